Source: an optimization exercise on an open RTL-to-GDS flow (aim: small area). Production flows keep margins and buffers that such runs may drop. In this exercise RTL edits were held to simulation tests only and were not proved equivalent to the original. Runs are listed by start time; runs that overlapped did not see each other's results, and the first one shown may already differ from the original design. The series may have gaps, and a smaller design here may also do less where the tests do not look. Power figures rest on the tool's default switching activity, not on a simulated workload. No driver is modelled on the clock port, so clocking that relies on it looks cheaper here than on a real chip.

==> flow/design.v <==
package reg_file_pkg;
  localparam int DATA_W_DEF = 32;
  localparam int ADDR_W_DEF = 5;
  localparam int NUM_RD_MAX = 4;
  function automatic integer cnt_width(input integer n);
    cnt_width = $clog2(n + 1);
  endfunction
endpackage
module reg_scoreboard
#(
  parameter int ADDR_W = reg_file_pkg::ADDR_W_DEF
) (
  input  logic                       clk,
  input  logic                       rst_n,
  input  logic                       i_clr_en,
  input  logic [ADDR_W-1:0]          i_clr_addr,
  input  logic                       i_set_en,
  input  logic [ADDR_W-1:0]          i_set_addr,
  output logic [(2**ADDR_W)-1:0]     o_pending,
  output logic [ADDR_W:0]            o_pend_cnt
);
  localparam int DEPTH = 2**ADDR_W;
  localparam int CNT_W = reg_file_pkg::cnt_width(DEPTH);
  logic [DEPTH-1:0] r_pend;
  logic [CNT_W-1:0] r_cnt;
  logic [DEPTH-1:0] w_pend_nxt;
  logic             w_same;
  logic             w_do_clr;
  logic             w_do_set;
  always_comb begin
    w_pend_nxt = r_pend;
    w_same     = i_clr_en && i_set_en && (i_clr_addr == i_set_addr);
    w_do_clr   = i_clr_en && (i_clr_addr != '0) && r_pend[i_clr_addr] && !w_same;
    w_do_set   = i_set_en && (i_set_addr != '0) && !r_pend[i_set_addr];
    if (w_do_clr) w_pend_nxt[i_clr_addr] = 1'b0;
    if (w_do_set) w_pend_nxt[i_set_addr] = 1'b1;
  end
  always_ff @(posedge clk) begin
    if (!rst_n) begin
      r_pend <= '0;
      r_cnt  <= '0;
    end else begin
      r_pend <= w_pend_nxt;
      r_cnt  <= r_cnt + CNT_W'(w_do_set) - CNT_W'(w_do_clr);
    end
  end
  assign o_pending  = r_pend;
  assign o_pend_cnt = r_cnt;
endmodule
module reg_file_mp
#(
  parameter int DATA_W = reg_file_pkg::DATA_W_DEF,
  parameter int ADDR_W = reg_file_pkg::ADDR_W_DEF,
  parameter int NUM_RD = 2,
  parameter bit BYPASS = 1'b1
) (
  input  logic                     clk,
  input  logic                     rst_n,
  input  logic [NUM_RD*ADDR_W-1:0] rd_addr,
  output logic [NUM_RD*DATA_W-1:0] rd_data,
  output logic [NUM_RD-1:0]        rd_busy,
  output logic                     hazard,
  input  logic                     wr_en,
  input  logic [ADDR_W-1:0]        wr_addr,
  input  logic [DATA_W-1:0]        wr_data,
  input  logic                     iss_en,
  input  logic [ADDR_W-1:0]        iss_addr,
  output logic [ADDR_W:0]          pend_cnt
);
  localparam int DEPTH = 2**ADDR_W;
  localparam int NRD   = (NUM_RD < reg_file_pkg::NUM_RD_MAX) ? NUM_RD : reg_file_pkg::NUM_RD_MAX;
  logic [DATA_W-1:0] r_mem [DEPTH];
  logic [DEPTH-1:0]  w_pend;
  always_ff @(posedge clk) begin
    if (!rst_n) begin
      for (int i = 0; i < DEPTH; i++) r_mem[i] <= '0;
    end else if (wr_en && (wr_addr != '0)) begin
      r_mem[wr_addr] <= wr_data;
    end
  end
  reg_scoreboard #(
    .ADDR_W (ADDR_W)
  ) u_sb (
    .clk        (clk),
    .rst_n      (rst_n),
    .i_clr_en   (wr_en),
    .i_clr_addr (wr_addr),
    .i_set_en   (iss_en),
    .i_set_addr (iss_addr),
    .o_pending  (w_pend),
    .o_pend_cnt (pend_cnt)
  );
  for (genvar gi = 0; gi < NRD; gi++) begin : g_rd
    logic [ADDR_W-1:0] w_ra;
    logic              w_fwd;
    logic              w_live;
    assign w_ra   = rd_addr[gi*ADDR_W +: ADDR_W];
    assign w_live = rst_n && (w_ra != '0);
    assign w_fwd  = BYPASS && wr_en && (wr_addr == w_ra);
    assign rd_data[gi*DATA_W +: DATA_W] = !w_live ? '0 :
                                          w_fwd   ? wr_data : r_mem[w_ra];
    assign rd_busy[gi] = w_live && w_pend[w_ra] && !w_fwd;
  end
  assign hazard = |rd_busy;
endmodule
==> flow/run.sh <==
#!/bin/bash
# synth_recipe.tcl (not shown) runs the flow's synth.tcl, then flattens the netlist and writes it again
# the make line also repeats each setting of config.mk as NAME=value (left out here)
make -C /OpenROAD-flow-scripts/flow DESIGN_CONFIG=/design/flow/config.mk WORK_HOME=/design/flow/orfs CLKGATE_MAP_FILE= SYNTH_SCRIPT=/design/flow/synth_recipe.tcl finish
==> flow/config.mk <==
export PLATFORM = sky130hd
export DESIGN_NAME = reg_file_mp
export DESIGN_NICKNAME = reg_file_mp
export VERILOG_FILES = /design/flow/design.v
export SDC_FILE = /design/flow/constraint.sdc
export NUM_CORES = 4
export LEC_CHECK = 0
export CAP_MARGIN = 20
export CORE_MARGIN = 2
export CORE_UTILIZATION = 40
export SLEW_MARGIN = 20
==> flow/constraint.sdc <==
create_clock -name core_clock -period 6.0 [get_ports {clk}]
set_input_delay 1.2000 -clock core_clock [delete_from_list [all_inputs] [get_ports {clk}]]
set_output_delay 1.2000 -clock core_clock [all_outputs]
set_load 0.01 [all_outputs]
==> flow_metrics.tcl, run 1 <==
set metrics [dict create \
    num-nets-final 4576 \
    drtIter0Drc 6426 \
    syn-cell-area_um2 58900 \
    cts_resized 0 \
    critical_path_arrival_ns 4.42 \
    synth_top_area_frac 0.522 \
    r2r-start "u_sb.r_pend[16]$_SDFF_PN0_" \
    hold_viol 0 \
    status "no timing/DRC/antenna violations" \
    viasPerCell 6.47 \
    clock_latency_ns 0.72 \
    clk_path_buf_depth 3 \
    endpoint_kind "output pin" \
    whs_endpoint "u_sb.r_pend[14]$_SDFF_PN0_" \
    post_drt_wl_per_cell_um 34.4 \
    rr_worst_depth 12 \
    fmax_mhz 178 \
    dpl.hpwl_um 139000 \
    core-area_um2 146000 \
    yosys.area.top_type "edfxtp_1" \
    async_flop_share 0 \
    cp_max_fo 10 \
    grt_use_total 0.294 \
    cts_root_buf "clkbuf_16" \
    grt_first_pass_wirelength_um 315000 \
    wirelength_um 225000 \
    synth.area.top_cells "edfxtp_1 (52%), and2_1 (11%), mux4_2 (10%), mux2i_1 (9.1%), a221oi_1 (4.2%)" \
    drv_cap 0 \
    critical_path_class "in -> out" \
    p_total_mw 18.4 \
    dieHeight_um 388 \
    rsz0062_at_grt "false" \
    numClockSinks 1062 \
    vias 42300 \
    r2r_end "u_sb.r_cnt[4]$_SDFF_PN0_" \
    netlist_instances 4475 \
    ir_drop_uv 233 \
    syn_avg_cell_area_um2 13.2 \
    ys_seq_area_frac 0.535 \
    io_buffers 128 \
    power.density_nw_per_um2 273 \
    ys.flop_type "edfxtp_1" \
    postLayoutCoreUtil 0.463 \
    htreeDepth 3 \
    gp_congestion 0.896 \
    layout_commonest_cell "and2_1" \
    setup_viol_count_final 0 \
    finalClockSkew_ns 0.00851 \
    synth_cell_type_count 63 \
    min_period_ns 5.62 \
    row_count 140 \
    clk_pin_slew_ns 0.06 \
    whs_path_depth 2 \
    antenna_found_initial 25 \
    max_slew_margin 0.221 \
    grt_pass1_vias 41500 \
    area_growth_syn_to_layout_pct 14.8 \
    cts_hold_buf 0 \
    synth_edf_count 1024 \
    overflow 0 \
    cts_setup_buffers 0 \
    cts_made_buffers 113 \
    yosysWarnings 2 \
    drc 0 \
    cts_tree "done" \
    maxSlewViolCount 0 \
    dpl.cell_count 6306 \
    ys_ff_latch 1062 \
    grt_max_degree 80 \
    stdcell_count 6533 \
    detail-route-antenna-nets 0 \
    final_cell_mix "and2_1 (1028), edfxtp_1 (1024), mux2i_1 (536), a221oi_1 (282), mux4_2 (271)" \
    die_area_um2 150000 \
    setup_tns_ns 0 \
    p_leak_nw 24.1 \
    fin_crit_sh 0.936 \
    ios 129 \
    drive_gt1_frac 0.170 \
    min_path_type "reg -> reg" \
    start_util 0.404 \
    worstPathRequired_ns 4.80 \
    drtPass1Iterations 6 \
    hp-start "u_sb.r_pend[14]$_SDFF_PN0_" \
    worstMarginPinSlew_ns 1.17 \
    start_kind "input port" \
    r2r_slack_ns 2.78 \
    dieWidth_um 388 \
    syn-num-nets 4547 \
]
## flip-flops by register name, summed over array words and instances (netlist names)
| signal | cells |
|---|---|
| r_mem | 1024 |
| u_sb.r_cnt | 6 |
| u_sb.r_pend | 32 |
## worst max-delay path, cell delays in order
cell,delay (ns)
clkdlybuf4s50_1,0.43
xnor2_1,0.15
nand4_1,0.14
or2_2,0.17
buf_4,0.16
nand3_2,0.53
buf_4,0.43
o21ai_0,0.54
clkdlybuf4s50_1,0.66
## metrics by stage
stage | setup WS [ns] | area [um2] | hold WS (ns)
floorplan | 0.296 | 58900 | 0.481
global placement | 0.292 | 63900 | 0.536
detailed placement | 0.430 | 64000 | 0.539
CTS | 0.424 | 67600 | 0.558
global route | 0.384 | 67600 | 0.587
finish | 0.381 | 67600 | 0.572
## logic make-up (layout without fill, tap and decap cells)
group	after synthesis	in the layout	share of synthesized area
flip-flops	1062	1062	0.535
other	0	13	0
adder cells (fa/ha/maj)	16	16	0.00353
XOR/XNOR	28	28	0.00416
multiplexers	816	816	0.197
AND/OR/NAND/NOR	1283	1283	0.129
AO/OA/AOI/OAI	782	782	0.0978
buffers and inverters	488	616	0.0338
## power breakdown
part	internal (mW)	switching (mW)
registers	8.53	0.210
logic	1.04	1.63
clock network	3.91	3.10
## layer usage
metal | wire length, um | global-route usage | part of all wire
met1 | 87800 | 0.398 | 0.39
met5 | 23 | 0 | 0.00010
met4 | 11400 | 0.136 | 0.050
met2 | 101000 | 0.451 | 0.45
met3 | 24300 | 0.0652 | 0.11
## synthesized netlist by cell type (10+ instances only)
cell	number
and2_1	1028
edfxtp_1	1024
mux2i_1	536
clkbuf_1	334
a221oi_1	282
mux4_2	271
nor2_1	150
o21ai_0	124
a21oi_1	105
a22oi_1	103
buf_2	101
o21bai_1	64
dfxtp_1	38
a221o_1	28
o311ai_0	24
buf_1	22
inv_1	22
nand2_1	22
nand3_1	22
xnor2_1	18
ha_1	15
nor3_1	11
xor2_1	10
## worst max-delay path by stage
| stage | to | cells past startpoint | slack [ns] | startpoint |
|---|---|---|---|---|
| floorplan | r_mem[24][0]$_SDFFCE_PN0P_ | 11 | 0.30 | wr_addr[1] |
| global placement | rd_data[18] | 8 | 0.29 | wr_addr[2] |
| detailed placement | rd_data[13] | 9 | 0.43 | wr_addr[3] |
| CTS | rd_data[13] | 9 | 0.42 | wr_addr[1] |
| global route | rd_data[19] | 9 | 0.38 | wr_addr[1] |
| finish | rd_data[13] | 9 | 0.38 | wr_addr[2] |
## cell type report
class                   count  area (um2)
flip-flops and latches   1062       31500
multi-input cells        2925       26100
well taps                1917        2400
repair buffers            377        3880
fillers                 12700       78300
inverters                  25        98.8
clock buffers             147        3050
diodes                     13        32.5
clock inverters            67         564
==> run 2, diff against run 1 <==
==> flow/design.v (replaced) <==
package reg_file_pkg;
  localparam int DATA_W_DEF = 32;
  localparam int ADDR_W_DEF = 5;
  localparam int NUM_RD_MAX = 4;
  function automatic integer cnt_width(input integer n);
    cnt_width = $clog2(n + 1);
  endfunction
endpackage
module reg_scoreboard
#(
  parameter int ADDR_W = reg_file_pkg::ADDR_W_DEF
) (
  input  logic                       clk,
  input  logic                       rst_n,
  input  logic [(2**ADDR_W)-1:0]     i_clr_hit,    
  input  logic [(2**ADDR_W)-1:0]     i_set_hit,    
  output logic [(2**ADDR_W)-1:0]     o_pending,
  output logic [ADDR_W:0]            o_pend_cnt
);
  localparam int DEPTH = 2**ADDR_W;
  localparam int CNT_W = reg_file_pkg::cnt_width(DEPTH);
  logic [DEPTH-1:1] r_pend;
  logic [CNT_W-1:0] r_cnt;
  logic             w_do_clr;
  logic             w_do_set;
  assign w_do_set = |(i_set_hit[DEPTH-1:1] & ~r_pend);
  assign w_do_clr = |(i_clr_hit[DEPTH-1:1] & r_pend & ~i_set_hit[DEPTH-1:1]);
  always_ff @(posedge clk) begin
    if (!rst_n) begin
      r_pend <= '0;
      r_cnt  <= '0;
    end else begin
      r_pend <= i_set_hit[DEPTH-1:1] | (r_pend & ~i_clr_hit[DEPTH-1:1]);
      r_cnt  <= r_cnt + CNT_W'(w_do_set) - CNT_W'(w_do_clr);
    end
  end
  assign o_pending  = {r_pend, 1'b0};
  assign o_pend_cnt = r_cnt;
endmodule
module reg_file_mp
#(
  parameter int DATA_W = reg_file_pkg::DATA_W_DEF,
  parameter int ADDR_W = reg_file_pkg::ADDR_W_DEF,
  parameter int NUM_RD = 2,
  parameter bit BYPASS = 1'b1
) (
  input  logic                     clk,
  input  logic                     rst_n,
  input  logic [NUM_RD*ADDR_W-1:0] rd_addr,
  output logic [NUM_RD*DATA_W-1:0] rd_data,
  output logic [NUM_RD-1:0]        rd_busy,
  output logic                     hazard,
  input  logic                     wr_en,
  input  logic [ADDR_W-1:0]        wr_addr,
  input  logic [DATA_W-1:0]        wr_data,
  input  logic                     iss_en,
  input  logic [ADDR_W-1:0]        iss_addr,
  output logic [ADDR_W:0]          pend_cnt
);
  localparam int DEPTH = 2**ADDR_W;
  localparam int NRD   = (NUM_RD < reg_file_pkg::NUM_RD_MAX) ? NUM_RD : reg_file_pkg::NUM_RD_MAX;
  logic [DEPTH-1:0]  w_pend;
  logic [DEPTH-1:0]  w_wr_hit;
  logic [DEPTH-1:0]  w_iss_hit;
  logic [DATA_W-1:0] w_wdata;
  logic [DEPTH-1:0]  w_bits [DATA_W];
  for (genvar gi = 0; gi < DEPTH; gi++) begin : g_dec
    assign w_wr_hit[gi]  = wr_en  && (wr_addr  == ADDR_W'(gi));
    assign w_iss_hit[gi] = iss_en && (iss_addr == ADDR_W'(gi));
  end
  assign w_wdata = wr_data & {DATA_W{rst_n}};
  for (genvar gi = 1; gi < DEPTH; gi++) begin : g_mem
    logic [DATA_W-1:0] r_q;
    always_ff @(posedge clk) begin
      if (!rst_n || w_wr_hit[gi]) r_q <= w_wdata;
    end
    for (genvar gb = 0; gb < DATA_W; gb++) begin : g_t
      assign w_bits[gb][gi] = r_q[gb];
    end
  end
  for (genvar gb = 0; gb < DATA_W; gb++) begin : g_z
    assign w_bits[gb][0] = 1'b0;
  end
  reg_scoreboard #(
    .ADDR_W (ADDR_W)
  ) u_sb (
    .clk        (clk),
    .rst_n      (rst_n),
    .i_clr_hit  (w_wr_hit),
    .i_set_hit  (w_iss_hit),
    .o_pending  (w_pend),
    .o_pend_cnt (pend_cnt)
  );
  for (genvar gp = 0; gp < NRD; gp++) begin : g_rd
    logic [ADDR_W-1:0] w_ra;
    logic              w_fwd;
    logic [DEPTH-1:0]  w_sel;
    assign w_ra  = rd_addr[gp*ADDR_W +: ADDR_W];
    assign w_fwd = BYPASS && rst_n && wr_en && (wr_addr == w_ra) && (w_ra != '0);
    assign w_sel[0] = w_fwd;
    for (genvar gi = 1; gi < DEPTH; gi++) begin : g_sel
      assign w_sel[gi] = rst_n && !w_fwd && (w_ra == ADDR_W'(gi));
    end
    for (genvar gb = 0; gb < DATA_W; gb++) begin : g_bit
      rf_ao_tree #(.N(DEPTH)) u_ao (
        .i_d   ({w_bits[gb][DEPTH-1:1], wr_data[gb]}),
        .i_s   (w_sel),
        .o_y   (rd_data[gp*DATA_W + gb])
      );
    end
    rf_ao_tree #(.N(DEPTH-1)) u_busy (
      .i_d   (w_pend[DEPTH-1:1]),
      .i_s   (w_sel[DEPTH-1:1]),
      .o_y   (rd_busy[gp])
    );
  end
  assign hazard = |rd_busy;
endmodule
module rf_ao_tree
#(
  parameter int N = 32
) (
  input  logic [N-1:0] i_d,
  input  logic [N-1:0] i_s,
  output logic         o_y
);
  localparam int NG = N / 3;
  localparam int NR = N - 3*NG;
  logic [NG-1:0] w_n;
  for (genvar gg = 0; gg < NG; gg++) begin : g_grp
    rf_aoi222 u_g (
      .a1(i_d[3*gg]),   .a2(i_s[3*gg]),
      .b1(i_d[3*gg+1]), .b2(i_s[3*gg+1]),
      .c1(i_d[3*gg+2]), .c2(i_s[3*gg+2]),
      .y (w_n[gg]));
  end
  if (NR == 0) begin : g_r0
    rf_nand_n #(.N(NG)) u_nand (.i_a(w_n), .o_y(o_y));
  end else begin : g_rn
    rf_nand_ao #(.N(NG), .M(NR)) u_nand (
      .i_a(w_n), .i_d(i_d[N-1 -: NR]), .i_s(i_s[N-1 -: NR]), .o_y(o_y));
  end
endmodule
module rf_aoi222 (
  input  logic a1, a2, b1, b2, c1, c2,
  output logic y
);
  assign y = ~((a1 & a2) | (b1 & b2) | (c1 & c2));
endmodule
module rf_nand_n
#(
  parameter int N = 11
) (
  input  logic [N-1:0] i_a,
  output logic         o_y
);
  assign o_y = ~&i_a;
endmodule
module rf_nand_ao
#(
  parameter int N = 10,
  parameter int M = 2
) (
  input  logic [N-1:0] i_a,
  input  logic [M-1:0] i_d,
  input  logic [M-1:0] i_s,
  output logic         o_y
);
  assign o_y = ~&i_a | (|(i_d & i_s));
endmodule
--- a/flow/config.mk
+++ b/flow/config.mk
@@ -9,3 +9,4 @@
 export CORE_MARGIN = 2
 export CORE_UTILIZATION = 40
 export SLEW_MARGIN = 20
+export SYNTH_HIERARCHICAL = 1
==> run 2 against run 1 <==
Non-clock buffer count grew 36. Synthesized area fell by 28%. Power decreased by 9.0%. Critical path depth increased by 1. First-iteration DRC count rose by 45%. Critical path type unchanged. The layout now fails its checks (negative setup slack). Routed wire length down 19%. Sequential share of layout area grew 11 points. Utilization rose by 4.0 points. Flip-flop and latch count fell by 33. Clock skew grew 0.032 ns. Via count fell by 19%.
==> flow_metrics.tcl, run 2 <==
set metrics [dict create \
    critical_path_class "in -> out" \
    clk_path_buf_depth 3 \
    cts_made_buffers 106 \
    hold_viol 0 \
    viasPerCell 7.59 \
    cts_root_buf "clkbuf_16" \
    dpl.hpwl_um 111000 \
    row_count 119 \
    finalClockSkew_ns 0.0408 \
    worstMarginPinSlew_ns 1.35 \
    fin_crit_sh 1.01 \
    wirelength_um 183000 \
    gp_congestion 0.923 \
    grt_pass1_vias 33800 \
    io_buffers 128 \
    post_drt_wl_per_cell_um 40.6 \
    min_path_type "reg -> reg" \
    grt_use_total 0.326 \
    grt_max_degree 66 \
    drc 0 \
    endpoint_kind "output pin" \
    worstPathRequired_ns 4.80 \
    min_period_ns 6.04 \
    syn-cell-area_um2 42400 \
    antenna_found_initial 3 \
    vias 34200 \
    regMostFlops "g_mem.r_q" \
    drtIter0Drc 9344 \
    num-nets-final 3085 \
    nFillCells 8622 \
    syn_avg_cell_area_um2 16.7 \
    numClockSinks 1029 \
    start_util 0.403 \
    drtPass1Iterations 12 \
    clk_pin_slew_ns 0.06 \
    dieWidth_um 330 \
    dpl_cell_area_um2 49400 \
    yosysWarnings 9 \
    die_area_um2 109000 \
    postLayoutCoreUtil 0.503 \
    area_growth_syn_to_layout_pct 24.9 \
    setup_viol_count_final 4 \
    grt_first_pass_wirelength_um 250000 \
    power.density_nw_per_um2 316 \
    cts_hold_buf 0 \
    layout_commonest_cell "edfxtp_1" \
    ios 129 \
    critical_path_arrival_ns 4.84 \
    pre_cts_ws_ns -0.165 \
    p_leak_nw 17.8 \
    p_total_mw 16.8 \
    fmax_mhz 166 \
    final_cell_mix "edfxtp_1 (992), a222oi_1 (660), buf_4 (174), nand4_1 (137), nand2_1 (114)" \
    drive_gt1_frac 0.200 \
    so.violations "negative setup slack" \
    maxSlewViolCount 0 \
    cp_max_fo 11 \
    largestRegisters "g_mem.r_q (992), u_sb.r_pend (31), u_sb.r_cnt (6)" \
    whs_path_depth 2 \
    rr_worst_depth 13 \
    rsz0062_at_grt "true" \
    fin_area_um2 53000 \
    core-area_um2 105000 \
    netlist_instances 2532 \
    detail-route-antenna-nets 0 \
    syn-num-nets 2595 \
    setup_tns_ns -0.0632 \
    clock_latency_ns 0.70 \
    max_slew_margin 0.101 \
    cts_tree "done" \
    start_kind "input port" \
    largest_register_ffs 992 \
    htreeDepth 3 \
    overflow 0 \
    status "failed layout checks" \
    ir_drop_uv 349 \
    dieHeight_um 330 \
    fin_ws_ns -0.0358 \
    drv_cap 0 \
]
run 2: through the flow:
stage / hold WS, ns / instances
final: 0.565 / 4503
after global routing: 0.588 / 4502
after CTS: 0.556 / 4493
after detailed placement: 0.546 / 4295
after global placement: 0.536 / 4293
after floorplan: 0.493 / 2532
run 2: timing repair:
item | 4_1_cts | 5_1_grt
setup endpoints to repair | 44 | 51
pin swaps | 28 | 51
gates resized for setup | 17 | 33
setup buffers | 1 | 4
hold endpoints to repair | 0 | 0
gates cloned | 1 | 2
run 2: critical path, cell delays in order:
cell and delay (ns):
clkdlybuf4s50_1 0.59, inv_1 0.12, o2111ai_4 0.27, o2111ai_1 0.16, buf_6 0.22, nor2_2 1.02
a222oi_1 0.30, nand4_1 0.20, or4_4 0.18, clkdlybuf4s50_1 0.55
run 2: worst paths after layout:
kind | start | to | slack, ns
worst max-delay path | wr_addr[4] | rd_data[56] | -0.04
worst min-delay path | u_sb.r_pend[7]$_SDFF_PN0_ | u_sb.r_pend[7]$_SDFF_PN0_ | 0.56
worst max register to register | u_sb.r_pend[10]$_SDFF_PN0_ | u_sb.r_cnt[4]$_SDFF_PN0_ | 2.81
worst min register to register | u_sb.r_pend[7]$_SDFF_PN0_ | u_sb.r_pend[7]$_SDFF_PN0_ | 0.56
run 2: layout make-up:
cell class,instances,area [um2],share of cell area
Sequential cell,1029,30500,0.576
Multi-Input combinational cell,1431,12400,0.234
Timing Repair Buffer,413,4790,0.0905
Clock buffer,140,2820,0.0533
Tap cell,1391,1740,0.0329
Clock inverter,56,515,0.00973
Inverter,41,154,0.00291
Antenna cell,2,5.00,0.0000945
run 2: power by group:
part | switching (mW) | leakage (nW) | internal [mW]
Sequential | 0.324 | 9.89 | 8.57
Clock | 2.85 | 1.61 | 3.61
Combinational | 0.914 | 6.28 | 0.488
Total | 4.09 | 17.8 | 12.7
run 2: routing by layer:
layer	track usage	part of all wire
met3	0.111	0.16
met1	0.422	0.35
met4	0.180	0.066
met5	0.00913	0.00091
met2	0.482	0.43
==> run 3, diff against run 2 <==
--- a/flow/design.v
+++ b/flow/design.v
@@ -91,6 +91,8 @@
     .o_pending  (w_pend),
     .o_pend_cnt (pend_cnt)
   );
+  logic [DEPTH-1:0]  w_keep;
+  assign w_keep = {DEPTH{rst_n}} & ~w_wr_hit;
   for (genvar gp = 0; gp < NRD; gp++) begin : g_rd
     logic [ADDR_W-1:0] w_ra;
     logic              w_fwd;
@@ -99,7 +101,7 @@
     assign w_fwd = BYPASS && rst_n && wr_en && (wr_addr == w_ra) && (w_ra != '0);
     assign w_sel[0] = w_fwd;
     for (genvar gi = 1; gi < DEPTH; gi++) begin : g_sel
-      assign w_sel[gi] = rst_n && !w_fwd && (w_ra == ADDR_W'(gi));
+      assign w_sel[gi] = w_keep[gi] && (w_ra == ADDR_W'(gi));
     end
     for (genvar gb = 0; gb < DATA_W; gb++) begin : g_bit
       rf_ao_tree #(.N(DEPTH)) u_ao (
@@ -134,18 +136,42 @@
       .c1(i_d[3*gg+2]), .c2(i_s[3*gg+2]),
       .y (w_n[gg]));
   end
-  if (NR == 0) begin : g_r0
-    rf_nand_n #(.N(NG)) u_nand (.i_a(w_n), .o_y(o_y));
-  end else begin : g_rn
-    rf_nand_ao #(.N(NG), .M(NR)) u_nand (
-      .i_a(w_n), .i_d(i_d[N-1 -: NR]), .i_s(i_s[N-1 -: NR]), .o_y(o_y));
+  logic [NR:0] w_r;
+  assign w_r[NR] = 1'b1;
+  for (genvar gr = 0; gr < NR; gr++) begin : g_r
+    rf_nand2 u_r (.a(i_d[3*NG+gr]), .b(i_s[3*NG+gr]), .y(w_r[gr]));
   end
+  rf_nand_n #(.N(NG + NR)) u_nand (.i_a({w_r[NR-1:0], w_n}), .o_y(o_y));
 endmodule
 module rf_aoi222 (
   input  logic a1, a2, b1, b2, c1, c2,
   output logic y
 );
   assign y = ~((a1 & a2) | (b1 & b2) | (c1 & c2));
+endmodule
+module rf_nand2 (
+  input  logic a, b,
+  output logic y
+);
+  assign y = ~(a & b);
+endmodule
+module rf_nand3 (
+  input  logic a, b, c,
+  output logic y
+);
+  assign y = ~(a & b & c);
+endmodule
+module rf_nand4 (
+  input  logic a, b, c, d,
+  output logic y
+);
+  assign y = ~(a & b & c & d);
+endmodule
+module rf_or3 (
+  input  logic a, b, c,
+  output logic y
+);
+  assign y = a | b | c;
 endmodule
 module rf_nand_n
 #(
@@ -154,17 +180,19 @@
   input  logic [N-1:0] i_a,
   output logic         o_y
 );
-  assign o_y = ~&i_a;
+  if (N == 12) begin : g_12
+    logic [2:0] w_g;
+    rf_nand4 u_n0 (.a(i_a[0]), .b(i_a[1]), .c(i_a[2]),  .d(i_a[3]),  .y(w_g[0]));
+    rf_nand4 u_n1 (.a(i_a[4]), .b(i_a[5]), .c(i_a[6]),  .d(i_a[7]),  .y(w_g[1]));
+    rf_nand4 u_n2 (.a(i_a[8]), .b(i_a[9]), .c(i_a[10]), .d(i_a[11]), .y(w_g[2]));
+    rf_or3   u_o  (.a(w_g[0]), .b(w_g[1]), .c(w_g[2]), .y(o_y));
+  end else if (N == 11) begin : g_11
+    logic [2:0] w_g;
+    rf_nand4 u_n0 (.a(i_a[0]), .b(i_a[1]), .c(i_a[2]),  .d(i_a[3]), .y(w_g[0]));
+    rf_nand4 u_n1 (.a(i_a[4]), .b(i_a[5]), .c(i_a[6]),  .d(i_a[7]), .y(w_g[1]));
+    rf_nand3 u_n2 (.a(i_a[8]), .b(i_a[9]), .c(i_a[10]),             .y(w_g[2]));
+    rf_or3   u_o  (.a(w_g[0]), .b(w_g[1]), .c(w_g[2]), .y(o_y));
+  end else begin : g_n
+    assign o_y = ~&i_a;
+  end
 endmodule
-module rf_nand_ao
-#(
-  parameter int N = 10,
-  parameter int M = 2
-) (
-  input  logic [N-1:0] i_a,
-  input  logic [M-1:0] i_d,
-  input  logic [M-1:0] i_s,
-  output logic         o_y
-);
-  assign o_y = ~&i_a | (|(i_d & i_s));
-endmodule
==> flow/flow/run.sh (new file) <==
#!/bin/bash
# Standard layout (standard.sh: standard synthesis, ORFS floorplan to
# finish) with one change: the port buffers are buf_2 cells instead of the
# slow clkdlybuf4s50_1 that buffer_ports picks by default.
set -euo pipefail
bash standard.sh "BUFFER_PORTS_ARGS=-buffer_cell sky130_fd_sc_hd__buf_2" finish > standard.log 2>&1
==> flow/standard.sh (new file) <==
#!/bin/bash
# synth_recipe.tcl (not shown) runs the flow's synth.tcl, then flattens the netlist and writes it again
# the make line also repeats each setting of config.mk as NAME=value (left out here)
make -C /OpenROAD-flow-scripts/flow DESIGN_CONFIG=/design/flow/config.mk WORK_HOME=/design/flow/orfs CLKGATE_MAP_FILE= SYNTH_SCRIPT=/design/flow/synth_recipe.tcl "${@:-finish}"
==> flow/config.mk (replaced) <==
export PLATFORM = sky130hd
export DESIGN_NAME = reg_file_mp
export DESIGN_NICKNAME = reg_file_mp
export VERILOG_FILES = /design/flow/design.v
export SDC_FILE = /design/flow/constraint.sdc
export NUM_CORES = 4
export LEC_CHECK = 0
export CAP_MARGIN = 5
export CORE_MARGIN = 2
export CORE_UTILIZATION = 65
export CTS_BUF_LIST = sky130_fd_sc_hd__clkbuf_16
export CTS_CLUSTER_DIAMETER = 60
export CTS_CLUSTER_SIZE = 30
export SLEW_MARGIN = 5
export SYNTH_HIERARCHICAL = 1
removed: flow/run.sh
==> run 3 against run 2 <==
Count of clock-buffer cells in the layout down 84. Clock skew fell by 0.022 ns. Largest cell class unchanged. Power fell by 12%. The layout still fails its checks (negative setup slack). First-iteration DRC count rose by 11%. Sequential power hardly changed. Setup slack got worse by 0.018 ns.
==> flow_metrics.tcl, run 3 <==
set metrics [dict create \
    power.density_nw_per_um2 309 \
    start_kind "input port" \
    dieHeight_um 259 \
    fmax_mhz 165 \
    setup_viol_count_final 1 \
    cp_max_fo 22 \
    vias 33800 \
    cts_hold_buf 0 \
    layout_commonest_cell "edfxtp_1" \
    min_path_type "reg -> reg" \
    clock_latency_ns 0.66 \
    finalClockSkew_ns 0.0193 \
    grt_use_total 0.482 \
    wirelength_um 163000 \
    setup_tns_ns -0.0533 \
    cts_resized 0 \
    largest_register_ffs 992 \
    combPwrFrac 0.077 \
    fin_area_um2 47600 \
    p_total_mw 14.7 \
    regMostFlops "g_mem.r_q" \
    clk_pin_slew_ns 0.09 \
    fin_ws_ns -0.0533 \
    max_slew_margin 0.0621 \
    drv_cap 0 \
    largestRegisters "g_mem.r_q (992), u_sb.r_pend (31), u_sb.r_cnt (6)" \
    so.violations "negative setup slack" \
    cts_tree "done" \
    io_buffers 128 \
    status "failed layout checks" \
    switchingPower_mw 3.80 \
    worstPathRequired_ns 4.80 \
    p_leak_nw 15.6 \
    power_frac_seq 0.605 \
    ir_drop_uv 345 \
    post_drt_wl_per_cell_um 43.0 \
    syn-cell-area_um2 42200 \
    endpoint_kind "output pin" \
    syn-num-nets 2658 \
    critical_path_arrival_ns 4.85 \
    antenna_found_initial 12 \
    grt_first_pass_wirelength_um 228000 \
    gp_congestion 0.989 \
    overflow 0 \
    grt_pass1_vias 32800 \
    rsz0062_at_grt "false" \
    swShare 0.259 \
    syn_avg_cell_area_um2 16.3 \
    p_int_mw 10.9 \
    detail-route-antenna-nets 0 \
    start_util 0.656 \
    row_count 93 \
    ios 129 \
    rr_worst_depth 13 \
    worstMarginPinSlew_ns 1.41 \
    dpl.hpwl_um 99800 \
    final_cell_mix "edfxtp_1 (992), a222oi_1 (660), nand4_1 (198), nand2_1 (182), buf_4 (144)" \
    maxSlewViolCount 0 \
    yosysWarnings 9 \
    fin_crit_sh 1.01 \
    cts_root_buf "clkbuf_16" \
    netlist_instances 2595 \
    die_area_um2 67000 \
    dieWidth_um 259 \
    core-area_um2 64300 \
    num-nets-final 2953 \
    numClockSinks 1029 \
    area_growth_syn_to_layout_pct 12.9 \
    htreeDepth 2 \
    drtIter0Drc 10400 \
    cts_setup_buffers 0 \
    grt_max_degree 44 \
    drive_gt1_frac 0.166 \
    cts_made_buffers 56 \
    hold_viol 0 \
    critical_path_class "in -> out" \
    min_period_ns 6.05 \
    whs_path_depth 2 \
    drtPass1Iterations 17 \
    clk_path_buf_depth 3 \
    drc 0 \
    viasPerCell 8.91 \
    nFillCells 3823 \
    dpl_cell_area_um2 45500 \
    p_clk_frac 0.317 \
]
## run 3: final timing paths
kind	start	endpoint	slack (ns)
min reg2reg	u_sb.r_pend[26]$_SDFF_PN0_	u_sb.r_pend[26]$_SDFF_PN0_	0.55
max	wr_addr[4]	hazard	-0.05
min	u_sb.r_pend[26]$_SDFF_PN0_	u_sb.r_pend[26]$_SDFF_PN0_	0.55
max reg2reg	u_sb.r_pend[9]$_SDFF_PN0_	u_sb.r_cnt[4]$_SDFF_PN0_	2.57
## run 3: cell type report
cell class                      count  area, um2  area share
Antenna cell                        9       22.5    0.000473
Clock buffer                       56       1400      0.0294
Clock inverter                     45        691      0.0145
Inverter                           37        139     0.00292
Multi-Input combinational cell   1492      12000       0.252
Sequential cell                  1029      30500       0.641
Tap cell                          855       1070      0.0225
Timing Repair Buffer              274       1780      0.0373
## run 3: power by group through the flow
stage / Sequential, mW / Clock [mW] / Combinational [mW]
detailed placement: 9.04 / 0 / 1.07
global route: 8.95 / 4.86 / 1.16
finish: 8.90 / 4.67 / 1.14
floorplan: 8.95 / 0 / 0.521
CTS: 8.88 / 4.63 / 1.08
global placement: 8.96 / 0 / 1.05
## run 3: per-stage QoR
| step | cells | utilization | worst slack (ns) | hold WS, ns |
|---|---|---|---|---|
| after floorplan | 2595 | - | 0.211 | 0.493 |
| after global placement | 3687 | 0.708 | 0.109 | 0.523 |
| after detailed placement | 3687 | 0.708 | 0.178 | 0.531 |
| after CTS | 3788 | 0.740 | 0.163 | 0.543 |
| after global routing | 3790 | 0.740 | 0.0846 | 0.573 |
| final | 3797 | 0.740 | -0.0533 | 0.553 |
## run 3: layer usage
| layer | track usage | vias up | routed length, um |
|---|---|---|---|
| li1 | - | 12800 | - |
| met1 | 0.596 | 16000 | 47100 |
| met2 | 0.709 | 4162 | 70100 |
| met3 | 0.166 | 899 | 30000 |
| met4 | 0.358 | 10 | 15900 |
| met5 | 0.00570 | - | 84 |
## run 3: critical path, cell delays in order
cell	delay, ns
buf_2	0.18
nand4bb_1	0.34
nor2_1	0.68
nor3_2	0.30
buf_4	0.36
a222oi_1	0.60
nand4_1	0.31
or3_1	0.44
or2_2	0.28
buf_2	0.14
==> run 4, diff against run 3 <==
--- a/flow/design.v
+++ b/flow/design.v
@@ -12,8 +12,11 @@
 ) (
   input  logic                       clk,
   input  logic                       rst_n,
-  input  logic [(2**ADDR_W)-1:0]     i_clr_hit,    
   input  logic [(2**ADDR_W)-1:0]     i_set_hit,    
+  input  logic [(2**ADDR_W)-1:0]     i_keep,       
+  input  logic [(2**ADDR_W)-1:0]     i_wen,        
+  input  logic                       i_set_any,    
+  input  logic                       i_same,       
   output logic [(2**ADDR_W)-1:0]     o_pending,
   output logic [ADDR_W:0]            o_pend_cnt
 );
@@ -21,18 +24,28 @@
   localparam int CNT_W = reg_file_pkg::cnt_width(DEPTH);
   logic [DEPTH-1:1] r_pend;
   logic [CNT_W-1:0] r_cnt;
+  logic             w_set_pend;    
+  logic             w_clr_pend;    
   logic             w_do_clr;
   logic             w_do_set;
-  assign w_do_set = |(i_set_hit[DEPTH-1:1] & ~r_pend);
-  assign w_do_clr = |(i_clr_hit[DEPTH-1:1] & r_pend & ~i_set_hit[DEPTH-1:1]);
+  rf_ao_tree #(.N(DEPTH-1)) u_set_pend (
+    .i_d (r_pend),
+    .i_s (i_set_hit[DEPTH-1:1]),
+    .o_y (w_set_pend)
+  );
+  rf_ao_tree #(.N(DEPTH-1)) u_clr_pend (
+    .i_d (r_pend),
+    .i_s (i_wen[DEPTH-1:1]),
+    .o_y (w_clr_pend)
+  );
+  assign w_do_set = i_set_any && !w_set_pend;
+  assign w_do_clr = w_clr_pend && !i_same;
   always_ff @(posedge clk) begin
-    if (!rst_n) begin
-      r_pend <= '0;
-      r_cnt  <= '0;
-    end else begin
-      r_pend <= i_set_hit[DEPTH-1:1] | (r_pend & ~i_clr_hit[DEPTH-1:1]);
-      r_cnt  <= r_cnt + CNT_W'(w_do_set) - CNT_W'(w_do_clr);
-    end
+    r_pend <= i_set_hit[DEPTH-1:1] | (r_pend & i_keep[DEPTH-1:1]);
+  end
+  always_ff @(posedge clk) begin
+    if (!rst_n) r_cnt <= '0;
+    else        r_cnt <= r_cnt + CNT_W'(w_do_set) - CNT_W'(w_do_clr);
   end
   assign o_pending  = {r_pend, 1'b0};
   assign o_pend_cnt = r_cnt;
@@ -66,13 +79,17 @@
   logic [DEPTH-1:0]  w_bits [DATA_W];
   for (genvar gi = 0; gi < DEPTH; gi++) begin : g_dec
     assign w_wr_hit[gi]  = wr_en  && (wr_addr  == ADDR_W'(gi));
-    assign w_iss_hit[gi] = iss_en && (iss_addr == ADDR_W'(gi));
-  end
+    assign w_iss_hit[gi] = rst_n && iss_en && (iss_addr == ADDR_W'(gi));
+  end
+  logic [DEPTH-1:0]  w_keep;
+  logic [DEPTH-1:0]  w_wen;
+  assign w_keep = {DEPTH{rst_n}} & ~w_wr_hit;
+  assign w_wen  = ~w_keep;
   assign w_wdata = wr_data & {DATA_W{rst_n}};
   for (genvar gi = 1; gi < DEPTH; gi++) begin : g_mem
     logic [DATA_W-1:0] r_q;
     always_ff @(posedge clk) begin
-      if (!rst_n || w_wr_hit[gi]) r_q <= w_wdata;
+      if (w_wen[gi]) r_q <= w_wdata;
     end
     for (genvar gb = 0; gb < DATA_W; gb++) begin : g_t
       assign w_bits[gb][gi] = r_q[gb];
@@ -86,13 +103,16 @@
   ) u_sb (
     .clk        (clk),
     .rst_n      (rst_n),
-    .i_clr_hit  (w_wr_hit),
     .i_set_hit  (w_iss_hit),
+    .i_keep     (w_keep),
+    .i_wen      (w_wen),
+    .i_set_any  (rst_n && iss_en && (iss_addr != '0)),
+    .i_same     (iss_en && wr_en && (iss_addr == wr_addr)),
     .o_pending  (w_pend),
     .o_pend_cnt (pend_cnt)
   );
-  logic [DEPTH-1:0]  w_keep;
-  assign w_keep = {DEPTH{rst_n}} & ~w_wr_hit;
+  localparam int NBG = (((DEPTH-1) / 3) + ((DEPTH-1) % 3) + 3) / 4;
+  logic [NBG-1:0] w_busy_grp [NRD];
   for (genvar gp = 0; gp < NRD; gp++) begin : g_rd
     logic [ADDR_W-1:0] w_ra;
     logic              w_fwd;
@@ -107,28 +127,36 @@
       rf_ao_tree #(.N(DEPTH)) u_ao (
         .i_d   ({w_bits[gb][DEPTH-1:1], wr_data[gb]}),
         .i_s   (w_sel),
+        .o_g   (),
         .o_y   (rd_data[gp*DATA_W + gb])
       );
     end
-    rf_ao_tree #(.N(DEPTH-1)) u_busy (
+    rf_ao_tree #(.N(DEPTH-1), .NO(NBG)) u_busy (
       .i_d   (w_pend[DEPTH-1:1]),
       .i_s   (w_sel[DEPTH-1:1]),
+      .o_g   (w_busy_grp[gp]),
       .o_y   (rd_busy[gp])
     );
   end
-  assign hazard = |rd_busy;
+  always_comb begin
+    hazard = 1'b0;
+    for (int p = 0; p < NRD; p++) hazard = hazard | (|w_busy_grp[p]);
+  end
 endmodule
 module rf_ao_tree
 #(
-  parameter int N = 32
+  parameter int N  = 32,
+  parameter int NO = ((N / 3) + (N % 3) + 3) / 4
 ) (
-  input  logic [N-1:0] i_d,
-  input  logic [N-1:0] i_s,
-  output logic         o_y
+  input  logic [N-1:0]  i_d,
+  input  logic [N-1:0]  i_s,
+  output logic [NO-1:0] o_g,    
+  output logic          o_y
 );
   localparam int NG = N / 3;
   localparam int NR = N - 3*NG;
-  logic [NG-1:0] w_n;
+  localparam int NA = NG + NR;
+  logic [NA-1:0] w_n;
   for (genvar gg = 0; gg < NG; gg++) begin : g_grp
     rf_aoi222 u_g (
       .a1(i_d[3*gg]),   .a2(i_s[3*gg]),
@@ -136,12 +164,27 @@
       .c1(i_d[3*gg+2]), .c2(i_s[3*gg+2]),
       .y (w_n[gg]));
   end
-  logic [NR:0] w_r;
-  assign w_r[NR] = 1'b1;
   for (genvar gr = 0; gr < NR; gr++) begin : g_r
-    rf_nand2 u_r (.a(i_d[3*NG+gr]), .b(i_s[3*NG+gr]), .y(w_r[gr]));
-  end
-  rf_nand_n #(.N(NG + NR)) u_nand (.i_a({w_r[NR-1:0], w_n}), .o_y(o_y));
+    rf_nand2 u_r (.a(i_d[3*NG+gr]), .b(i_s[3*NG+gr]), .y(w_n[NG+gr]));
+  end
+  for (genvar go = 0; go < NO; go++) begin : g_out
+    localparam int LO = 4*go;
+    localparam int NI = (NA - LO < 4) ? NA - LO : 4;
+    if (NI == 4) begin : g_4
+      rf_nand4 u_n (.a(w_n[LO]), .b(w_n[LO+1]), .c(w_n[LO+2]), .d(w_n[LO+3]), .y(o_g[go]));
+    end else if (NI == 3) begin : g_3
+      rf_nand3 u_n (.a(w_n[LO]), .b(w_n[LO+1]), .c(w_n[LO+2]), .y(o_g[go]));
+    end else if (NI == 2) begin : g_2
+      rf_nand2 u_n (.a(w_n[LO]), .b(w_n[LO+1]), .y(o_g[go]));
+    end else begin : g_1
+      assign o_g[go] = ~w_n[LO];
+    end
+  end
+  if (NO == 3) begin : g_or3
+    rf_or3 u_o (.a(o_g[0]), .b(o_g[1]), .c(o_g[2]), .y(o_y));
+  end else begin : g_or
+    assign o_y = |o_g;
+  end
 endmodule
 module rf_aoi222 (
   input  logic a1, a2, b1, b2, c1, c2,
@@ -173,26 +216,3 @@
 );
   assign y = a | b | c;
 endmodule
-module rf_nand_n
-#(
-  parameter int N = 11
-) (
-  input  logic [N-1:0] i_a,
-  output logic         o_y
-);
-  if (N == 12) begin : g_12
-    logic [2:0] w_g;
-    rf_nand4 u_n0 (.a(i_a[0]), .b(i_a[1]), .c(i_a[2]),  .d(i_a[3]),  .y(w_g[0]));
-    rf_nand4 u_n1 (.a(i_a[4]), .b(i_a[5]), .c(i_a[6]),  .d(i_a[7]),  .y(w_g[1]));
-    rf_nand4 u_n2 (.a(i_a[8]), .b(i_a[9]), .c(i_a[10]), .d(i_a[11]), .y(w_g[2]));
-    rf_or3   u_o  (.a(w_g[0]), .b(w_g[1]), .c(w_g[2]), .y(o_y));
-  end else if (N == 11) begin : g_11
-    logic [2:0] w_g;
-    rf_nand4 u_n0 (.a(i_a[0]), .b(i_a[1]), .c(i_a[2]),  .d(i_a[3]), .y(w_g[0]));
-    rf_nand4 u_n1 (.a(i_a[4]), .b(i_a[5]), .c(i_a[6]),  .d(i_a[7]), .y(w_g[1]));
-    rf_nand3 u_n2 (.a(i_a[8]), .b(i_a[9]), .c(i_a[10]),             .y(w_g[2]));
-    rf_or3   u_o  (.a(w_g[0]), .b(w_g[1]), .c(w_g[2]), .y(o_y));
-  end else begin : g_n
-    assign o_y = ~&i_a;
-  end
-endmodule
==> flow/flow/run.sh (replaced) <==
#!/bin/bash
# Standard layout (standard.sh: the standard synthesis, then ORFS
# floorplan to finish) with two changes:
#  - the port buffers are buf_2 cells instead of the slow clkdlybuf4s50_1
#    that buffer_ports picks by default;
#  - clock tree synthesis clusters up to 30 flip-flops within 60 um per
#    clkbuf_16 and adds no dummy loads.
# All tool output goes to standard.log here and to the ORFS logs under orfs/.
set -euo pipefail
bash standard.sh \
  "BUFFER_PORTS_ARGS=-buffer_cell sky130_fd_sc_hd__buf_2" \
  "CTS_ARGS=-sink_clustering_enable -repair_clock_nets -sink_clustering_size 30 -sink_clustering_max_diameter 60 -buf_list sky130_fd_sc_hd__clkbuf_16 -dont_use_dummy_load" \
  finish > standard.log 2>&1
--- a/flow/config.mk
+++ b/flow/config.mk
@@ -11,5 +11,6 @@
 export CTS_BUF_LIST = sky130_fd_sc_hd__clkbuf_16
 export CTS_CLUSTER_DIAMETER = 60
 export CTS_CLUSTER_SIZE = 30
+export SETUP_SLACK_MARGIN = 0.3
 export SLEW_MARGIN = 5
 export SYNTH_HIERARCHICAL = 1
==> run 4 against run 3 <==
The run now finishes clean. Largest power group unchanged. Power decreased by 6.0%. Die area hardly changed. Largest cell class unchanged. Setup slack improved by 0.39 ns. Global-route usage is 3.5 points lower. Cell count decreased by 2.6%. Synthesized area about the same. Highest routed layer unchanged. Design area shrank 2.1%.
==> flow_metrics.tcl, run 4 <==
set metrics [dict create \
    final_cell_mix "edfxtp_1 (992), a222oi_1 (680), nand4_1 (202), nand2_1 (169), buf_2 (127)" \
    seqCellArea_um2 30500 \
    power.density_nw_per_um2 296 \
    power_frac_seq 0.643 \
    clock_latency_ns 0.67 \
    endpoint_kind "output pin" \
    numClockSinks 1029 \
    dpl.cell_count 3635 \
    syn-num-nets 2648 \
    largest_register_ffs 992 \
    path_cells "buf_2, nand4bb_2, nor2_1, nor3_2, buf_4, a222oi_1, nand4_1, or3_4, buf_2" \
    layout_commonest_cell "edfxtp_1" \
    largestRegisters "g_mem.r_q (992), u_sb.r_pend (31), u_sb.r_cnt (6)" \
    p_leak_nw 15.6 \
    min_path_type "reg -> reg" \
    r2r_end "u_sb.r_cnt[4]$_SDFF_PN0_" \
    io_buffers 128 \
    slowest_delay_ns 0.64 \
    ios 129 \
    finalClockSkew_ns 0.0613 \
    post_drt_wl_per_cell_um 41.2 \
    fmax_mhz 177 \
    drtIter0Drc 9147 \
    viasPerCell 8.82 \
    netlist_instances 2585 \
    area_growth_syn_to_layout_pct 10.4 \
    clk_path_buf_depth 3 \
    vias 32600 \
    drc 0 \
    cts_made_buffers 56 \
    critical_path_class "in -> out" \
    wirelength_um 152000 \
    multi_input_area_um2 12000 \
    p_int_mw 10.5 \
    combPwrFrac 0.084 \
    max_slew_margin 0.0909 \
    grt_first_pass_wirelength_um 213000 \
    cpMostUsedCell "buf_2" \
    whs_endpoint "u_sb.r_pend[22]$_DFF_P_" \
    maxSlewViolCount 0 \
    syn_avg_cell_area_um2 16.3 \
    detail-route-antenna-nets 0 \
    row_count 93 \
    setup_viol_count_final 0 \
    p_total_mw 13.8 \
    htreeDepth 2 \
    gp_congestion 1.02 \
    clk_pin_slew_ns 0.05 \
    dpl_cell_area_um2 45200 \
    dpl.hpwl_um 86400 \
    setup_tns_ns 0 \
    dieWidth_um 259 \
    cts_root_buf "clkbuf_16" \
    cp_max_fo 33 \
    yosysWarnings 11 \
    rsz0062_at_grt "false" \
    whs_path_depth 1 \
    critical_path_arrival_ns 4.46 \
    grt_max_degree 66 \
    swShare 0.239 \
    drv_cap 0 \
    ir_drop_uv 279 \
    status "no timing/DRC/antenna violations" \
    overflow 0 \
    num-nets-final 2902 \
    grt_use_total 0.447 \
    slowest_stage "nand4_1" \
    switchingPower_mw 3.30 \
    min_period_ns 5.66 \
    die_area_um2 67000 \
    drive_gt1_frac 0.145 \
    syn-cell-area_um2 42200 \
    hold_viol 0 \
    cts_tree "done" \
    rr_worst_depth 12 \
    cts_hold_buf 0 \
    dieHeight_um 259 \
    grt_pass1_vias 31300 \
    drtPass1Iterations 17 \
    hp-start "u_sb.r_pend[22]$_DFF_P_" \
    stdcell_count 3697 \
    core-area_um2 64300 \
    fin_area_um2 46600 \
    r2r-start "u_sb.r_pend[19]$_DFF_P_" \
    antenna_found_initial 9 \
    fin_crit_sh 0.943 \
    worstPathRequired_ns 4.80 \
    start_kind "input port" \
    regMostFlops "g_mem.r_q" \
    r2r_slack_ns 2.71 \
    nFillCells 4031 \
    p_clk_frac 0.273 \
    start_util 0.656 \
    worstMarginPinSlew_ns 1.36 \
]
==> run 4: cell types whose count changed in the layout (fill, tap and decap cells not counted), moves of 13 or more <==
cell | previous run | this run
buf_4 | 144 | 104
a21o_1 | 1 | 33
a21boi_0 | 30 | 0
o22ai_1 | 28 | 0
a222oi_1 | 660 | 680
nand2b_1 | 30 | 10
nand2_1 | 182 | 169
==> run 4: area by class of cell <==
cell class / count / area share
clock buffer: 56 / 0.0300
sequential: 1029 / 0.655
tap: 855 / 0.0229
antenna: 5 / 0.000268
multi-input combinational: 1488 / 0.257
inverter: 26 / 0.00209
timing repair buffer: 238 / 0.0334
==> run 4: power by group through the flow <==
stage               Combinational [mW]  Clock [mW]  Sequential, mW
finish                            1.17        3.78            8.88
global route                      1.20        3.98            8.95
detailed placement                1.11           0            9.03
global placement                  1.09           0            8.97
floorplan                        0.577           0            8.95
CTS                               1.12        3.76            8.87
==> run 4: worst max-delay path: cells and delay by family <==
kind | cells | cell delay (ns)
buffers and inverters | 3 | 0.69
AND/OR/NAND/NOR | 5 | 2.09
AO/OA/AOI/OAI | 1 | 0.44
==> run 4: repair_timing <==
action,4_1_cts,5_1_grt
setup buffers,0,1
gates resized for setup,0,2
endpoints found under the setup margin,0,5
==> run 4: layer usage <==
layer | up-vias | track usage | part of all wire
met5 | - | 0 | 0.00028
met4 | 8 | 0.293 | 0.079
met3 | 638 | 0.126 | 0.17
met2 | 3650 | 0.659 | 0.43
met1 | 15600 | 0.589 | 0.31
li1 | 12700 | - | -
==> run 4: stage by stage <==
stage | util | hold WS [ns] | worst slack [ns]
5_1_grt | 0.725 | 0.575 | 0.319
3_5_place_dp | 0.703 | 0.532 | 0.539
4_1_cts | 0.724 | 0.549 | 0.520
6_report | 0.725 | 0.557 | 0.340
3_3_place_gp | 0.703 | 0.516 | 0.595
2_1_floorplan | - | 0.495 | 0.305
==> run 4: how the worst max path moves through the flow <==
stage	from	to	slack, ns	cells past startpoint
finish	wr_addr[2]	rd_data[31]	0.34	9
global route	wr_addr[2]	rd_data[31]	0.32	9
CTS	wr_addr[0]	rd_data[3]	0.52	9
detailed placement	wr_addr[4]	rd_data[3]	0.54	9
global placement	wr_addr[0]	rd_data[17]	0.59	9
floorplan	rst_n	rd_data[32]	0.30	7
==> run 5, diff against run 4 <==
--- a/flow/config.mk
+++ b/flow/config.mk
@@ -11,6 +11,6 @@
 export CTS_BUF_LIST = sky130_fd_sc_hd__clkbuf_16
 export CTS_CLUSTER_DIAMETER = 60
 export CTS_CLUSTER_SIZE = 30
-export SETUP_SLACK_MARGIN = 0.3
+export SETUP_SLACK_MARGIN = 0.5
 export SLEW_MARGIN = 5
 export SYNTH_HIERARCHICAL = 1
==> run 5 against run 4 <==
Still clean on timing, DRC and antenna. Power grew 1.8%. Critical path depth decreased by 1. Setup slack improved by 0.048 ns. Synthesized area is the same. Non-clock buffer count rose by 23. Sequential share of layout area shrank 0.61 points. Highest routed layer unchanged.
==> flow_metrics.tcl, run 5 <==
set metrics [dict create \
    status "no timing/DRC/antenna violations" \
    viasPerCell 8.94 \
    postLayoutCoreUtil 0.732 \
    p_leak_nw 15.8 \
    min_path_type "reg -> reg" \
    netlist_instances 2585 \
    setup_tns_ns 0 \
    cts_root_buf "clkbuf_16" \
    final_cell_mix "edfxtp_1 (992), a222oi_1 (680), nand4_1 (202), nand2_1 (169), buf_2 (127)" \
    numClockSinks 1029 \
    fin_ws_ns 0.387 \
    min_period_ns 5.61 \
    finalClockSkew_ns 0.0381 \
    stdcell_count 3726 \
    largestRegisters "g_mem.r_q (992), u_sb.r_pend (31), u_sb.r_cnt (6)" \
    start_util 0.656 \
    syn-cell-area_um2 42200 \
    clk_pin_slew_ns 0.06 \
    worstPathRequired_ns 4.80 \
    die_area_um2 67000 \
    overflow 0 \
    hold_viol 0 \
    num-nets-final 2930 \
    rsz0062_at_grt "true" \
    clock_latency_ns 0.65 \
    grt_pass1_vias 32000 \
    row_count 93 \
    setup_viol_count_final 0 \
    drtIter0Drc 9796 \
    htreeDepth 2 \
    whs_ns 0.553 \
    fmax_mhz 178 \
    post_drt_wl_per_cell_um 42.3 \
    fin_area_um2 47100 \
    grt_first_pass_wirelength_um 221000 \
    grt_max_degree 39 \
    regMostFlops "g_mem.r_q" \
    syn_avg_cell_area_um2 16.3 \
    yosysWarnings 11 \
    gp_congestion 0.988 \
    power.density_nw_per_um2 299 \
    syn-num-nets 2648 \
    maxSlewViolCount 0 \
    ir_drop_uv 343 \
    critical_path_arrival_ns 4.41 \
    dpl_cell_area_um2 45500 \
    start_kind "input port" \
    nFillCells 3986 \
    max_slew_margin 0.0970 \
    io_buffers 128 \
    detail-route-antenna-nets 0 \
    dpl.cell_count 3658 \
    cp_max_fo 24 \
    core-area_um2 64300 \
    vias 33300 \
    dpl.hpwl_um 92800 \
    clk_path_buf_depth 3 \
    worstMarginPinSlew_ns 1.35 \
    drv_cap 0 \
    fin_crit_sh 0.935 \
    antenna_found_initial 6 \
    area_growth_syn_to_layout_pct 11.5 \
    endpoint_kind "output pin" \
    dieHeight_um 259 \
    drc 0 \
    p_total_mw 14.1 \
    grt_use_total 0.463 \
    cts_made_buffers 61 \
    critical_path_class "in -> out" \
    cts_tree "done" \
    pre_cts_ws_ns 0.569 \
    largest_register_ffs 992 \
    drive_gt1_frac 0.154 \
    dieWidth_um 259 \
    drtPass1Iterations 14 \
    layout_commonest_cell "edfxtp_1" \
    ios 129 \
    wirelength_um 158000 \
]
[run 5: repair_timing]
item	4_1_cts	5_1_grt
setup buffers	0	1
hold buffers	0	0
resized for setup	0	2
endpoints found under the setup margin	0	18
[run 5: cell type report]
type	count	area (um2)	area share
diodes	6	15.0	0.000319
well taps	855	1070	0.0227
multi-input cells	1488	12000	0.254
inverters	26	97.6	0.00207
clock buffers	61	1530	0.0324
flip-flops and latches	1029	30500	0.649
repair buffers	261	1850	0.0394
[run 5: path summary, 6_finish.rpt]
check | startpoint | endpoint | slack, ns | cells after the start
hold reg to reg | u_sb.r_pend[23]$_DFF_P_ | u_sb.r_pend[23]$_DFF_P_ | 0.55 | 1
setup reg to reg | u_sb.r_pend[4]$_DFF_P_ | u_sb.r_cnt[4]$_SDFF_PN0_ | 2.63 | 12
setup / recovery | rst_n | rd_data[27] | 0.39 | 8
hold / removal | u_sb.r_pend[23]$_DFF_P_ | u_sb.r_pend[23]$_DFF_P_ | 0.55 | 1
[run 5: power by group]
part | internal, mW | switching (mW)
clock network | 1.79 | 2.19
registers | 8.56 | 0.330
logic | 0.319 | 0.883
[run 5: per-layer routing]
layer | global-route usage | up-vias | share of wire
met3 | 0.144 | 749 | 0.18
met5 | 0.00142 | - | 0.000070
met4 | 0.308 | 2 | 0.084
met1 | 0.602 | 15900 | 0.31
met2 | 0.678 | 3899 | 0.43
li1 | - | 12700 | -
[run 5: worst max-delay path, stage by stage]
cell	delay (ns)
buf_4	0.38
or3b_1	0.60
nor3_2	0.85
buf_4	0.46
a222oi_1	0.16
nand4_1	0.32
or3_1	0.24
buf_2	0.16
==> run 6, diff against run 5 <==
--- a/flow/config.mk
+++ b/flow/config.mk
@@ -11,6 +11,7 @@
 export CTS_BUF_LIST = sky130_fd_sc_hd__clkbuf_16
 export CTS_CLUSTER_DIAMETER = 60
 export CTS_CLUSTER_SIZE = 30
-export SETUP_SLACK_MARGIN = 0.5
+export PLACE_DENSITY = 0.9
+export SETUP_SLACK_MARGIN = 0.3
 export SLEW_MARGIN = 5
 export SYNTH_HIERARCHICAL = 1
==> run 6 against run 5 <==
Largest power group unchanged. First-iteration DRC count up 18%. Clock power down 9.5%. Die area unchanged. Non-clock buffer count down 26. Design area down 1.3%. Flip-flop and latch count unchanged. Power down 2.5%. Critical endpoint is now rd_data[58]. Still clean.
==> flow_metrics.tcl, run 6 <==
set metrics [dict create \
    syn_avg_cell_area_um2 16.3 \
    cts_made_buffers 51 \
    grt_use_met2 0.670 \
    drtIter0Drc 11500 \
    regMostFlops "g_mem.r_q" \
    yosysWarnings 11 \
    cts_root_buf "clkbuf_16" \
    start_util 0.656 \
    busiest_layer "met2" \
    power.density_nw_per_um2 295 \
    grt_use_total 0.450 \
    slowest_delay_ns 0.68 \
    gr-usage-met3 0.153 \
    path_cells "buf_2, or4b_4, nor2_1, nor3_2, buf_4, a222oi_1, nand4_1, or3_1, buf_2" \
    core-area_um2 64300 \
    start_kind "input port" \
    grt_first_pass_wirelength_um 219000 \
    ios 129 \
    dieHeight_um 259 \
    fin_area_um2 46400 \
    critical_path_arrival_ns 4.65 \
    detail-route-antenna-nets 0 \
    grt_max_degree 71 \
    post_drt_wl_per_cell_um 41.6 \
    gp_congestion 1.03 \
    largest_register_ffs 992 \
    clk_pin_slew_ns 0.05 \
    p_leak_nw 15.5 \
    status "no timing/DRC/antenna violations" \
    dieWidth_um 259 \
    num-nets-final 2894 \
    slowest_stage "or4b_4" \
    row_count 93 \
    largestRegisters "g_mem.r_q (992), u_sb.r_pend (31), u_sb.r_cnt (6)" \
    cpMostUsedCell "buf_2" \
    critical_path_class "in -> out" \
    drive_gt1_frac 0.142 \
    multi_input_area_um2 12000 \
    endpoint_kind "output pin" \
    cts_tree "done" \
    fin_crit_sh 0.975 \
    area_growth_syn_to_layout_pct 9.97 \
    final_cell_mix "edfxtp_1 (992), a222oi_1 (680), nand4_1 (202), nand2_1 (169), buf_2 (127)" \
    setup_tns_ns 0 \
    min_period_ns 5.85 \
    cts_hold_buf 0 \
    finalClockSkew_ns 0.0374 \
    max_slew_margin 0.118 \
    drv_cap 0 \
    drtPass1Iterations 20 \
    antenna_found_initial 15 \
    maxSlewViolCount 0 \
    viasPerCell 9.21 \
    wirelength_um 154000 \
    die_area_um2 67000 \
    setup_viol_count_final 0 \
    overflow 0 \
    worstPathRequired_ns 4.80 \
    numClockSinks 1029 \
    syn-cell-area_um2 42200 \
    worstMarginPinSlew_ns 1.32 \
    rsz0062_at_grt "true" \
    grt_util_met1 0.559 \
    dpl_cell_area_um2 45100 \
    netlist_instances 2585 \
    drc 0 \
    htreeDepth 2 \
    nFillCells 3750 \
    ir_drop_uv 315 \
    hold_viol 0 \
    dpl.hpwl_um 89100 \
    vias 34000 \
    seqCellArea_um2 30500 \
    io_buffers 128 \
    clk_path_buf_depth 3 \
    clock_latency_ns 0.62 \
    min_path_type "reg -> reg" \
    grt_pass1_vias 32600 \
    syn-num-nets 2648 \
    cp_max_fo 30 \
    fmax_mhz 171 \
    layout_commonest_cell "edfxtp_1" \
]
## run 6: power breakdown
part           switching [mW]  internal, mW  total [mW]
combinational           0.876         0.313        1.19
sequential              0.358          8.57        8.92
clock                    2.09          1.51        3.60
total                    3.33          10.4        13.7
## run 6: metrics by stage
step                      hold WS [ns]  utilization  instances  total power [mW]  worst slack (ns)
after detailed placement         0.550        0.702       3633              10.2             0.524
after global routing             0.587        0.722       3685              14.0             0.260
final                            0.567        0.722       3688              13.7             0.149
after CTS                        0.565        0.721       3684              13.6             0.510
after floorplan                  0.495            -       2585              9.53             0.305
after global placement           0.533        0.702       3633              10.0             0.564
## run 6: timing repair
item	CTS	global route
setup buffers	0	0
resized for setup	0	1
setup endpoints to repair	0	3
## run 6: cell type report
| cell class | count | share of cell area |
|---|---|---|
| well taps | 855 | 0.0230 |
| flip-flops and latches | 1029 | 0.657 |
| multi-input cells | 1488 | 0.258 |
| repair buffers | 235 | 0.0320 |
| diodes | 4 | 0.000216 |
| inverters | 26 | 0.00210 |
| clock buffers | 51 | 0.0275 |
## run 6: path summary, 6_finish.rpt
path | from | endpoint | slack [ns] | cells after the start
worst min register to register | u_sb.r_pend[22]$_DFF_P_ | u_sb.r_pend[22]$_DFF_P_ | 0.57 | 1
worst max register to register | u_sb.r_pend[13]$_DFF_P_ | u_sb.r_cnt[4]$_SDFF_PN0_ | 2.45 | 12
worst min-delay path | u_sb.r_pend[22]$_DFF_P_ | u_sb.r_pend[22]$_DFF_P_ | 0.57 | 1
worst max-delay path | wr_addr[1] | rd_data[58] | 0.15 | 9
## run 6: routing by layer
layer | wire (um) | vias up
met3 | 29500 | 1115
met2 | 65500 | 4586
li1 | - | 12600
met4 | 15900 | 6
met1 | 42600 | 15600
met5 | 38 | -
## run 6: worst max-delay path, delay by kind of cell
kind                   cells  cell delay, ns
AOI/OAI and AO/OA          1            0.55
and+or+nand+nor            5            2.18
buffers and inverters      3            0.69
==> run 7, diff against run 6 <==
==> flow/flow/run.sh (replaced) <==
#!/bin/bash
# Standard layout (standard.sh: the standard synthesis, then ORFS
# floorplan to finish) with two changes:
#  - the port buffers are buf_2 cells instead of the slow clkdlybuf4s50_1
#    that buffer_ports picks by default;
#  - clock tree synthesis clusters up to 30 flip-flops within 90 um per
#    clkbuf_16 and adds no dummy loads.
# All tool output goes to standard.log here and to the ORFS logs under orfs/.
set -euo pipefail
bash standard.sh \
  "BUFFER_PORTS_ARGS=-buffer_cell sky130_fd_sc_hd__buf_2" \
  "CTS_ARGS=-sink_clustering_enable -repair_clock_nets -sink_clustering_size 30 -sink_clustering_max_diameter 90 -buf_list sky130_fd_sc_hd__clkbuf_16 -dont_use_dummy_load" \
  finish > standard.log 2>&1
==> flow/config.mk (replaced) <==
export PLATFORM = sky130hd
export DESIGN_NAME = reg_file_mp
export DESIGN_NICKNAME = reg_file_mp
export VERILOG_FILES = /design/flow/design.v
export SDC_FILE = /design/flow/constraint.sdc
export NUM_CORES = 4
export LEC_CHECK = 0
export CAP_MARGIN = 20
export CORE_MARGIN = 2
export CORE_UTILIZATION = 55
export CTS_BUF_LIST = sky130_fd_sc_hd__clkbuf_16
export CTS_CLUSTER_DIAMETER = 90
export CTS_CLUSTER_SIZE = 30
export PLACE_DENSITY = 0.9
export SETUP_SLACK_MARGIN = 0.3
export SLEW_MARGIN = 20
export SYNTH_HIERARCHICAL = 1
==> run 7 against run 6 <==
Critical path type unchanged. Power decreased by 1.8%. Still clean on timing, DRC and antenna. Setup slack improved by 0.19 ns. Hold slack improved by 0.016 ns. Sequential share of layout area decreased by 0.19 points. Maximum frequency increased by 3.3%. Largest power group unchanged. Sequential power about the same. Design area increased by 0.29%. Utilization decreased by 11 points. Global-route usage decreased by 6.9 points. Register-to-register slack improved by 0.36 ns. Synthesized cell count unchanged. Die area increased by 18%.
==> flow_metrics.tcl, run 7 <==
set metrics [dict create \
    status "no timing/DRC/antenna violations" \
    die_area_um2 79000 \
    grt_pass1_vias 32700 \
    gp_congestion 1.05 \
    cp_max_fo 32 \
    drv_cap 0 \
    setup_tns_ns 0 \
    overflow 0 \
    area_growth_syn_to_layout_pct 10.3 \
    drtIter0Drc 10500 \
    grt_use_total 0.381 \
    wirelength_um 154000 \
    dpl.hpwl_um 89400 \
    start_util 0.556 \
    antenna_found_initial 6 \
    dieWidth_um 281 \
    post_drt_wl_per_cell_um 40.1 \
    max_slew_margin 0.182 \
    worstPathRequired_ns 4.80 \
    clock_latency_ns 0.62 \
    worstMarginPinSlew_ns 1.23 \
    io_buffers 128 \
    critical_path_class "in -> out" \
    yosysWarnings 11 \
    maxSlewViolCount 0 \
    drive_gt1_frac 0.145 \
    min_period_ns 5.66 \
    viasPerCell 8.74 \
    postLayoutCoreUtil 0.613 \
    start_kind "input port" \
    grt_max_degree 49 \
    fmax_mhz 177 \
    critical_path_arrival_ns 4.46 \
    cts_hold_buf 0 \
    netlist_instances 2585 \
    clk_path_buf_depth 3 \
    syn-cell-area_um2 42200 \
    syn-num-nets 2648 \
    finalClockSkew_ns 0.0282 \
    vias 33700 \
    numClockSinks 1029 \
    min_path_type "reg -> reg" \
    cts_tree "done" \
    gr-usage-met3 0.141 \
    fin_crit_sh 0.944 \
    layout_commonest_cell "edfxtp_1" \
    num-nets-final 2889 \
    drtPass1Iterations 17 \
    cts_made_buffers 42 \
    cts_root_buf "clkbuf_16" \
    grt_util_met1 0.469 \
    diodes 0 \
    ios 129 \
    fin_ws_ns 0.338 \
    detail-route-antenna-nets 0 \
    drc 0 \
    grt_use_met2 0.569 \
    clk_pin_slew_ns 0.09 \
    ir_drop_uv 289 \
    grt_first_pass_wirelength_um 218000 \
    power.density_nw_per_um2 289 \
    p_leak_nw 15.4 \
    core-area_um2 75900 \
    regMostFlops "g_mem.r_q" \
    final_cell_mix "edfxtp_1 (992), a222oi_1 (680), nand4_1 (202), nand2_1 (169), buf_2 (127)" \
    pre_cts_ws_ns 0.407 \
    syn_avg_cell_area_um2 16.3 \
    busiest_layer "met2" \
    largest_register_ffs 992 \
    largestRegisters "g_mem.r_q (992), u_sb.r_pend (31), u_sb.r_cnt (6)" \
    endpoint_kind "output pin" \
    row_count 101 \
    htreeDepth 2 \
    setup_viol_count_final 0 \
    rsz0062_at_grt "false" \
    hold_viol 0 \
    dieHeight_um 281 \
]
run 7: repair_timing:
action | in CTS | in global routing
setup buffers | 0 | 2
resized for setup | 0 | 2
setup endpoints to repair | 0 | 10
run 7: layout make-up:
cell class | count | area (um2)
sequential | 1029 | 30500
fill | 5270 | 29400
multi-input combinational | 1488 | 12000
timing repair buffer | 239 | 1600
inverter | 26 | 97.6
tap | 1030 | 1290
clock buffer | 42 | 1050
run 7: worst max-delay path, cell delays in order:
cell	delay, ns
buf_2	0.20
nand4bb_1	0.48
nor2_1	0.34
nor3_2	0.10
buf_4	0.33
a222oi_1	0.45
nand4_1	0.54
or3_1	0.63
buf_2	0.18
run 7: path summary, 6_finish.rpt:
kind                                               from                       end  slack [ns]  cells after the start
worst min-delay path            u_sb.r_pend[28]$_DFF_P_   u_sb.r_pend[28]$_DFF_P_        0.58                      1
worst max register to register  u_sb.r_pend[10]$_DFF_P_  u_sb.r_cnt[4]$_SDFF_PN0_        2.81                     12
worst max-delay path                         wr_addr[3]               rd_data[26]        0.34                      9
worst min register to register  u_sb.r_pend[28]$_DFF_P_   u_sb.r_pend[28]$_DFF_P_        0.58                      1
run 7: power breakdown:
group | total [mW] | leakage (nW) | internal (mW) | switching, mW
Clock | 3.33 | 0.518 | 1.26 | 2.07
Sequential | 8.92 | 9.89 | 8.56 | 0.356
Combinational | 1.22 | 5.01 | 0.322 | 0.895
run 7: layer usage:
metal / part of all wire / up-vias
met1: 0.29 / 15700
met3: 0.19 / 975
met5: 0.00044 / -
met4: 0.089 / 12
met2: 0.43 / 4364
li1: - / 12600
run 7: stage by stage:
stage | power, mW | instance area, um2 | instances | hold slack, ns
2_1_floorplan | 9.53 | 42200 | 2585 | 0.495
3_3_place_gp | 10.0 | 45300 | 3803 | 0.533
3_5_place_dp | 10.2 | 45400 | 3807 | 0.554
4_1_cts | 13.3 | 46500 | 3849 | 0.572
5_1_grt | 13.7 | 46600 | 3854 | 0.603
6_report | 13.5 | 46600 | 3854 | 0.583
==> run 8, diff against run 7 <==
--- a/flow/config.mk
+++ b/flow/config.mk
@@ -7,7 +7,7 @@
 export LEC_CHECK = 0
 export CAP_MARGIN = 20
 export CORE_MARGIN = 2
-export CORE_UTILIZATION = 55
+export CORE_UTILIZATION = 65
 export CTS_BUF_LIST = sky130_fd_sc_hd__clkbuf_16
 export CTS_CLUSTER_DIAMETER = 90
 export CTS_CLUSTER_SIZE = 30
==> run 8 against run 7 <==
Synthesized area stayed put. Register-to-register slack worse by 0.50 ns. Count of clock-buffer cells in the layout down 1. Sequential share of layout area up 0.45 points. Cell count down 4.6%. Hold slack got worse by 0.0047 ns. Global-route usage rose by 6.6 points. Setup slack worse by 0.055 ns. Largest cell class unchanged. Highest routed layer unchanged.
==> flow_metrics.tcl, run 8 <==
set metrics [dict create \
    stdcell_count 3678 \
    p_leak_nw 15.4 \
    final_cell_mix "edfxtp_1 (992), a222oi_1 (680), nand4_1 (202), nand2_1 (169), buf_2 (127)" \
    grt_first_pass_wirelength_um 217000 \
    layout_commonest_cell "edfxtp_1" \
    power.density_nw_per_um2 290 \
    clk_path_buf_depth 3 \
    hold_viol 0 \
    drtIter0Drc 11600 \
    drv_cap 0 \
    min_period_ns 5.72 \
    drive_gt1_frac 0.144 \
    finalClockSkew_ns 0.0306 \
    dpl.cell_count 3634 \
    numClockSinks 1029 \
    worstMarginPinSlew_ns 1.24 \
    die_area_um2 67000 \
    dieWidth_um 259 \
    dieHeight_um 259 \
    rsz0062_at_grt "false" \
    clock_latency_ns 0.59 \
    detail-route-antenna-nets 0 \
    regMostFlops "g_mem.r_q" \
    setup_viol_count_final 0 \
    maxSlewViolCount 0 \
    nFillCells 3785 \
    endpoint_kind "output pin" \
    cts_made_buffers 41 \
    ir_drop_uv 310 \
    seqCellArea_um2 30500 \
    wirelength_um 153000 \
    grt_max_degree 71 \
    status "no timing/DRC/antenna violations" \
    cts_tree "done" \
    gp_congestion 1.03 \
    row_count 93 \
    cts_setup_buffers 0 \
    setup_tns_ns 0 \
    clk_pin_slew_ns 0.08 \
    start_kind "input port" \
    core-area_um2 64300 \
    htreeDepth 2 \
    fin_crit_sh 0.953 \
    syn-cell-area_um2 42200 \
    cts_hold_buf 0 \
    fmax_mhz 175 \
    num-nets-final 2886 \
    overflow 0 \
    largestRegisters "g_mem.r_q (992), u_sb.r_pend (31), u_sb.r_cnt (6)" \
    dpl.hpwl_um 89200 \
    largest_register_ffs 992 \
    netlist_instances 2585 \
    antenna_found_initial 5 \
    grt_pass1_vias 32600 \
    drtPass1Iterations 22 \
    critical_path_arrival_ns 4.52 \
    drc 0 \
    critical_path_class "in -> out" \
    yosysWarnings 11 \
    io_buffers 128 \
    syn_avg_cell_area_um2 16.3 \
    cts_root_buf "clkbuf_16" \
    syn-num-nets 2648 \
    grt_use_total 0.447 \
    max_slew_margin 0.175 \
    post_drt_wl_per_cell_um 41.6 \
    cp_max_fo 23 \
    vias 33900 \
    start_util 0.656 \
    ios 129 \
    worstPathRequired_ns 4.80 \
    min_path_type "reg -> reg" \
    viasPerCell 9.21 \
    multi_input_area_um2 12000 \
    area_growth_syn_to_layout_pct 9.54 \
]
run 8: cell type report:
class	instances	share of cell area
Sequential cell	1029	0.660
Tap cell	855	0.0231
Clock buffer	41	0.0222
Inverter	26	0.00211
Antenna cell	2	0.000108
Multi-Input combinational cell	1488	0.260
Timing Repair Buffer	237	0.0328
run 8: worst max-delay path, cell delays in order:
cell,delay (ns)
buf_2,0.19
nand4bb_2,0.55
nor2_1,0.39
nor3_4,0.20
buf_4,0.34
a222oi_1,0.42
nand4_1,0.45
or3_1,0.59
buf_2,0.18
run 8: path summary, 6_finish.rpt:
path              slack, ns  depth (start not counted)                        to               startpoint
hold / removal         0.58                          1   u_sb.r_pend[31]$_DFF_P_  u_sb.r_pend[31]$_DFF_P_
setup reg to reg       2.31                         12  u_sb.r_cnt[4]$_SDFF_PN0_  u_sb.r_pend[13]$_DFF_P_
hold reg to reg        0.58                          1   u_sb.r_pend[31]$_DFF_P_  u_sb.r_pend[31]$_DFF_P_
setup / recovery       0.28                          9               rd_data[28]               wr_addr[2]
run 8: stage by stage:
step           power [mW]  utilization  hold WS, ns  worst slack (ns)  instance area (um2)
2_1_floorplan        9.53            -        0.495             0.305                42200
3_3_place_gp         10.0        0.702        0.533             0.564                45100
3_5_place_dp         10.2        0.702        0.545             0.525                45200
4_1_cts              13.2        0.718        0.571             0.523                46200
5_1_grt              13.6        0.719        0.599             0.315                46300
6_report             13.4        0.719        0.578             0.283                46300
run 8: where the power goes:
group	internal, mW	switching, mW	leakage (nW)	total, mW
clock network	1.24	2.05	0.505	3.29
logic	0.316	0.873	4.98	1.19
registers	8.56	0.355	9.89	8.92
total	10.1	3.28	15.4	13.4
run 8: per-layer routing:
| metal | up-vias | track usage | routed length, um |
|---|---|---|---|
| met5 | - | 0.00641 | 57 |
| met4 | 6 | 0.333 | 15900 |
| met3 | 1053 | 0.140 | 29400 |
| met2 | 4654 | 0.659 | 65200 |
| met1 | 15500 | 0.559 | 42500 |
| li1 | 12600 | - | - |
run 8: repair_timing:
action / 4_1_cts / 5_1_grt
endpoints found under the hold margin: 0 / 0
resized for setup: 0 / 1
endpoints found under the setup margin: 0 / 2

==> static timing again, ports no longer ideal <==
The results above use ideal ports. As a check the final layouts listed here were re-extracted and re-timed, cells and wires unchanged. Step 1 assumes that a clkbuf_16 drives the clock port and a buf_2 every other input. Step 2, shift: input delay + t, output delay - t, t = (earliest + latest rising clock arrival at the registers) / 2. This alone moves slack from input paths to output paths. Three values: no drivers, after step 1, after step 2; two values: the first two.
run | shift t [ns] | setup WS [ns] | hold WS [ns] | worst setup path after step 2 | cell pins on the clock port's net
run 1 | 0.816 | 0.381 / 0.360 / 0.360 | 0.572 / 0.572 / 0.572 | input to output | 1
run 2 | 0.753 | -0.036 / -0.085 / -0.085 | 0.565 / 0.565 / 0.565 | input to output | 1
run 3 | 0.731 | -0.053 / -0.093 / -0.093 | 0.553 / 0.553 / 0.553 | input to output | 1
run 4 | 0.703 | 0.340 / 0.319 / 0.319 | 0.557 / 0.557 / 0.557 | input to output | 1
run 5 | 0.715 | 0.387 / 0.360 / 0.360 | 0.553 / 0.553 / 0.553 | input to output | 1
run 6 | 0.704 | 0.149 / 0.127 / 0.127 | 0.567 / 0.567 / 0.567 | input to output | 1
run 7 | 0.704 | 0.338 / 0.309 / 0.309 | 0.583 / 0.583 / 0.583 | input to output | 1
run 8 | 0.675 | 0.283 / 0.264 / 0.264 | 0.578 / 0.578 / 0.578 | input to output | 1
For run 2, which loses most, drivers alone change the setup slack by -0.049 ns; drivers and shift together by -0.049 ns.
